This is an optimization exercise on Yosys and OpenROAD, whose aim is small area, a short achievable clock period and few clock cycles per item, not a production implementation. In this exercise RTL edits were held to simulation tests only and were not proved equivalent to the original. The runs stand in the order in which they began. Some may have run side by side, so a run need not build on the results above it, and the first need not be the original design. Not every run is shown, and edits may drop behaviour that the tests do not exercise. Power and IR drop assume default switching activity.

==> design/flow/design.v <==
package bhkt_pkg;
    localparam int BUCKETS  = 16;    
    localparam int WAYS     = 4;
    localparam int KEY_W    = 31;
    localparam int BUCKET_W = (BUCKETS > 1) ? $clog2(BUCKETS) : 1;
    localparam int TAG_W    = KEY_W - BUCKET_W;   
    localparam int FILL_W   = $clog2(WAYS + 1);
    localparam logic [1:0] REQ_INSERT = 2'd0;
    localparam logic [1:0] REQ_DELETE = 2'd1;
    localparam logic [2:0] ST_INSERTED  = 3'd0;
    localparam logic [2:0] ST_DELETED   = 3'd1;
    localparam logic [2:0] ST_FOUND     = 3'd2;
    localparam logic [2:0] ST_NOT_FOUND = 3'd3;
    localparam logic [2:0] ST_FULL      = 3'd4;
endpackage
module bucketed_hash_key_table_core (
    input  logic        aclk,
    input  logic        aresetn,
    input  logic        s_valid,
    output logic        s_ready,
    input  logic [1:0]  s_req_type,
    input  logic [30:0] s_key_value,
    output logic        m_valid,
    input  logic        m_ready,
    output logic [2:0]  m_status
);
    localparam int BUCKETS  = bhkt_pkg::BUCKETS;
    localparam int WAYS     = bhkt_pkg::WAYS;
    localparam int KEY_W    = bhkt_pkg::KEY_W;
    localparam int BUCKET_W = bhkt_pkg::BUCKET_W;
    localparam int TAG_W    = bhkt_pkg::TAG_W;
    localparam int FILL_W   = bhkt_pkg::FILL_W;
    localparam logic [1:0] REQ_INSERT   = bhkt_pkg::REQ_INSERT;
    localparam logic [1:0] REQ_DELETE   = bhkt_pkg::REQ_DELETE;
    localparam logic [2:0] ST_INSERTED  = bhkt_pkg::ST_INSERTED;
    localparam logic [2:0] ST_DELETED   = bhkt_pkg::ST_DELETED;
    localparam logic [2:0] ST_FOUND     = bhkt_pkg::ST_FOUND;
    localparam logic [2:0] ST_NOT_FOUND = bhkt_pkg::ST_NOT_FOUND;
    localparam logic [2:0] ST_FULL      = bhkt_pkg::ST_FULL;
    localparam int OUTQ = 4;
    logic               s_ready_reg;
    logic               s_accept;
    logic               r_valid;
    logic [1:0]         r_type;
    logic [KEY_W-1:0]   r_key;
    assign s_accept = s_valid && s_ready_reg;
    always_ff @(posedge aclk) begin
        r_type <= s_req_type;
        r_key  <= s_key_value;
    end
    logic [TAG_W-1:0]   tag_q  [BUCKETS][WAYS];
    logic [FILL_W-1:0]  fill_q [BUCKETS];
    logic               x_valid;
    logic [1:0]         x_type;
    logic [KEY_W-1:0]   x_key;
    logic [TAG_W-1:0]   x_row [WAYS];
    logic [WAYS-1:0]    x_v;         
    logic [BUCKET_W-1:0] r_bucket, x_bucket;
    logic [TAG_W-1:0]    x_tag;
    assign r_bucket = r_key[BUCKET_W-1:0];
    assign x_bucket = x_key[BUCKET_W-1:0];
    assign x_tag    = x_key[KEY_W-1:BUCKET_W];
    logic               is_ins, is_del;
    logic [WAYS-1:0]    match, pmatch, ins_pos, we;
    logic               found, full, fill_we;
    logic [TAG_W-1:0]   wdata [WAYS];
    logic [WAYS-1:0]    v_next;
    logic [FILL_W-1:0]  fill_next;
    logic [2:0]         status;
    assign is_ins = (x_type == REQ_INSERT);
    assign is_del = (x_type == REQ_DELETE);
    assign full   = x_v[WAYS-1];
    always_comb begin
        for (int w = 0; w < WAYS; w++) begin
            match[w] = x_v[w] && (x_row[w] == x_tag);
        end
        pmatch[0] = match[0];
        for (int w = 1; w < WAYS; w++) pmatch[w] = pmatch[w-1] | match[w];
        found = pmatch[WAYS-1];
        ins_pos[0] = !x_v[0];
        for (int w = 1; w < WAYS; w++) ins_pos[w] = x_v[w-1] && !x_v[w];
        for (int w = 0; w < WAYS; w++) begin
            wdata[w] = (is_ins || w == WAYS-1) ? x_tag : x_row[(w+1) % WAYS];
            we[w]    = x_valid && ((is_ins && ins_pos[w]) ||
                                   (is_del && pmatch[w] && w != WAYS-1));
        end
        fill_we = x_valid && ((is_ins && !full) || (is_del && found));
        v_next  = is_ins ? {x_v[WAYS-2:0], 1'b1} : {1'b0, x_v[WAYS-1:1]};
        fill_next = '0;
        for (int w = 0; w < WAYS; w++) fill_next = fill_next + FILL_W'(v_next[w]);
        if (is_ins)      status = full ? ST_FULL : ST_INSERTED;
        else if (is_del) status = found ? ST_DELETED : ST_NOT_FOUND;
        else             status = found ? ST_FOUND : ST_NOT_FOUND;
    end
    always_ff @(posedge aclk) begin
        for (int b = 0; b < BUCKETS; b++) begin
            for (int w = 0; w < WAYS; w++) begin
                if (we[w] && x_bucket == BUCKET_W'(b)) tag_q[b][w] <= wdata[w];
            end
        end
    end
    always_ff @(posedge aclk) begin
        if (!aresetn) begin
            for (int b = 0; b < BUCKETS; b++) fill_q[b] <= '0;
        end else if (fill_we) begin
            fill_q[x_bucket] <= fill_next;
        end
    end
    logic same;
    logic [FILL_W-1:0] r_fill;
    assign same   = x_valid && (x_bucket == r_bucket);
    assign r_fill = fill_q[r_bucket];
    always_ff @(posedge aclk) begin
        x_type <= r_type;
        x_key  <= r_key;
        for (int w = 0; w < WAYS; w++) begin
            if (same) begin
                if (we[w]) x_row[w] <= wdata[w];
            end else begin
                x_row[w] <= tag_q[r_bucket][w];
            end
        end
        if (same) begin
            if (fill_we) x_v <= v_next;
        end else begin
            for (int w = 0; w < WAYS; w++) x_v[w] <= (FILL_W'(w) < r_fill);
        end
    end
    logic [2:0]           q [OUTQ];
    logic [2:0]           q_cnt;       
    logic [2:0]           n_out;       
    logic                 m_valid_reg;
    logic                 pop;
    logic [2:0]           q_cnt_pop;
    logic [2:0]           n_next;
    assign pop       = m_valid_reg && m_ready;
    assign q_cnt_pop = q_cnt - 3'(pop);
    assign n_next    = n_out + 3'(s_accept) - 3'(pop);
    always_ff @(posedge aclk) begin
        if (!aresetn) begin
            s_ready_reg <= 1'b1;
            r_valid     <= 1'b0;
            x_valid     <= 1'b0;
            q_cnt       <= '0;
            n_out       <= '0;
            m_valid_reg <= 1'b0;
        end else begin
            r_valid     <= s_accept;
            x_valid     <= r_valid;
            n_out       <= n_next;
            s_ready_reg <= (n_next < 3'(OUTQ));
            q_cnt       <= q_cnt_pop + 3'(x_valid);
            m_valid_reg <= (q_cnt_pop != 0) || x_valid;
        end
    end
    always_ff @(posedge aclk) begin
        for (int i = 0; i < OUTQ; i++) begin
            if (x_valid && q_cnt_pop == 3'(i)) q[i] <= status;
            else if (pop) q[i] <= (i == OUTQ-1) ? q[i] : q[i+1];
        end
    end
    assign s_ready  = s_ready_reg;
    assign m_valid  = m_valid_reg;
    assign m_status = q[0];
endmodule
==> design/flow/run.sh <==
#!/bin/bash
# synth_recipe.tcl (not shown) runs the flow's synth.tcl, then flattens the netlist and writes it again
# the make line also repeats each setting of config.mk as NAME=value (left out here)
make -C /OpenROAD-flow-scripts/flow DESIGN_CONFIG=/design/flow/config.mk WORK_HOME=/design/flow/orfs CLKGATE_MAP_FILE= SYNTH_SCRIPT=/design/flow/synth_recipe.tcl finish
==> design/flow/config.mk <==
export PLATFORM = sky130hd
export DESIGN_NAME = bucketed_hash_key_table_core
export DESIGN_NICKNAME = bucketed_hash_key_table_core
export VERILOG_FILES = /design/flow/design.v
export SDC_FILE = /design/flow/constraint.sdc
export NUM_CORES = 4
export LEC_CHECK = 0
export CAP_MARGIN = 20
export CORE_MARGIN = 2
export CORE_UTILIZATION = 40
export SLEW_MARGIN = 20
==> design/flow/constraint.sdc <==
create_clock -name core_clock -period 6.0 [get_ports {aclk}]
set_input_delay 1.2000 -clock core_clock [delete_from_list [all_inputs] [get_ports {aclk}]]
set_output_delay 1.2000 -clock core_clock [all_outputs]
set_load 0.01 [all_outputs]
==> results of run 1 <==
==> layout make-up <==
cell class / instances / area share
clock inverter: 103 / 0.0113
inverter: 17 / 0.000740
antenna: 8 / 0.000232
multi-input combinational: 2065 / 0.185
sequential: 1976 / 0.679
timing repair buffer: 250 / 0.0275
tap: 2495 / 0.0362
clock buffer: 259 / 0.0604
==> cells in the final DEF (no fill, tap or decap), types with 51 or more instances in the layout <==
master | synthesis | routed
a21o_1 | 80 | 80
a21oi_1 | 90 | 90
a221oi_1 | 120 | 120
a222oi_1 | 64 | 64
a22o_1 | 163 | 163
a22oi_1 | 394 | 394
buf_4 | 17 | 182
clkbuf_1 | 113 | 55
clkbuf_16 | 0 | 195
dfxtp_1 | 76 | 72
edfxtp_1 | 1900 | 1900
mux2_2 | 65 | 65
nand2_1 | 93 | 91
nand3_1 | 81 | 78
nand4_1 | 57 | 57
nor2_1 | 190 | 130
nor2_4 | 0 | 52
o21a_1 | 51 | 51
xnor2_1 | 61 | 61
==> path summary, 6_finish.rpt <==
check                                from      endpoint  slack, ns  cells after the start
worst max register to register  x_key[17]  tag_q[4][12]       1.35                      7
worst max-delay path            x_key[17]  tag_q[4][12]       1.35                      7
worst min register to register  r_key[28]     x_key[28]       0.33                      0
worst min-delay path            r_key[28]     x_key[28]       0.33                      0
==> per-layer routing <==
metal,vias to the layer above,track usage
li1,18300,-
met1,24100,0.382
met2,3407,0.411
met3,602,0.0693
met4,22,0.116
met5,-,0
==> Yosys cell counts (all sizes together), types with 9 or more instances <==
cell / n / area share
clkbuf: 113 / 0.0056
o21ai: 48 / 0.0032
and2: 39 / 0.0032
a32oi: 16 / 0.0019
buf: 189 / 0.014
a31oi: 9 / 0.00075
mux2: 65 / 0.0097
o22ai: 32 / 0.0028
a222oi: 64 / 0.0085
nand3: 81 / 0.0054
or3: 27 / 0.0022
a211oi: 53 / 0.0073
nor2b: 16 / 0.0013
nand4: 57 / 0.0047
xor2: 47 / 0.0055
mux4: 15 / 0.0045
nand2: 93 / 0.0046
a22oi: 394 / 0.039
inv: 15 / 0.00075
o21a: 51 / 0.0051
or4: 9 / 0.0010
nor3: 45 / 0.0030
nor4: 23 / 0.0021
a21o: 80 / 0.0080
edfxtp: 1900 / 0.76
xnor2: 69 / 0.0088
a221oi: 121 / 0.014
dfxtp: 76 / 0.020
nor2: 191 / 0.0095
o2111ai: 47 / 0.0055
a21oi: 91 / 0.0061
a22o: 163 / 0.019
mux2i: 17 / 0.0023
==> logic make-up after synthesis <==
kind of cell | share of synthesized area
AO/OA/AOI/OAI | 0.127
XOR/XNOR | 0.0143
adder cells (fa/ha/maj) | 0.00186
buffers and inverters | 0.0207
flip-flops | 0.777
multiplexers | 0.0164
AND/OR/NAND/NOR | 0.0427
==> power by group through the flow <==
| stage | clock network, mW | registers (mW) | logic (mW) |
|---|---|---|---|
| after CTS | 12.0 | 15.8 | 2.06 |
| after detailed placement | 0 | 16.1 | 2.05 |
| after global placement | 0 | 16.1 | 2.03 |
| final | 11.9 | 15.9 | 2.13 |
| after global routing | 12.5 | 15.9 | 2.20 |
| after floorplan | 0 | 16.0 | 1.10 |
==> through the flow <==
stage	setup slack, ns	std cells	power, mW	area [sq um]
floorplan	1.62	4360	17.1	75400
global placement	1.48	6786	18.2	79700
detailed placement	1.45	6799	18.2	80000
CTS	1.44	7161	29.9	86200
global route	1.28	7165	30.5	86300
finish	1.35	7173	29.9	86300
==> key figures, run 1 <==
Worst setup path
  – Crit path largest cell delay: 1.16 ns
  – Peak fanout along the critical path: 27
  – Critical path cell sequence: buf_4 -> xnor2_1 -> nand4_1 -> or4_4 -> o21ai_0 -> nand3_2 -> nor2_4
  – Delay-heaviest family, CP: simple AND/OR/NAND/NOR gates
  – Critical path type: register to register
  – Buffers & Inverters on Critical Path: 1
  – Crit path launch type: register
  – Crit path DAT: 5.11 ns
  – Worst setup EP type: register
  – CP max-delay cell: nor2_4
  – Critical Path RT: ~6.5 ns

Drt
  – Detailed Route WL: 269 mm
  – Avg WL per Cell: ~37 um
  – Vias per cell: 6.47
  – Highest metal used: met5
  – Met1 wire length: about 100 mm
  – Routed wl met3: 33.1 mm
  – Via count: 46400
  – Initial drt markers: around 8000
  – DR pass1 iterations: 7
  – Drc violations: 0
  – Met2 wire len: 119 mm
  – Antenna-violating nets left: 0

Pwr
  – Pint: 22.7 mW
  – VDD IR max: 0.270 mV
  – Pleak: 27.4 nW
  – Power per Cell Area: around 350 nW/um^2
  – Comb pwr share: 0.071
  – Clock group share of total power: 0.398
  – Psw: between 7 and 8 mW
  – Share of total power in sequential cells: 0.530
  – Switching part of the total: 0.241

Timing
  – Final setup TNS: 0 ns
  – Worst-margin pin slew: 1.22 ns
  – Fin crit period: 4.65 ns
  – Clk_skew: approximately 0.06 ns
  – # setup viols final: 0
  – RSZ-0062 raised after global routing: false
  – Final hold violation count: 0
  – Slew Limit Headroom: 0.188
  – Max Freq: 215 MHz
  – Max-slew violation count: 0
  – Min Hold Slack: 0.327 ns
  – Crit share post-route: 0.775

Floorplanning
  – Die footprint: about 190000 sq um
  – Area of the core: about 190000 sq um
  – Chip height: about 440 um
  – Starting Density: 0.402
  – Site Rows: 159
  – Die width: 438 um
  – IO Count: 42

Logic synthesis
  – Flops & latches, synth: 1976
  – Syn Std Cell Area: 75400 sq um
  – Post-synth EDFFs: 1900
  – Seq/Total Area, Yosys: 0.777
  – Asr flop ratio synth: 0
  – Yosys warning count: 5
  – Distinct cells, synth: 82
  – Post-Syn Area per Cell: 17.3 sq um
  – Post-synth net total: ~4400
  – Synth Flop Type: edfxtp_1
  – Mapped Cells: 4360

Global route
  – Initial antenna violation count: 25
  – First-pass GRT wire length: 364 mm
  – Number of global-route vias before repair: 43200
  – Largest net degree at the start of global routing: 152
  – Global route overflow: 0
  – GRT Total Usage: 0.275

Layout
  – Largest registers: tag_q: 1728 flops, x_row: 108 flops, fill_q: 48 flops
  – Final core occ: 0.460
  – Layout area overhead: 14.4%
  – Multi-input gate area: 15900 sq um
  – Largest Register: tag_q
  – FF+latch area: 58600 sq um
  – Final Net Count: between 4000 and 5000
  – FILL cells: ~16000
  – Max reg flops: 1728
  – Proportion of layout cells with a drive suffix above 1: 0.154

CTS
  – Clock buffer depth: 3
  – Post-CTS sizing: 0
  – Cts bufs inserted: 195
  – Clk latency of the worst-skew pair: a little under 0.9 ns
  – CTS Hold Bufs: 0
  – Clk slew on worst S/H paths: 0.06 ns
  – Postcts setup bufs: 0
  – Htree depth: 4
  – Root Buffer Master: clkbuf_16
  – Clk sink count: between 1500 and 2000
  – CTS tree: built

Place
  – RePlAce Congestion: 0.979
  – Hpwl dp: 165 mm
  – IO buf count: 41

Run
  – Maxcap violations: 0

Hold path
  – Hold Path Class: register to register

Outcome
  – Status: finished clean
Testbench counts, summed over its fixed seeds: cycles 24,024, items 24,000.
==> inputs of run 2 (changes only) <==
==> design/flow/design.v (replaced) <==
package bhkt_pkg;
    localparam int BUCKETS  = 16;    
    localparam int WAYS     = 4;
    localparam int KEY_W    = 31;
    localparam int BUCKET_W = (BUCKETS > 1) ? $clog2(BUCKETS) : 1;
    localparam int TAG_W    = KEY_W - BUCKET_W;   
    localparam int FILL_W   = $clog2(WAYS + 1);
    localparam logic [1:0] REQ_INSERT = 2'd0;
    localparam logic [1:0] REQ_DELETE = 2'd1;
    localparam logic [2:0] ST_INSERTED  = 3'd0;
    localparam logic [2:0] ST_DELETED   = 3'd1;
    localparam logic [2:0] ST_FOUND     = 3'd2;
    localparam logic [2:0] ST_NOT_FOUND = 3'd3;
    localparam logic [2:0] ST_FULL      = 3'd4;
endpackage
module bucketed_hash_key_table_core (
    input  logic        aclk,
    input  logic        aresetn,
    input  logic        s_valid,
    output logic        s_ready,
    input  logic [1:0]  s_req_type,
    input  logic [30:0] s_key_value,
    output logic        m_valid,
    input  logic        m_ready,
    output logic [2:0]  m_status
);
    localparam int BUCKETS  = bhkt_pkg::BUCKETS;
    localparam int WAYS     = bhkt_pkg::WAYS;
    localparam int KEY_W    = bhkt_pkg::KEY_W;
    localparam int BUCKET_W = bhkt_pkg::BUCKET_W;
    localparam int TAG_W    = bhkt_pkg::TAG_W;
    localparam int FILL_W   = bhkt_pkg::FILL_W;
    localparam logic [1:0] REQ_INSERT   = bhkt_pkg::REQ_INSERT;
    localparam logic [1:0] REQ_DELETE   = bhkt_pkg::REQ_DELETE;
    localparam logic [2:0] ST_INSERTED  = bhkt_pkg::ST_INSERTED;
    localparam logic [2:0] ST_DELETED   = bhkt_pkg::ST_DELETED;
    localparam logic [2:0] ST_FOUND     = bhkt_pkg::ST_FOUND;
    localparam logic [2:0] ST_NOT_FOUND = bhkt_pkg::ST_NOT_FOUND;
    localparam logic [2:0] ST_FULL      = bhkt_pkg::ST_FULL;
    localparam int OUTQ = 5;
    logic               s_ready_reg;
    logic               s_accept;
    logic               r_valid;
    logic [1:0]         r_type;
    logic [KEY_W-1:0]   r_key;
    assign s_accept = s_valid && s_ready_reg;
    always_ff @(posedge aclk) begin
        r_type <= s_req_type;
        r_key  <= s_key_value;
    end
    logic [TAG_W-1:0]   tag_q  [BUCKETS][WAYS];
    logic [FILL_W-1:0]  fill_q [BUCKETS];
    logic               x1_valid, x2_valid;
    logic [1:0]         x1_type, x2_type;
    logic [KEY_W-1:0]   x1_key, x2_key;
    logic [TAG_W-1:0]   x1_row [WAYS];
    logic [TAG_W-1:0]   x2_row [WAYS];       
    logic [WAYS-1:0]    x1_v, x2_v;          
    logic [WAYS-1:0]    x2_eq;               
    logic [BUCKET_W-1:0] r_bucket, x1_bucket, x2_bucket;
    logic [TAG_W-1:0]    x1_tag, x2_tag;
    assign r_bucket  = r_key[BUCKET_W-1:0];
    assign x1_bucket = x1_key[BUCKET_W-1:0];
    assign x2_bucket = x2_key[BUCKET_W-1:0];
    assign x1_tag    = x1_key[KEY_W-1:BUCKET_W];
    assign x2_tag    = x2_key[KEY_W-1:BUCKET_W];
    logic               is_ins, is_del;
    logic [WAYS-1:0]    match, pmatch, ins_pos, we;
    logic               found, full, fill_we;
    logic [TAG_W-1:0]   wdata [WAYS];
    logic [WAYS-1:0]    v_next;
    logic [FILL_W-1:0]  fill_next;
    logic [2:0]         status;
    assign is_ins = (x2_type == REQ_INSERT);
    assign is_del = (x2_type == REQ_DELETE);
    assign full   = x2_v[WAYS-1];
    always_comb begin
        match = x2_v & x2_eq;
        pmatch[0] = match[0];
        for (int w = 1; w < WAYS; w++) pmatch[w] = pmatch[w-1] | match[w];
        found = pmatch[WAYS-1];
        ins_pos[0] = !x2_v[0];
        for (int w = 1; w < WAYS; w++) ins_pos[w] = x2_v[w-1] && !x2_v[w];
        for (int w = 0; w < WAYS; w++) begin
            wdata[w] = (is_ins || w == WAYS-1) ? x2_tag : x2_row[(w+1) % WAYS];
            we[w]    = x2_valid && ((is_ins && ins_pos[w]) ||
                                    (is_del && pmatch[w] && w != WAYS-1));
        end
        fill_we = x2_valid && ((is_ins && !full) || (is_del && found));
        v_next  = is_ins ? {x2_v[WAYS-2:0], 1'b1} : {1'b0, x2_v[WAYS-1:1]};
        fill_next = '0;
        for (int w = 0; w < WAYS; w++) begin
            if (v_next[w] && (w == WAYS-1 || !v_next[(w+1) % WAYS])) fill_next = FILL_W'(w + 1);
        end
        if (is_ins)      status = full ? ST_FULL : ST_INSERTED;
        else if (is_del) status = found ? ST_DELETED : ST_NOT_FOUND;
        else             status = found ? ST_FOUND : ST_NOT_FOUND;
    end
    always_ff @(posedge aclk) begin
        for (int b = 0; b < BUCKETS; b++) begin
            for (int w = 0; w < WAYS; w++) begin
                if (we[w] && x2_bucket == BUCKET_W'(b)) tag_q[b][w] <= wdata[w];
            end
        end
    end
    always_ff @(posedge aclk) begin
        if (!aresetn) begin
            for (int b = 0; b < BUCKETS; b++) fill_q[b] <= '0;
        end else if (fill_we) begin
            fill_q[x2_bucket] <= fill_next;
        end
    end
    logic              same_r;      
    logic [FILL_W-1:0] r_fill;
    assign same_r = x2_valid && (x2_bucket == r_bucket);
    assign r_fill = fill_q[r_bucket];
    always_ff @(posedge aclk) begin
        x1_type <= r_type;
        x1_key  <= r_key;
        for (int w = 0; w < WAYS; w++) begin
            x1_row[w] <= (same_r && we[w]) ? wdata[w] : tag_q[r_bucket][w];
        end
        if (same_r && fill_we) begin
            x1_v <= v_next;
        end else begin
            for (int w = 0; w < WAYS; w++) x1_v[w] <= (FILL_W'(w) < r_fill);
        end
    end
    logic              same_1;      
    logic [WAYS-1:0]   c;           
    logic              k;           
    assign same_1 = x2_valid && (x2_bucket == x1_bucket);
    always_comb begin
        for (int w = 0; w < WAYS; w++) c[w] = (x1_row[w] == x1_tag);
        k = (x2_tag == x1_tag);
    end
    always_ff @(posedge aclk) begin
        x2_type <= x1_type;
        x2_key  <= x1_key;
        for (int w = 1; w < WAYS; w++) begin
            x2_row[w] <= (same_1 && we[w]) ? wdata[w] : x1_row[w];
        end
        for (int w = 0; w < WAYS; w++) begin
            if (same_1 && we[w])
                x2_eq[w] <= (is_ins || w == WAYS-1) ? k : c[(w+1) % WAYS];
            else
                x2_eq[w] <= c[w];
        end
        x2_v <= (same_1 && fill_we) ? v_next : x1_v;
    end
    logic [2:0]           q [OUTQ];
    logic [OUTQ-1:0]      qv, qv_pop, qv_next;
    logic [OUTQ-1:0]      n_out, n_next;
    logic                 m_valid_reg;
    logic                 pop;
    assign pop     = m_valid_reg && m_ready;
    assign qv_pop  = pop ? {1'b0, qv[OUTQ-1:1]} : qv;
    assign qv_next = x2_valid ? {qv_pop[OUTQ-2:0], 1'b1} : qv_pop;
    always_comb begin
        n_next = n_out;
        if (s_accept && !pop)      n_next = {n_out[OUTQ-2:0], 1'b1};
        else if (!s_accept && pop) n_next = {1'b0, n_out[OUTQ-1:1]};
    end
    always_ff @(posedge aclk) begin
        if (!aresetn) begin
            s_ready_reg <= 1'b1;
            r_valid     <= 1'b0;
            x1_valid    <= 1'b0;
            x2_valid    <= 1'b0;
            qv          <= '0;
            n_out       <= '0;
            m_valid_reg <= 1'b0;
        end else begin
            r_valid     <= s_accept;
            x1_valid    <= r_valid;
            x2_valid    <= x1_valid;
            n_out       <= n_next;
            s_ready_reg <= !n_next[OUTQ-1];
            qv          <= qv_next;
            m_valid_reg <= qv_next[0];
        end
    end
    always_ff @(posedge aclk) begin
        for (int i = 0; i < OUTQ; i++) begin
            if (pop)
                q[i] <= (i < OUTQ-1 && qv[(i+1) % OUTQ]) ? q[(i+1) % OUTQ] : status;
            else
                q[i] <= qv[i] ? q[i] : status;
        end
    end
    assign s_ready  = s_ready_reg;
    assign m_valid  = m_valid_reg;
    assign m_status = q[0];
endmodule
==> key figures, run 2 <==
Outcome
  – Status: finished clean

Timing
  – Final hold violation count: 0
  – Fin crit period: 3.70 ns
  – Max-slew violation count: 0
  – Max Freq: 270 MHz
  – Slew Limit Headroom: 0.160
  – Crit share post-route: 0.617
  – Final setup TNS: 0 ns
  – Final WS setup: 2.30 ns
  – Clk_skew: 0.0461 ns
  – # setup viols final: 0
  – Min Hold Slack: around 0.32 ns
  – RSZ-0062 raised after global routing: false
  – Worst-margin pin slew: approximately 1.3 ns

Logic synthesis
  – Flops & latches, synth: 2105
  – Synth area leaders: edfxtp_1 (69%), dfxtp_1 (8.4%), a22oi_1 (4.0%)
  – Synth area leader: edfxtp_1
  – Mapped Cells: 4812
  – Seq/Total Area, Yosys: 0.773
  – Area fraction of the dominant cell type after synthesis: 0.688
  – Post-Syn Area per Cell: 16.1 sq um
  – Post-synth net total: slightly below 5000
  – Asr flop ratio synth: 0
  – Synth Flop Type: edfxtp_1
  – Yosys warning count: 6
  – Distinct cells, synth: 79
  – Post-synth top cells: edfxtp_1 (1779), a22oi_1 (418), dfxtp_1 (326)
  – Syn Std Cell Area: 77600 sq um
  – Top-count cell post-synth: edfxtp_1
  – Post-synth EDFFs: 1779

Pwr
  – Clock group share of total power: 0.411
  – Psw: between 7 and 8 mW
  – Pleak: 28.9 nW
  – Power per Cell Area: 354 nW/um^2
  – VDD IR max: 0.335 mV
  – Pint: between 20 and 25 mW
  – Switching part of the total: 0.231
  – Comb pwr share: 0.059
  – Share of total power in sequential cells: 0.530
  – Final Power: 31.4 mW

Worst setup path
  – Crit path launch type: register
  – Crit path DAT: 4.44 ns
  – Peak fanout along the critical path: 51
  – Critical path type: register to register
  – Worst setup EP type: register
  – Critical Path RT: 6.74 ns

Layout
  – Max reg flops: approximately 1700
  – Layout area overhead: 14.5%
  – Largest Register: tag_q
  – Multi-input gate area: around 16000 sq um
  – Largest registers: tag_q: 1728 flops, x1_row: 108 flops, x2_row: 81 flops
  – Commonest non-fill, non-tap cell in the layout: edfxtp_1
  – FILL cells: 16400
  – Final Net Count: between 4000 and 5000
  – FF+latch area: 60000 sq um
  – Proportion of layout cells with a drive suffix above 1: 0.140
  – Fin cells: 7645
  – Most frequent cells in the layout: edfxtp_1 (1779), a22oi_1 (418), dfxtp_1 (322)

Hold path
  – Hold Path Class: register to register

CTS
  – Clk sink count: 2105
  – Clk slew on worst S/H paths: around 0.060 ns
  – Post-CTS sizing: 0
  – Postcts setup bufs: 0
  – Root Buffer Master: clkbuf_16
  – CTS Hold Bufs: 0
  – Clock buffer depth: 3
  – CTS tree: built
  – Clk latency of the worst-skew pair: 0.86 ns
  – Htree depth: 4
  – Cts bufs inserted: 203

Global route
  – First-pass GRT wire length: 377 mm
  – GRT Total Usage: 0.275
  – Global route overflow: 0
  – Initial antenna violation count: 21
  – Largest net degree at the start of global routing: 74
  – Number of global-route vias before repair: roughly 46000

Drt
  – Via count: approximately 49000
  – DR pass1 iterations: 7
  – Avg WL per Cell: 36.3 um
  – Drc violations: 0
  – Detailed Route WL: 277 mm
  – Antenna-violating nets left: 0
  – Initial drt markers: 8563
  – Vias per cell: 6.36

Place
  – Inst Count DP: roughly 7300
  – RePlAce Congestion: 1.03
  – Hpwl dp: about 160 mm
  – IO buf count: a little over 40
  – Worst slack at placement: 2.31 ns

Floorplanning
  – Chip height: approximately 440 um
  – IO Count: 42
  – Area of the core: 193000 sq um
  – Die width: between 400 and 500 um
  – Die footprint: 198000 sq um
  – Starting Density: 0.403
  – Site Rows: 161

Run
  – Maxcap violations: 0
[run 2: cell families after synthesis]
| logic type | synth area share |
|---|---|
| and+or+nand+nor | 0.0466 |
| xor gates and xnor gates | 0.0158 |
| AOI/OAI and AO/OA | 0.118 |
| muxes | 0.0226 |
| adders and majority gates | 0.000322 |
| buffers and inverters | 0.0239 |
| DFF | 0.773 |
[run 2: worst paths after layout]
check | from | to | slack [ns] | cells past startpoint
worst max-delay path | r_key[1] | x1_row[0][13] | 2.30 | 5
worst min-delay path | r_key[28] | x1_key[28] | 0.32 | 0
worst max register to register | r_key[1] | x1_row[0][13] | 2.30 | 5
worst min register to register | r_key[28] | x1_key[28] | 0.32 | 0
[run 2: layout make-up]
class	instances	area share
diodes	4	0.000113
clock buffers	299	0.0666
clock inverters	85	0.00965
inverters	84	0.00355
multi-input cells	2303	0.186
flip-flops and latches	2105	0.675
well taps	2526	0.0356
repair buffers	239	0.0237
[run 2: layer usage]
| layer | global-route usage | vias up | share of wire |
|---|---|---|---|
| met4 | 0.144 | 16 | 0.059 |
| met1 | 0.374 | 24900 | 0.38 |
| met3 | 0.0690 | 706 | 0.13 |
| li1 | - | 19400 | - |
| met5 | 0 | - | 0.00039 |
| met2 | 0.408 | 3619 | 0.44 |
[run 2: power groups by stage]
stage | clock network, mW | logic [mW] | registers, mW
6_report | 12.9 | 1.87 | 16.7
5_1_grt | 13.6 | 1.92 | 16.6
4_1_cts | 13.0 | 1.79 | 16.6
3_5_place_dp | 0 | 1.79 | 16.9
3_3_place_gp | 0 | 1.75 | 16.9
2_1_floorplan | 0 | 0.970 | 16.7
[run 2: critical path, stage by stage (launching register included)]
cell and delay [ns]:
dfxtp_4 0.89, xnor2_1 0.19, nand3_1 0.11, nor3_2 0.86, nand2_2 0.95, mux2_2 0.56
[run 2: stage by stage]
stage                util  area [sq um]
global placement    0.426         82000
detailed placement  0.426         82000
floorplan               -         77600
finish              0.461         88800
global route        0.461         88800
CTS                 0.461         88800
Testbench counts for the RTL of run 2, summed over its fixed seeds: cycles 24,032, items 24,000.
==> inputs of run 3 (changes only) <==
--- a/design/flow/design.v
+++ b/design/flow/design.v
@@ -44,9 +44,11 @@
     logic [1:0]         r_type;
     logic [KEY_W-1:0]   r_key;
     assign s_accept = s_valid && s_ready_reg;
+    logic [BUCKETS-1:0] r_oh;        
     always_ff @(posedge aclk) begin
         r_type <= s_req_type;
         r_key  <= s_key_value;
+        for (int b = 0; b < BUCKETS; b++) r_oh[b] <= (s_key_value[BUCKET_W-1:0] == BUCKET_W'(b));
     end
     logic [TAG_W-1:0]   tag_q  [BUCKETS][WAYS];
     logic [FILL_W-1:0]  fill_q [BUCKETS];
@@ -112,13 +114,21 @@
     end
     logic              same_r;      
     logic [FILL_W-1:0] r_fill;
+    logic [TAG_W-1:0]  r_row [WAYS];
     assign same_r = x2_valid && (x2_bucket == r_bucket);
-    assign r_fill = fill_q[r_bucket];
+    always_comb begin
+        r_fill = '0;
+        for (int w = 0; w < WAYS; w++) r_row[w] = '0;
+        for (int b = 0; b < BUCKETS; b++) begin
+            r_fill = r_fill | (fill_q[b] & {FILL_W{r_oh[b]}});
+            for (int w = 0; w < WAYS; w++) r_row[w] = r_row[w] | (tag_q[b][w] & {TAG_W{r_oh[b]}});
+        end
+    end
     always_ff @(posedge aclk) begin
         x1_type <= r_type;
         x1_key  <= r_key;
         for (int w = 0; w < WAYS; w++) begin
-            x1_row[w] <= (same_r && we[w]) ? wdata[w] : tag_q[r_bucket][w];
+            x1_row[w] <= (same_r && we[w]) ? wdata[w] : r_row[w];
         end
         if (same_r && fill_we) begin
             x1_v <= v_next;
--- a/design/flow/config.mk
+++ b/design/flow/config.mk
@@ -8,4 +8,5 @@
 export CAP_MARGIN = 20
 export CORE_MARGIN = 2
 export CORE_UTILIZATION = 40
+export SETUP_SLACK_MARGIN = 3.3
 export SLEW_MARGIN = 20
==> key figures, run 3 <==
Logic synthesis
  – Distinct cells, synth: 59
  – Flops & latches, synth: around 2100
  – Yosys warning count: 7
  – Top-count cell post-synth: edfxtp_1
  – Post-synth top cells: edfxtp_1 (1779), dfxtp_1 (342), a22o_1 (338)
  – Synth area leaders: edfxtp_1 (70%), dfxtp_1 (9.0%), a22o_1 (3.9%)
  – Post-Syn Area per Cell: 17.5 sq um
  – Seq/Total Area, Yosys: 0.791
  – Synth area leader: edfxtp_1
  – Post-synth EDFFs: roughly 1800
  – Synth Flop Type: edfxtp_1
  – Area fraction of the dominant cell type after synthesis: 0.701
  – Syn Std Cell Area: about 76000 sq um
  – Mapped Cells: 4344
  – Post-synth net total: 4383
  – Asr flop ratio synth: 0

CTS
  – Htree depth: 4
  – Root Buffer Master: clkbuf_16
  – CTS Hold Bufs: 0
  – Clock buffer depth: 3
  – Cts bufs inserted: 205
  – Clk latency of the worst-skew pair: 0.84 ns
  – CTS tree: built
  – Clk slew on worst S/H paths: 0.06 ns
  – Clk sink count: 2121

Layout
  – Largest registers: tag_q: 1728 flops, x1_row: 108 flops, x2_row: 81 flops
  – Fin cells: 7144
  – Most frequent cells in the layout: edfxtp_1 (1779), a22o_1 (338), a221oi_1 (337)
  – Max reg flops: roughly 1700
  – Final Net Count: between 4000 and 5000
  – Commonest non-fill, non-tap cell in the layout: edfxtp_1
  – Largest Register: tag_q
  – Proportion of layout cells with a drive suffix above 1: 0.157
  – Layout area overhead: 14.4%
  – FILL cells: about 16000
  – Final core occ: 0.460

Timing
  – Worst-margin pin slew: 1.11 ns
  – Crit share post-route: 0.452
  – Final hold violation count: 0
  – Max-slew violation count: 0
  – Max Freq: 369 MHz
  – Clk_skew: 0.0279 ns
  – Final setup TNS: 0 ns
  – Final WS setup: approximately 3.3 ns
  – RSZ-0062 raised after global routing: true
  – Fin crit period: between 2 and 3 ns
  – # setup viols final: 0
  – Slew Limit Headroom: 0.260

Floorplanning
  – IO Count: 42
  – Starting Density: 0.402
  – Chip height: 441 um
  – Area of the core: between 150000 and 200000 sq um
  – Site Rows: 160
  – Die width: 441 um
  – Die footprint: 194000 sq um

Drt
  – Initial drt markers: 6431
  – Drc violations: 0
  – Avg WL per Cell: ~33 um
  – Antenna-violating nets left: 0
  – Detailed Route WL: 236 mm
  – Vias per cell: 6.17
  – DR pass1 iterations: 6
  – Via count: 44100

Place
  – Worst slack at placement: 2.52 ns
  – IO buf count: 41
  – RePlAce Congestion: 0.920
  – Inst Count DP: 6733
  – Hpwl dp: 124 mm

Pwr
  – Pleak: between 20 and 30 nW
  – VDD IR max: roughly 0.24 mV
  – Power per Cell Area: 358 nW/um^2

Worst setup path
  – Crit path launch type: register
  – Critical Path RT: 6.46 ns
  – Peak fanout along the critical path: 27
  – FF-to-FF path depth: 4
  – Crit path DAT: 3.17 ns
  – Worst setup EP type: register
  – Critical path type: register to register

Hold path
  – Hold Path Class: register to register
  – Hold depth: 0

Global route
  – Initial antenna violation count: 12
  – First-pass GRT wire length: 327 mm
  – Number of global-route vias before repair: 42500
  – Largest net degree at the start of global routing: 89
  – GRT Total Usage: 0.238
  – Global route overflow: 0

Run
  – Maxcap violations: 0

Outcome
  – Status: finished clean
run 3: cell count changes in the layout (fill, tap and decap cells not counted), sizes merged, moves of 66 or more:
cell / change
a21o: +66
nand4: +90
xor2: -87
a22oi: -198
xnor2: +87
a221oi: +245
mux2: +87
inv: -67
nand2: -121
a21oi: -189
a22o: +220
o21ai: -125
run 3: path summary, 6_finish.rpt:
| path | start | to | slack [ns] |
|---|---|---|---|
| max | x2_key[0] | tag_q[52][11] | 3.29 |
| min | r_key[27] | x1_key[27] | 0.32 |
| max reg2reg | x2_key[0] | tag_q[52][11] | 3.29 |
| min reg2reg | r_key[27] | x1_key[27] | 0.32 |
run 3: layout make-up:
class / count / area, sq um / share of cell area
flip-flops and latches: 2121 / 60300 / 0.692
multi-input cells: 1930 / 15300 / 0.176
clock buffers: 285 / 5690 / 0.0653
well taps: 2511 / 3140 / 0.0360
repair buffers: 175 / 1590 / 0.0182
clock inverters: 104 / 1090 / 0.0125
inverters: 12 / 45.0 / 0.000516
diodes: 6 / 15.0 / 0.000172
run 3: repair_timing:
action	in CTS	in global routing
pin swaps	7	6
setup endpoints to repair	215	1545
setup buffers	6	8
gates resized for setup	27	41
cloned	1	0
run 3: per-layer routing:
| layer | wire, um | global-route usage | share of wire |
|---|---|---|---|
| met1 | 95000 | 0.329 | 0.40 |
| met2 | 111000 | 0.381 | 0.47 |
| met3 | 22900 | 0.0464 | 0.097 |
| met4 | 7420 | 0.0766 | 0.031 |
| met5 | 9 | 0 | 0.000038 |
run 3: cells by family (layout without fill, tap and decap cells):
family	after synthesis	count (layout)	synth area share
flops	2121	2121	0.791
compound gates	1073	1073	0.115
other cells	0	6	0
fa+ha+maj	2	2	0.000328
buf+inv	294	576	0.0156
xor+xnor	140	140	0.0161
simple gates	537	538	0.0366
mux	177	177	0.0260
run 3: critical path, cell delays in order (launching register included):
cell and delay (ns):
dfxtp_1 0.55, nor2b_1 0.33, nand3_1 0.60, nor2_4 0.26, buf_4 0.57
run 3: metrics by stage:
stage | hold WS [ns] | area (sq um) | power, mW
after floorplan | 0.310 | 76300 | 17.7
after global placement | 0.312 | 80100 | 18.4
after detailed placement | 0.312 | 80100 | 18.5
after CTS | 0.326 | 87000 | 31.3
after global routing | 0.330 | 87200 | 32.0
final | 0.325 | 87200 | 31.2
run 3: where the power goes:
part | switching, mW | internal (mW) | total (mW)
registers | 0.412 | 16.4 | 16.8
clock network | 5.49 | 7.49 | 13.0
logic | 0.927 | 0.477 | 1.40
Testbench counts for the RTL of run 3, summed over its fixed seeds: cycles 24,032, items 24,000.
==> inputs of run 4 (changes only) <==
==> design/flow/design.v (replaced) <==
package bhkt_pkg;
    localparam int BUCKETS  = 16;    
    localparam int WAYS     = 4;
    localparam int KEY_W    = 31;
    localparam int BUCKET_W = (BUCKETS > 1) ? $clog2(BUCKETS) : 1;
    localparam int TAG_W    = KEY_W - BUCKET_W;   
    localparam int FILL_W   = $clog2(WAYS + 1);
    localparam logic [1:0] REQ_INSERT = 2'd0;
    localparam logic [1:0] REQ_DELETE = 2'd1;
    localparam logic [2:0] ST_INSERTED  = 3'd0;
    localparam logic [2:0] ST_DELETED   = 3'd1;
    localparam logic [2:0] ST_FOUND     = 3'd2;
    localparam logic [2:0] ST_NOT_FOUND = 3'd3;
    localparam logic [2:0] ST_FULL      = 3'd4;
endpackage
module bucketed_hash_key_table_core (
    input  logic        aclk,
    input  logic        aresetn,
    input  logic        s_valid,
    output logic        s_ready,
    input  logic [1:0]  s_req_type,
    input  logic [30:0] s_key_value,
    output logic        m_valid,
    input  logic        m_ready,
    output logic [2:0]  m_status
);
    localparam int BUCKETS  = bhkt_pkg::BUCKETS;
    localparam int WAYS     = bhkt_pkg::WAYS;
    localparam int KEY_W    = bhkt_pkg::KEY_W;
    localparam int BUCKET_W = bhkt_pkg::BUCKET_W;
    localparam int TAG_W    = bhkt_pkg::TAG_W;
    localparam int FILL_W   = bhkt_pkg::FILL_W;
    localparam logic [1:0] REQ_INSERT   = bhkt_pkg::REQ_INSERT;
    localparam logic [1:0] REQ_DELETE   = bhkt_pkg::REQ_DELETE;
    localparam logic [2:0] ST_INSERTED  = bhkt_pkg::ST_INSERTED;
    localparam logic [2:0] ST_DELETED   = bhkt_pkg::ST_DELETED;
    localparam logic [2:0] ST_FOUND     = bhkt_pkg::ST_FOUND;
    localparam logic [2:0] ST_NOT_FOUND = bhkt_pkg::ST_NOT_FOUND;
    localparam logic [2:0] ST_FULL      = bhkt_pkg::ST_FULL;
    localparam int OUTQ = 5;
    logic [TAG_W-1:0]   tag_q  [BUCKETS][WAYS];
    logic [FILL_W-1:0]  fill_q [BUCKETS];
    logic               s_ready_reg;
    logic               s_accept;
    logic               r_valid, x1_valid, x2_valid;
    logic [1:0]         r_type, x1_type;
    logic [KEY_W-1:0]   r_key, x1_key;
    logic [BUCKETS-1:0] r_oh;            
    logic               r_same2;         
    logic               x1_same2;        
    logic [TAG_W-1:0]   x1_row [WAYS];
    logic [WAYS-1:0]    x1_v;            
    logic [TAG_W-1:0]   x2_tag;
    logic [BUCKETS-1:0] x2_oh;           
    logic [TAG_W-1:0]   x2_row [WAYS];   
    logic               x2_ins;          
    logic [WAYS-1:0]    x2_we;           
    logic               x2_fill_we;
    logic [FILL_W-1:0]  x2_fill;         
    logic [WAYS-1:0]    x2_vn;           
    logic [2:0]         x2_status;
    assign s_accept = s_valid && s_ready_reg;
    always_ff @(posedge aclk) begin
        r_type  <= s_req_type;
        r_key   <= s_key_value;
        r_same2 <= (s_key_value[BUCKET_W-1:0] == x1_key[BUCKET_W-1:0]);
        for (int b = 0; b < BUCKETS; b++) r_oh[b] <= (s_key_value[BUCKET_W-1:0] == BUCKET_W'(b));
    end
    logic [TAG_W-1:0]   wdata [WAYS];
    always_comb begin
        for (int w = 0; w < WAYS; w++)
            wdata[w] = (x2_ins || w == WAYS-1) ? x2_tag : x2_row[(w+1) % WAYS];
    end
    always_ff @(posedge aclk) begin
        for (int b = 0; b < BUCKETS; b++) begin
            for (int w = 0; w < WAYS; w++) begin
                if (x2_we[w] && x2_oh[b]) tag_q[b][w] <= wdata[w];
            end
        end
    end
    always_ff @(posedge aclk) begin
        if (!aresetn) begin
            for (int b = 0; b < BUCKETS; b++) fill_q[b] <= '0;
        end else begin
            for (int b = 0; b < BUCKETS; b++) begin
                if (x2_fill_we && x2_oh[b]) fill_q[b] <= x2_fill;
            end
        end
    end
    logic [FILL_W-1:0] r_fill;
    logic [TAG_W-1:0]  r_row [WAYS];
    logic              fwd_r;        
    always_comb begin
        r_fill = '0;
        for (int w = 0; w < WAYS; w++) r_row[w] = '0;
        for (int b = 0; b < BUCKETS; b++) begin
            r_fill = r_fill | (fill_q[b] & {FILL_W{r_oh[b]}});
            for (int w = 0; w < WAYS; w++) r_row[w] = r_row[w] | (tag_q[b][w] & {TAG_W{r_oh[b]}});
        end
    end
    assign fwd_r = x2_valid && r_same2;
    always_ff @(posedge aclk) begin
        x1_type  <= r_type;
        x1_key   <= r_key;
        x1_same2 <= (r_key[BUCKET_W-1:0] == x1_key[BUCKET_W-1:0]);
        for (int w = 0; w < WAYS; w++) begin
            x1_row[w] <= (fwd_r && x2_we[w]) ? wdata[w] : r_row[w];
        end
        if (fwd_r && x2_fill_we) begin
            x1_v <= x2_vn;
        end else begin
            for (int w = 0; w < WAYS; w++) x1_v[w] <= (FILL_W'(w) < r_fill);
        end
    end
    logic [TAG_W-1:0]  x1_tag;
    logic              fwd_1;        
    logic [WAYS-1:0]   c;            
    logic              k;            
    logic [WAYS-1:0]   eq, v, match, pmatch, ins_pos, we;
    logic [TAG_W-1:0]  row [WAYS];
    logic              is_ins, is_del, full, found, fill_we;
    logic [WAYS-1:0]   vn;
    logic [FILL_W-1:0] fill_n;
    logic [2:0]        status;
    assign x1_tag = x1_key[KEY_W-1:BUCKET_W];
    assign fwd_1  = x2_valid && x1_same2;
    assign is_ins = (x1_type == REQ_INSERT);
    assign is_del = (x1_type == REQ_DELETE);
    always_comb begin
        for (int w = 0; w < WAYS; w++) c[w] = (x1_row[w] == x1_tag);
        k = (x2_tag == x1_tag);
        for (int w = 0; w < WAYS; w++) begin
            if (fwd_1 && x2_we[w]) begin
                eq[w]  = (x2_ins || w == WAYS-1) ? k : c[(w+1) % WAYS];
                row[w] = wdata[w];
            end else begin
                eq[w]  = c[w];
                row[w] = x1_row[w];
            end
        end
        v = (fwd_1 && x2_fill_we) ? x2_vn : x1_v;
        full  = v[WAYS-1];
        match = v & eq;
        pmatch[0] = match[0];
        for (int w = 1; w < WAYS; w++) pmatch[w] = pmatch[w-1] | match[w];
        found = pmatch[WAYS-1];
        ins_pos[0] = !v[0];
        for (int w = 1; w < WAYS; w++) ins_pos[w] = v[w-1] && !v[w];
        for (int w = 0; w < WAYS; w++) begin
            we[w] = x1_valid && ((is_ins && ins_pos[w]) ||
                                 (is_del && pmatch[w] && w != WAYS-1));
        end
        fill_we = x1_valid && ((is_ins && !full) || (is_del && found));
        vn = is_ins ? {v[WAYS-2:0], 1'b1} : {1'b0, v[WAYS-1:1]};
        fill_n = '0;
        for (int w = 0; w < WAYS; w++) begin
            if (vn[w] && (w == WAYS-1 || !vn[(w+1) % WAYS])) fill_n = FILL_W'(w + 1);
        end
        if (is_ins)      status = full ? ST_FULL : ST_INSERTED;
        else if (is_del) status = found ? ST_DELETED : ST_NOT_FOUND;
        else             status = found ? ST_FOUND : ST_NOT_FOUND;
    end
    always_ff @(posedge aclk) begin
        x2_tag     <= x1_tag;
        x2_ins     <= is_ins;
        for (int b = 0; b < BUCKETS; b++) x2_oh[b] <= (x1_key[BUCKET_W-1:0] == BUCKET_W'(b));
        for (int w = 1; w < WAYS; w++) x2_row[w] <= row[w];
        x2_we      <= aresetn ? we : '0;
        x2_fill_we <= aresetn && fill_we;
        x2_fill    <= fill_n;
        x2_vn      <= vn;
        x2_status  <= status;
    end
    logic [2:0]           q [OUTQ];
    logic [OUTQ-1:0]      qv, qv_pop, qv_next;
    logic [OUTQ-1:0]      n_out, n_next;
    logic                 m_valid_reg;
    logic                 pop;
    assign pop     = m_valid_reg && m_ready;
    assign qv_pop  = pop ? {1'b0, qv[OUTQ-1:1]} : qv;
    assign qv_next = x2_valid ? {qv_pop[OUTQ-2:0], 1'b1} : qv_pop;
    always_comb begin
        n_next = n_out;
        if (s_accept && !pop)      n_next = {n_out[OUTQ-2:0], 1'b1};
        else if (!s_accept && pop) n_next = {1'b0, n_out[OUTQ-1:1]};
    end
    always_ff @(posedge aclk) begin
        if (!aresetn) begin
            s_ready_reg <= 1'b1;
            r_valid     <= 1'b0;
            x1_valid    <= 1'b0;
            x2_valid    <= 1'b0;
            qv          <= '0;
            n_out       <= '0;
            m_valid_reg <= 1'b0;
        end else begin
            r_valid     <= s_accept;
            x1_valid    <= r_valid;
            x2_valid    <= x1_valid;
            n_out       <= n_next;
            s_ready_reg <= !n_next[OUTQ-1];
            qv          <= qv_next;
            m_valid_reg <= qv_next[0];
        end
    end
    always_ff @(posedge aclk) begin
        for (int i = 0; i < OUTQ; i++) begin
            if (pop)
                q[i] <= (i < OUTQ-1 && qv[(i+1) % OUTQ]) ? q[(i+1) % OUTQ] : x2_status;
            else
                q[i] <= qv[i] ? q[i] : x2_status;
        end
    end
    assign s_ready  = s_ready_reg;
    assign m_valid  = m_valid_reg;
    assign m_status = q[0];
endmodule
--- a/design/flow/config.mk
+++ b/design/flow/config.mk
@@ -7,6 +7,8 @@
 export LEC_CHECK = 0
 export CAP_MARGIN = 20
 export CORE_MARGIN = 2
-export CORE_UTILIZATION = 40
-export SETUP_SLACK_MARGIN = 3.3
+export CORE_UTILIZATION = 65
+export CTS_CLUSTER_DIAMETER = 150
+export CTS_CLUSTER_SIZE = 24
+export SETUP_SLACK_MARGIN = 3.6
 export SLEW_MARGIN = 20
==> key figures, run 4 <==
Outcome
  – Status: finished clean

Logic synthesis
  – Post-synth EDFFs: approximately 1700
  – Yosys warning count: 9
  – Distinct cells, synth: 48
  – Post-Syn Area per Cell: 16.4 sq um
  – Area fraction of the dominant cell type after synthesis: 0.678
  – Post-synth net total: 4719
  – Seq/Total Area, Yosys: 0.785
  – Top-count cell post-synth: edfxtp_1
  – Synth area leader: edfxtp_1
  – Post-synth top cells: edfxtp_1 (1731), a22oi_1 (486), dfxtp_1 (410)
  – Synth area leaders: edfxtp_1 (68%), dfxtp_1 (11%), a22oi_1 (4.8%)
  – Syn Std Cell Area: 76600 sq um
  – Mapped Cells: around 4700
  – Synth Flop Type: edfxtp_1
  – Asr flop ratio synth: 0
  – Flops & latches, synth: about 2100

Layout
  – Max reg flops: 1728
  – Final Net Count: about 4700
  – Most frequent cells in the layout: edfxtp_1 (1731), a22oi_1 (486), dfxtp_1 (338)
  – Commonest non-fill, non-tap cell in the layout: edfxtp_1
  – Proportion of layout cells with a drive suffix above 1: 0.0970
  – Largest registers: tag_q: 1728 flops, x1_row: 108 flops, x2_row: 81 flops
  – Largest Register: tag_q
  – Layout area overhead: 7.24%

Drt
  – Avg WL per Cell: around 38 um
  – Antenna-violating nets left: 0
  – Vias per cell: 7.30
  – Initial drt markers: 8080
  – Detailed Route WL: roughly 240 mm
  – Via count: 45600
  – Drc violations: 0
  – DR pass1 iterations: 8

Timing
  – Max-slew violation count: 0
  – # setup viols final: 0
  – Clk_skew: 0.0341 ns
  – RSZ-0062 raised after global routing: true
  – Worst-margin pin slew: 1.20 ns
  – Fin crit period: approximately 2.5 ns
  – Max Freq: 400 MHz
  – Slew Limit Headroom: 0.199
  – Final setup TNS: 0 ns
  – Final WS setup: 3.50 ns
  – Final hold violation count: 0
  – Crit share post-route: 0.417

CTS
  – Cts bufs inserted: between 90 and 100
  – Htree depth: 3
  – Clk slew on worst S/H paths: 0.09 ns
  – Clock buffer depth: 3
  – CTS tree: built
  – Root Buffer Master: clkbuf_16
  – Clk sink count: 2141
  – Clk latency of the worst-skew pair: 0.76 ns

Pwr
  – Power per Cell Area: 316 nW/um^2
  – Final Power: 26.0 mW
  – Pleak: 26.2 nW
  – VDD IR max: 0.325 mV

Worst setup path
  – Worst setup EP type: primary output
  – Critical path type: register to primary output
  – Crit path largest cell delay: 0.41 ns
  – Peak fanout along the critical path: 1
  – Critical path cell sequence: buf_2
  – Buffers & Inverters on Critical Path: 1
  – Critical Path RT: 4.80 ns
  – Delay-heaviest family, CP: flip-flops
  – Crit path DAT: 1.30 ns
  – Crit path launch type: register
  – CP max-delay cell: edfxtp_1

Global route
  – Initial antenna violation count: 14
  – Number of global-route vias before repair: 42700
  – First-pass GRT wire length: 322 mm
  – Global route overflow: 0
  – GRT Total Usage: 0.384
  – Largest net degree at the start of global routing: 112

Run
  – Maxcap violations: 0

Place
  – IO buf count: 41
  – RePlAce Congestion: 0.959
  – Hpwl dp: 123 mm
  – Worst slack at placement: 2.80 ns

Floorplanning
  – Die width: 347 um
  – Die footprint: about 120000 sq um
  – Area of the core: ~120000 sq um
  – IO Count: 42
  – Starting Density: 0.658
  – Chip height: 347 um
  – Site Rows: 125

Hold path
  – Hold Path Class: register to register
[run 4: logic make-up after synthesis]
family,share of synthesized area
and+or+nand+nor,0.0487
muxes,0.0124
AOI/OAI and AO/OA,0.117
xor gates and xnor gates,0.0165
adders and majority gates,0.000327
buffers and inverters,0.0196
DFF,0.785
[run 4: path summary, 6_finish.rpt]
path | start | endpoint | slack [ns] | cells past startpoint
worst min-delay path | r_key[9] | x1_key[9] | 0.33 | 0
worst max-delay path | q[0][2] | m_status[2] | 3.50 | 1
worst min register to register | r_key[9] | x1_key[9] | 0.33 | 0
worst max register to register | x2_oh[9] | tag_q[39][8] | 3.51 | 2
[run 4: area by class of cell]
class,count,area (sq um)
Clock inverter,6,78.8
Antenna cell,17,42.5
Multi-Input combinational cell,2154,15200
Timing Repair Buffer,144,1420
Clock buffer,182,2830
Tap cell,1524,1910
Sequential cell,2141,60400
Fill cell,7593,34300
Inverter,83,317
[run 4: routing by layer]
| metal | vias to the layer above | GRT usage | share of wire |
|---|---|---|---|
| met1 | 23500 | 0.562 | 0.38 |
| li1 | 18400 | - | - |
| met5 | - | 0 | 0.00049 |
| met3 | 464 | 0.0881 | 0.13 |
| met2 | 3260 | 0.577 | 0.45 |
| met4 | 12 | 0.132 | 0.037 |
[run 4: timing repair]
action / in CTS / in global routing
endpoints found under the setup margin: 584 / 68
cloned: 0 / 0
gates resized for setup: 99 / 43
endpoints found under the hold margin: 0 / 0
hold buffers: 0 / 0
pin swaps: 1 / 2
setup buffers: 5 / 3
[run 4: through the flow]
| stage | hold WS, ns | utilization | area [sq um] | instances |
|---|---|---|---|---|
| finish | 0.332 | 0.705 | 82200 | 6251 |
| detailed placement | 0.312 | 0.676 | 78800 | 6037 |
| global placement | 0.312 | 0.676 | 78800 | 6037 |
| global route | 0.327 | 0.705 | 82100 | 6234 |
| CTS | 0.331 | 0.703 | 81900 | 6230 |
| floorplan | 0.310 | - | 76600 | 4680 |
[run 4: report_power, final]
group	internal [mW]	switching [mW]	total [mW]
combinational	0.423	0.926	1.35
sequential	16.4	0.455	16.9
clock	3.24	4.50	7.74
Testbench counts for the RTL of run 4, summed over its fixed seeds: cycles 24,032, items 24,000.
==> inputs of run 5 (changes only) <==
==> design/flow/design.v (replaced) <==
package bhkt_pkg;
    localparam int BUCKETS  = 16;    
    localparam int WAYS     = 4;
    localparam int KEY_W    = 31;
    localparam int BUCKET_W = (BUCKETS > 1) ? $clog2(BUCKETS) : 1;
    localparam int TAG_W    = KEY_W - BUCKET_W;   
    localparam logic [1:0] REQ_INSERT = 2'd0;
    localparam logic [1:0] REQ_DELETE = 2'd1;
    localparam logic [2:0] ST_INSERTED  = 3'd0;
    localparam logic [2:0] ST_DELETED   = 3'd1;
    localparam logic [2:0] ST_FOUND     = 3'd2;
    localparam logic [2:0] ST_NOT_FOUND = 3'd3;
    localparam logic [2:0] ST_FULL      = 3'd4;
endpackage
module bucketed_hash_key_table_core (
    input  logic        aclk,
    input  logic        aresetn,
    input  logic        s_valid,
    output logic        s_ready,
    input  logic [1:0]  s_req_type,
    input  logic [30:0] s_key_value,
    output logic        m_valid,
    input  logic        m_ready,
    output logic [2:0]  m_status
);
    localparam int BUCKETS  = bhkt_pkg::BUCKETS;
    localparam int WAYS     = bhkt_pkg::WAYS;
    localparam int KEY_W    = bhkt_pkg::KEY_W;
    localparam int BUCKET_W = bhkt_pkg::BUCKET_W;
    localparam int TAG_W    = bhkt_pkg::TAG_W;
    localparam logic [1:0] REQ_INSERT   = bhkt_pkg::REQ_INSERT;
    localparam logic [1:0] REQ_DELETE   = bhkt_pkg::REQ_DELETE;
    localparam logic [2:0] ST_INSERTED  = bhkt_pkg::ST_INSERTED;
    localparam logic [2:0] ST_DELETED   = bhkt_pkg::ST_DELETED;
    localparam logic [2:0] ST_FOUND     = bhkt_pkg::ST_FOUND;
    localparam logic [2:0] ST_NOT_FOUND = bhkt_pkg::ST_NOT_FOUND;
    localparam logic [2:0] ST_FULL      = bhkt_pkg::ST_FULL;
    localparam int OUTQ = 5;
    logic [TAG_W-1:0]   tag_q [BUCKETS][WAYS];
    logic [WAYS-1:0]    val_q [BUCKETS];
    logic               s_ready_reg;
    logic               s_accept;
    logic               r_valid, x1_valid, x2_valid;
    logic [1:0]         r_type, x1_type;
    logic [KEY_W-1:0]   r_key, x1_key;
    logic [BUCKETS-1:0] r_oh;            
    logic               r_same2;         
    logic               x1_same2;        
    logic [TAG_W-1:0]   x1_row [WAYS];
    logic [WAYS-1:0]    x1_v;            
    logic [TAG_W-1:0]   x2_tag;
    logic [BUCKETS-1:0] x2_oh;           
    logic               x2_ins;          
    logic [WAYS-1:0]    x2_we;           
    logic [WAYS-1:0]    x2_wi;           
    logic [2:0]         x2_status;
    assign s_accept = s_valid && s_ready_reg;
    always_ff @(posedge aclk) begin
        r_type  <= s_req_type;
        r_key   <= s_key_value;
        r_same2 <= (s_key_value[BUCKET_W-1:0] == x1_key[BUCKET_W-1:0]);
        for (int b = 0; b < BUCKETS; b++) r_oh[b] <= (s_key_value[BUCKET_W-1:0] == BUCKET_W'(b));
    end
    always_ff @(posedge aclk) begin
        for (int b = 0; b < BUCKETS; b++) begin
            for (int w = 0; w < WAYS; w++) begin
                if (x2_wi[w] && x2_oh[b]) tag_q[b][w] <= x2_tag;
            end
        end
    end
    always_ff @(posedge aclk) begin
        for (int b = 0; b < BUCKETS; b++) begin
            for (int w = 0; w < WAYS; w++) begin
                if (!aresetn)                 val_q[b][w] <= 1'b0;
                else if (x2_we[w] && x2_oh[b]) val_q[b][w] <= x2_ins;
            end
        end
    end
    logic [WAYS-1:0]   r_v;
    logic [TAG_W-1:0]  r_row [WAYS];
    logic              fwd_r;        
    always_comb begin
        r_v = '0;
        for (int w = 0; w < WAYS; w++) r_row[w] = '0;
        for (int b = 0; b < BUCKETS; b++) begin
            r_v = r_v | (val_q[b] & {WAYS{r_oh[b]}});
            for (int w = 0; w < WAYS; w++) r_row[w] = r_row[w] | (tag_q[b][w] & {TAG_W{r_oh[b]}});
        end
    end
    assign fwd_r = x2_valid && r_same2;
    always_ff @(posedge aclk) begin
        x1_type  <= r_type;
        x1_key   <= r_key;
        x1_same2 <= (r_key[BUCKET_W-1:0] == x1_key[BUCKET_W-1:0]);
        for (int w = 0; w < WAYS; w++) begin
            x1_row[w] <= (fwd_r && x2_wi[w]) ? x2_tag : r_row[w];
            x1_v[w]   <= (fwd_r && x2_we[w]) ? x2_ins : r_v[w];
        end
    end
    logic [TAG_W-1:0]  x1_tag;
    logic              fwd_1;        
    logic [WAYS-1:0]   c;            
    logic              k;            
    logic [WAYS-1:0]   eq, v, match, hit, ins_pos, we;
    logic              is_ins, is_del, full, found;
    logic [2:0]        status;
    assign x1_tag = x1_key[KEY_W-1:BUCKET_W];
    assign fwd_1  = x2_valid && x1_same2;
    assign is_ins = (x1_type == REQ_INSERT);
    assign is_del = (x1_type == REQ_DELETE);
    always_comb begin
        for (int w = 0; w < WAYS; w++) c[w] = (x1_row[w] == x1_tag);
        k = (x2_tag == x1_tag);
        for (int w = 0; w < WAYS; w++) begin
            eq[w] = (fwd_1 && x2_wi[w]) ? k : c[w];
            v[w]  = (fwd_1 && x2_we[w]) ? x2_ins : x1_v[w];
        end
        match = v & eq;
        full  = &v;
        found = |match;
        for (int w = 0; w < WAYS; w++) begin
            hit[w]     = match[w];
            ins_pos[w] = !v[w];
            for (int j = 0; j < w; j++) begin
                hit[w]     = hit[w] && !match[j];
                ins_pos[w] = ins_pos[w] && v[j];
            end
            we[w] = x1_valid && ((is_ins && ins_pos[w]) || (is_del && hit[w]));
        end
        if (is_ins)      status = full ? ST_FULL : ST_INSERTED;
        else if (is_del) status = found ? ST_DELETED : ST_NOT_FOUND;
        else             status = found ? ST_FOUND : ST_NOT_FOUND;
    end
    always_ff @(posedge aclk) begin
        x2_tag    <= x1_tag;
        x2_ins    <= is_ins;
        for (int b = 0; b < BUCKETS; b++) x2_oh[b] <= (x1_key[BUCKET_W-1:0] == BUCKET_W'(b));
        for (int w = 0; w < WAYS; w++) begin
            x2_we[w] <= aresetn && we[w];
            x2_wi[w] <= aresetn && we[w] && is_ins;
        end
        x2_status <= status;
    end
    logic [2:0]           q [OUTQ];
    logic [OUTQ-1:0]      qv, qv_pop, qv_next;
    logic [OUTQ-1:0]      n_out, n_next;
    logic                 m_valid_reg;
    logic                 pop;
    assign pop     = m_valid_reg && m_ready;
    assign qv_pop  = pop ? {1'b0, qv[OUTQ-1:1]} : qv;
    assign qv_next = x2_valid ? {qv_pop[OUTQ-2:0], 1'b1} : qv_pop;
    always_comb begin
        n_next = n_out;
        if (s_accept && !pop)      n_next = {n_out[OUTQ-2:0], 1'b1};
        else if (!s_accept && pop) n_next = {1'b0, n_out[OUTQ-1:1]};
    end
    always_ff @(posedge aclk) begin
        if (!aresetn) begin
            s_ready_reg <= 1'b1;
            r_valid     <= 1'b0;
            x1_valid    <= 1'b0;
            x2_valid    <= 1'b0;
            qv          <= '0;
            n_out       <= '0;
            m_valid_reg <= 1'b0;
        end else begin
            r_valid     <= s_accept;
            x1_valid    <= r_valid;
            x2_valid    <= x1_valid;
            n_out       <= n_next;
            s_ready_reg <= !n_next[OUTQ-1];
            qv          <= qv_next;
            m_valid_reg <= qv_next[0];
        end
    end
    always_ff @(posedge aclk) begin
        for (int i = 0; i < OUTQ; i++) begin
            if (pop)
                q[i] <= (i < OUTQ-1 && qv[(i+1) % OUTQ]) ? q[(i+1) % OUTQ] : x2_status;
            else
                q[i] <= qv[i] ? q[i] : x2_status;
        end
    end
    assign s_ready  = s_ready_reg;
    assign m_valid  = m_valid_reg;
    assign m_status = q[0];
endmodule
==> key figures, run 5 <==
Outcome
  – Status: finished clean

Logic synthesis
  – Mapped Cells: 4455
  – Synth area leader: edfxtp_1
  – Post-synth EDFFs: 1731
  – Flops & latches, synth: slightly above 2000
  – Seq/Total Area, Yosys: 0.794
  – Post-Syn Area per Cell: 16.6 sq um
  – Adder-Cell Fraction of Synth Area: 0.000338
  – Post-synth net total: 4494
  – Top-count cell post-synth: edfxtp_1
  – Asr flop ratio synth: 0
  – Synth area leaders: edfxtp_1 (70%), dfxtp_1 (9.2%), a22oi_1 (5.1%)
  – Area fraction of the dominant cell type after synthesis: 0.702
  – Mux cell area share after synthesis: 0.00162
  – Largest family of logic cells by synthesized area: compound AO/OA/AOI/OAI gates
  – Distinct cells, synth: 48
  – Syn Std Cell Area: 74100 sq um
  – Synth Flop Type: edfxtp_1
  – Post-synth top cells: edfxtp_1 (1731), a22oi_1 (502), dfxtp_1 (341)
  – Post-synthesis simple-gate area fraction: 0.0512
  – Yosys warning count: 6
  – XOR/XNOR share of the synthesized area: 0.0170
  – Post-synthesis compound-gate area fraction: 0.118

Floorplanning
  – Chip height: 342 um
  – Area of the core: roughly 110000 sq um
  – IO Count: 42
  – Site Rows: 123
  – Die width: 342 um
  – Starting Density: 0.657
  – Die footprint: about 120000 sq um

Pwr
  – VDD IR max: 0.278 mV
  – Pleak: 24.2 nW
  – Power per Cell Area: 309 nW/um^2

Worst setup path
  – Critical Path RT: 4.80 ns
  – Worst setup EP type: primary output
  – Crit path DAT: 1.30 ns
  – Delay-heaviest family, CP: flip-flops
  – Crit path launch type: register
  – Buffers & Inverters on Critical Path: 1
  – Critical path type: register to primary output
  – CP max-delay cell: edfxtp_1
  – Peak fanout along the critical path: 1
  – Crit path largest cell delay: 0.42 ns
  – Critical path cell sequence: buf_2

Layout
  – Final instance area: 79000 sq um
  – Most frequent cells in the layout: edfxtp_1 (1731), a22oi_1 (502), dfxtp_1 (264)
  – Final Net Count: 4409
  – Final core occ: 0.700
  – Largest registers: tag_q: 1728 flops, x1_row: 108 flops, val_q: 64 flops
  – Proportion of layout cells with a drive suffix above 1: 0.0802
  – Layout area overhead: 6.68%
  – Max reg flops: 1728
  – Largest Register: tag_q
  – Fin cells: 5952
  – Commonest non-fill, non-tap cell in the layout: edfxtp_1

Drt
  – Initial drt markers: 7034
  – DR pass1 iterations: 7
  – Drc violations: 0
  – Antenna-violating nets left: 0
  – Detailed Route WL: about 220 mm
  – Avg WL per Cell: 36.5 um
  – Vias per cell: about 7.2
  – Via count: between 40000 and 50000

Run
  – Maxcap violations: 0

Timing
  – Max-slew violation count: 0
  – Fin crit period: between 2 and 3 ns
  – Final hold violation count: 0
  – Final setup TNS: 0 ns
  – Final WS setup: 3.50 ns
  – Slew Limit Headroom: 0.198
  – Clk_skew: 0.0240 ns
  – RSZ-0062 raised after global routing: true
  – Max Freq: 400 MHz
  – # setup viols final: 0
  – Crit share post-route: 0.417
  – Worst-margin pin slew: 1.20 ns

Global route
  – Number of global-route vias before repair: roughly 40000
  – First-pass GRT wire length: 300 mm
  – Largest net degree at the start of global routing: 105
  – Initial antenna violation count: 7
  – GRT Total Usage: 0.369
  – Global route overflow: 0

CTS
  – CTS tree: built
  – Root Buffer Master: clkbuf_16
  – Clk slew on worst S/H paths: 0.10 ns
  – CTS Hold Bufs: 0
  – Htree depth: 3
  – Cts bufs inserted: 96
  – Clk latency of the worst-skew pair: 0.72 ns
  – Clk sink count: 2072
  – Clock buffer depth: 3

Hold path
  – Hold Path Class: register to register

Place
  – RePlAce Congestion: 0.855
  – IO buf count: 41
  – Hpwl dp: 105 mm
  – Area post-placement: approximately 76000 sq um
  – Inst Count DP: between 5000 and 6000
  – Worst slack at placement: ~3.0 ns
-- run 5: cell types whose count changed after synthesis, moves of 62 or more --
cell / delta
dfxtp_1: -69
nor2_1: +62
inv_1: -73
xor2_1: -90
xnor2_1: +90
o21ai_0: -78
-- run 5: what timing repair did --
action                                  CTS  global route
cloned                                    0             2
setup buffers                             2             2
pin swaps                                 0             2
hold endpoints to repair                  0             0
gates resized for setup                  74            21
endpoints found under the setup margin   25            63
-- run 5: cells by family (layout without fill, tap and decap cells) --
kind of cell	Yosys count	in the layout
buf+inv	316	312
other cells	0	1
fa+ha+maj	2	2
simple gates	794	794
xor+xnor	144	144
mux	11	11
flops	2072	2072
compound gates	1116	1116
-- run 5: power breakdown --
group	leakage (nW)	internal, mW	total [mW]	switching (mW)
combinational	4.52	0.342	0.965	0.624
clock	1.32	3.13	7.48	4.35
sequential	18.4	15.7	16.0	0.291
total	24.2	19.2	24.4	5.26
-- run 5: through the flow --
| stage | power [mW] | hold WS (ns) |
|---|---|---|
| after floorplan | 16.7 | 0.310 |
| after global placement | 17.2 | 0.311 |
| after detailed placement | 17.2 | 0.320 |
| after CTS | 24.4 | 0.336 |
| after global routing | 25.0 | 0.344 |
| final | 24.4 | 0.337 |
-- run 5: path summary, 6_finish.rpt --
| check | from | endpoint | slack [ns] | depth (start not counted) |
|---|---|---|---|---|
| hold / removal | r_type[1] | x1_type[1] | 0.34 | 0 |
| hold reg to reg | r_type[1] | x1_type[1] | 0.34 | 0 |
| setup / recovery | q[0][0] | m_status[0] | 3.50 | 1 |
| setup reg to reg | x2_oh[6] | tag_q[26][25] | 3.57 | 1 |
-- run 5: area by class of cell --
| cell class | instances | area, sq um |
|---|---|---|
| clock buffers | 175 | 2740 |
| diodes | 1 | 2.50 |
| multi-input cells | 2067 | 14100 |
| inverters | 9 | 33.8 |
| clock inverters | 4 | 50.0 |
| fillers | 7208 | 33800 |
| well taps | 1500 | 1880 |
| flip-flops and latches | 2072 | 59000 |
| repair buffers | 124 | 1260 |
-- run 5: per-layer routing --
metal	vias up	share of wire	GRT usage
met1	21900	0.38	0.536
met5	-	0.00053	0
met3	436	0.13	0.0784
met2	3048	0.46	0.563
li1	17600	-	-
met4	12	0.038	0.127
Testbench counts for the RTL of run 5, summed over its fixed seeds: cycles 24,032, items 24,000.
==> inputs of run 6 (changes only) <==
--- a/design/flow/design.v
+++ b/design/flow/design.v
@@ -87,7 +87,7 @@
             for (int w = 0; w < WAYS; w++) r_row[w] = r_row[w] | (tag_q[b][w] & {TAG_W{r_oh[b]}});
         end
     end
-    assign fwd_r = x2_valid && r_same2;
+    assign fwd_r = r_same2;
     always_ff @(posedge aclk) begin
         x1_type  <= r_type;
         x1_key   <= r_key;
@@ -105,7 +105,7 @@
     logic              is_ins, is_del, full, found;
     logic [2:0]        status;
     assign x1_tag = x1_key[KEY_W-1:BUCKET_W];
-    assign fwd_1  = x2_valid && x1_same2;
+    assign fwd_1  = x1_same2;
     assign is_ins = (x1_type == REQ_INSERT);
     assign is_del = (x1_type == REQ_DELETE);
     always_comb begin
@@ -146,7 +146,7 @@
     logic [OUTQ-1:0]      n_out, n_next;
     logic                 m_valid_reg;
     logic                 pop;
-    assign pop     = m_valid_reg && m_ready;
+    assign pop     = qv[0] && m_ready;
     assign qv_pop  = pop ? {1'b0, qv[OUTQ-1:1]} : qv;
     assign qv_next = x2_valid ? {qv_pop[OUTQ-2:0], 1'b1} : qv_pop;
     always_comb begin
@@ -170,7 +170,7 @@
             n_out       <= n_next;
             s_ready_reg <= !n_next[OUTQ-1];
             qv          <= qv_next;
-            m_valid_reg <= qv_next[0];
+            m_valid_reg <= x2_valid || qv[1] || (qv[0] && !m_ready);
         end
     end
     always_ff @(posedge aclk) begin
@@ -181,7 +181,13 @@
                 q[i] <= qv[i] ? q[i] : x2_status;
         end
     end
+    logic [2:0] m_status_reg;
+    always_ff @(posedge aclk) begin
+        if (!pop && qv[0])      m_status_reg <= q[0];
+        else if (pop && qv[1])  m_status_reg <= q[1];
+        else                    m_status_reg <= x2_status;
+    end
     assign s_ready  = s_ready_reg;
     assign m_valid  = m_valid_reg;
-    assign m_status = q[0];
+    assign m_status = m_status_reg;
 endmodule
==> key figures, run 6 <==
CTS
  – Root Buffer Master: clkbuf_16
  – CTS tree: built
  – Clk sink count: 2076
  – Clk latency of the worst-skew pair: 0.74 ns
  – CTS Hold Bufs: 0
  – Clk slew on worst S/H paths: 0.10 ns
  – Cts bufs inserted: 96
  – Clock buffer depth: 3
  – Htree depth: 3

Timing
  – Max Freq: 399 MHz
  – Clk_skew: 0.0258 ns
  – Final hold violation count: 0
  – Final setup TNS: 0 ns
  – Worst-margin pin slew: 1.19 ns
  – Crit share post-route: 0.417
  – Max-slew violation count: 0
  – # setup viols final: 0
  – RSZ-0062 raised after global routing: true
  – Slew Limit Headroom: 0.208
  – Fin crit period: 2.50 ns

Layout
  – Proportion of layout cells with a drive suffix above 1: 0.0898
  – Largest Register: tag_q
  – FILL cells: around 7500
  – Max reg flops: ~1700
  – Layout area overhead: 7.21%
  – Most frequent cells in the layout: edfxtp_1 (1731), a22oi_1 (452), dfxtp_1 (266)
  – Final Net Count: roughly 4400
  – Largest registers: tag_q: 1728 flops, x1_row: 108 flops, val_q: 64 flops
  – Final core occ: 0.699
  – Commonest non-fill, non-tap cell in the layout: edfxtp_1
  – Final instance area: between 70000 and 80000 sq um

Worst setup path
  – Critical path type: register to register
  – Crit path to: x2_status[0]
  – Crit path DAT: 3.13 ns
  – Worst Setup SP: x1_key[6]
  – Critical Path RT: 6.62 ns
  – Worst R2R End: x2_status[0]
  – Crit path launch type: register
  – Peak fanout along the critical path: 6
  – Worst setup EP type: register
  – Reg2reg setup slack: approximately 3.5 ns
  – FF-to-FF path depth: 6
  – RR Startpoint: x1_key[6]

Floorplanning
  – Site Rows: 124
  – Starting Density: 0.652
  – Chip height: 342 um
  – IO Count: 42
  – Area of the core: ~110000 sq um
  – Die width: approximately 340 um
  – Die footprint: 117000 sq um

Place
  – RePlAce Congestion: 0.900
  – IO buf count: 41
  – Area post-placement: 76300 sq um
  – Hpwl dp: between 100 and 150 mm

Global route
  – Initial antenna violation count: 16
  – Global route overflow: 0
  – Number of global-route vias before repair: 40500
  – Largest net degree at the start of global routing: a little under 80
  – First-pass GRT wire length: 310 mm
  – GRT Total Usage: 0.381

Pwr
  – Pleak: 24.6 nW
  – Power per Cell Area: 308 nW/um^2
  – Switching part of the total: 0.218
  – Psw: 5.34 mW
  – Share of total power in sequential cells: 0.654
  – Clock group share of total power: 0.305
  – Comb pwr share: 0.041
  – VDD IR max: 0.262 mV
  – Final Power: 24.5 mW
  – Pint: 19.2 mW

Drt
  – Avg WL per Cell: 37.5 um
  – Antenna-violating nets left: 0
  – Detailed Route WL: between 200 and 250 mm
  – Via count: 43500
  – Drc violations: 0
  – Initial drt markers: 6869
  – DR pass1 iterations: 6
  – Vias per cell: ~7.3

Logic synthesis
  – Post-synth top cells: edfxtp_1 (1731), a22oi_1 (452), dfxtp_1 (345)
  – Asr flop ratio synth: 0
  – Syn Std Cell Area: approximately 74000 sq um
  – Top-count cell post-synth: edfxtp_1
  – Distinct cells, synth: 51
  – Yosys warning count: 6
  – Area fraction of the dominant cell type after synthesis: 0.700
  – Synth Flop Type: edfxtp_1
  – Flops & latches, synth: 2076
  – Synth area leader: edfxtp_1
  – Synth area leaders: edfxtp_1 (70%), dfxtp_1 (9.3%), a22oi_1 (4.6%)
  – Post-synth net total: 4474
  – Post-synth EDFFs: 1731
  – Seq/Total Area, Yosys: 0.793
  – Post-Syn Area per Cell: roughly 17 sq um
  – Mapped Cells: between 4000 and 5000

Hold path
  – Hold Path Class: register to register
  – Hold_sp: r_type[1]

Run
  – Maxcap violations: 0

Outcome
  – Status: finished clean
## run 6: repair_timing
action,in CTS,in global routing
setup endpoints to repair,270,551
hold endpoints to repair,0,0
cloned,1,2
setup buffers,3,9
resized for setup,113,40
pin swaps,6,4
## run 6: how the worst min path moves through the flow
stage / end / cells past startpoint
floorplan: x1_key[10] / 0
global placement: x1_type[1] / 0
detailed placement: x1_type[1] / 0
CTS: x1_type[1] / 0
global route: x1_type[1] / 0
finish: x1_type[1] / 0
## run 6: power groups by stage
| stage | combinational (mW) | sequential (mW) | clock [mW] |
|---|---|---|---|
| after floorplan | 0.528 | 16.2 | 0 |
| after global placement | 0.927 | 16.3 | 0 |
| after detailed placement | 0.942 | 16.3 | 0 |
| after CTS | 0.974 | 16.0 | 7.49 |
| after global routing | 1.07 | 16.0 | 7.93 |
| final | 1.01 | 16.0 | 7.47 |
## run 6: per-layer routing
metal / vias up / part of all wire / global-route usage
li1: 17600 / - / -
met1: 22400 / 0.38 / 0.549
met2: 3012 / 0.46 / 0.589
met3: 476 / 0.12 / 0.0746
met4: 4 / 0.041 / 0.137
met5: - / 0.00012 / 0
## run 6: area by class of cell
cell class | instances | area [sq um] | area share
multi-input cells | 2044 | 14300 | 0.180
inverters | 8 | 30.0 | 0.000377
flip-flops and latches | 2076 | 59100 | 0.742
clock buffers | 174 | 2700 | 0.0338
well taps | 1512 | 1890 | 0.0238
diodes | 12 | 30.0 | 0.000377
clock inverters | 7 | 103 | 0.00129
repair buffers | 144 | 1470 | 0.0185
## run 6: stage by stage
stage	hold slack, ns	std cells	worst slack (ns)
after floorplan	0.310	4435	3.66
after CTS	0.354	5954	3.54
after global routing	0.354	5965	3.48
final	0.345	5977	3.50
after global placement	0.320	5769	2.99
after detailed placement	0.328	5769	2.99
## run 6: worst max-delay path, cell delays in order, from the launching register on
cell and delay (ns):
dfxtp_1 0.73, xnor2_1 0.19, nand4_1 0.25, or4_4 0.62
a32oi_4 0.24, nor4_2 0.11, mux2_4 0.26
## run 6: cell families after synthesis
group,synth area share
flip-flops,0.793
AO/OA/AOI/OAI,0.119
AND/OR/NAND/NOR,0.0506
buffers and inverters,0.0178
XOR/XNOR,0.0171
multiplexers,0.00222
adder cells (fa/ha/maj),0.000337
Testbench counts for the RTL of run 6, summed over its fixed seeds: cycles 24,032, items 24,000.
==> inputs of run 7 (changes only) <==
--- a/design/flow/design.v
+++ b/design/flow/design.v
@@ -44,21 +44,26 @@
     logic [1:0]         r_type, x1_type;
     logic [KEY_W-1:0]   r_key, x1_key;
     logic [BUCKETS-1:0] r_oh;            
-    logic               r_same2;         
-    logic               x1_same2;        
-    logic [TAG_W-1:0]   x1_row [WAYS];
+    localparam int      PAIRS = (TAG_W + 1) / 2;
+    logic [PAIRS-1:0]   x1_d [WAYS];     
     logic [WAYS-1:0]    x1_v;            
+    logic               x1_same_a;       
+    logic               x1_same_b;       
+    logic               x1_k_a;          
+    logic               x1_k_b;          
     logic [TAG_W-1:0]   x2_tag;
     logic [BUCKETS-1:0] x2_oh;           
     logic               x2_ins;          
     logic [WAYS-1:0]    x2_we;           
     logic [WAYS-1:0]    x2_wi;           
     logic [2:0]         x2_status;
+    logic               x3_ins;
+    logic [WAYS-1:0]    x3_we;
+    logic [WAYS-1:0]    x3_wi;
     assign s_accept = s_valid && s_ready_reg;
     always_ff @(posedge aclk) begin
         r_type  <= s_req_type;
         r_key   <= s_key_value;
-        r_same2 <= (s_key_value[BUCKET_W-1:0] == x1_key[BUCKET_W-1:0]);
         for (int b = 0; b < BUCKETS; b++) r_oh[b] <= (s_key_value[BUCKET_W-1:0] == BUCKET_W'(b));
     end
     always_ff @(posedge aclk) begin
@@ -78,7 +83,8 @@
     end
     logic [WAYS-1:0]   r_v;
     logic [TAG_W-1:0]  r_row [WAYS];
-    logic              fwd_r;        
+    logic [TAG_W-1:0]  r_tag;
+    assign r_tag = r_key[KEY_W-1:BUCKET_W];
     always_comb begin
         r_v = '0;
         for (int w = 0; w < WAYS; w++) r_row[w] = '0;
@@ -87,33 +93,38 @@
             for (int w = 0; w < WAYS; w++) r_row[w] = r_row[w] | (tag_q[b][w] & {TAG_W{r_oh[b]}});
         end
     end
-    assign fwd_r = r_same2;
-    always_ff @(posedge aclk) begin
-        x1_type  <= r_type;
-        x1_key   <= r_key;
-        x1_same2 <= (r_key[BUCKET_W-1:0] == x1_key[BUCKET_W-1:0]);
-        for (int w = 0; w < WAYS; w++) begin
-            x1_row[w] <= (fwd_r && x2_wi[w]) ? x2_tag : r_row[w];
-            x1_v[w]   <= (fwd_r && x2_we[w]) ? x2_ins : r_v[w];
-        end
+    always_ff @(posedge aclk) begin
+        x1_type   <= r_type;
+        x1_key    <= r_key;
+        x1_v      <= r_v;
+        for (int w = 0; w < WAYS; w++) begin
+            for (int i = 0; i < PAIRS; i++) begin
+                x1_d[w][i] <= (r_row[w][2*i] ^ r_tag[2*i]) |
+                              ((2*i+1 < TAG_W) && (r_row[w][(2*i+1) % TAG_W] ^ r_tag[(2*i+1) % TAG_W]));
+            end
+        end
+        x1_same_a <= |(x2_oh & r_oh);
+        x1_same_b <= (r_key[BUCKET_W-1:0] == x1_key[BUCKET_W-1:0]);
+        x1_k_a    <= (x2_tag == r_tag);
+        x1_k_b    <= (x1_key[KEY_W-1:BUCKET_W] == r_tag);
     end
     logic [TAG_W-1:0]  x1_tag;
-    logic              fwd_1;        
     logic [WAYS-1:0]   c;            
-    logic              k;            
     logic [WAYS-1:0]   eq, v, match, hit, ins_pos, we;
     logic              is_ins, is_del, full, found;
     logic [2:0]        status;
     assign x1_tag = x1_key[KEY_W-1:BUCKET_W];
-    assign fwd_1  = x1_same2;
     assign is_ins = (x1_type == REQ_INSERT);
     assign is_del = (x1_type == REQ_DELETE);
     always_comb begin
-        for (int w = 0; w < WAYS; w++) c[w] = (x1_row[w] == x1_tag);
-        k = (x2_tag == x1_tag);
-        for (int w = 0; w < WAYS; w++) begin
-            eq[w] = (fwd_1 && x2_wi[w]) ? k : c[w];
-            v[w]  = (fwd_1 && x2_we[w]) ? x2_ins : x1_v[w];
+        for (int w = 0; w < WAYS; w++) c[w] = ~|x1_d[w];
+        for (int w = 0; w < WAYS; w++) begin
+            if (x1_same_b && x2_wi[w])      eq[w] = x1_k_b;
+            else if (x1_same_a && x3_wi[w]) eq[w] = x1_k_a;
+            else                            eq[w] = c[w];
+            if (x1_same_b && x2_we[w])      v[w] = x2_ins;
+            else if (x1_same_a && x3_we[w]) v[w] = x3_ins;
+            else                            v[w] = x1_v[w];
         end
         match = v & eq;
         full  = &v;
@@ -138,13 +149,17 @@
         for (int w = 0; w < WAYS; w++) begin
             x2_we[w] <= aresetn && we[w];
             x2_wi[w] <= aresetn && we[w] && is_ins;
-        end
+            x3_we[w] <= aresetn && x2_we[w];
+            x3_wi[w] <= aresetn && x2_wi[w];
+        end
+        x3_ins    <= x2_ins;
         x2_status <= status;
     end
     logic [2:0]           q [OUTQ];
     logic [OUTQ-1:0]      qv, qv_pop, qv_next;
     logic [OUTQ-1:0]      n_out, n_next;
     logic                 m_valid_reg;
+    logic                 s_ready_q;
     logic                 pop;
     assign pop     = qv[0] && m_ready;
     assign qv_pop  = pop ? {1'b0, qv[OUTQ-1:1]} : qv;
@@ -157,6 +172,7 @@
     always_ff @(posedge aclk) begin
         if (!aresetn) begin
             s_ready_reg <= 1'b1;
+            s_ready_q   <= 1'b1;
             r_valid     <= 1'b0;
             x1_valid    <= 1'b0;
             x2_valid    <= 1'b0;
@@ -169,6 +185,8 @@
             x2_valid    <= x1_valid;
             n_out       <= n_next;
             s_ready_reg <= !n_next[OUTQ-1];
+            s_ready_q   <= !((n_out[OUTQ-1] && !(pop && !s_accept)) ||
+                             (n_out[OUTQ-2] && s_accept && !pop));
             qv          <= qv_next;
             m_valid_reg <= x2_valid || qv[1] || (qv[0] && !m_ready);
         end
@@ -187,7 +205,7 @@
         else if (pop && qv[1])  m_status_reg <= q[1];
         else                    m_status_reg <= x2_status;
     end
-    assign s_ready  = s_ready_reg;
+    assign s_ready  = s_ready_q;
     assign m_valid  = m_valid_reg;
     assign m_status = m_status_reg;
 endmodule
--- a/design/flow/config.mk
+++ b/design/flow/config.mk
@@ -10,5 +10,5 @@
 export CORE_UTILIZATION = 65
 export CTS_CLUSTER_DIAMETER = 150
 export CTS_CLUSTER_SIZE = 24
-export SETUP_SLACK_MARGIN = 3.6
+export SETUP_SLACK_MARGIN = 3.75
 export SLEW_MARGIN = 20
==> key figures, run 7 <==
Floorplanning
  – Die width: 339 um
  – Die footprint: ~110000 sq um
  – IO Count: 42
  – Area of the core: between 100000 and 150000 sq um
  – Site Rows: 122
  – Starting Density: 0.657
  – Chip height: 339 um

Global route
  – Initial antenna violation count: 6
  – Number of global-route vias before repair: 40900
  – GRT Total Usage: 0.381
  – Largest net degree at the start of global routing: 114
  – Global route overflow: 0
  – First-pass GRT wire length: approximately 300 mm

Timing
  – Worst-margin pin slew: 1.11 ns
  – Slew Limit Headroom: 0.260
  – Max-slew violation count: 0
  – Final setup TNS: 0 ns
  – Fin crit period: 2.37 ns
  – Min Hold Slack: 0.335 ns
  – Clk_skew: 0.0325 ns
  – # setup viols final: 0
  – Crit share post-route: 0.394
  – Final hold violation count: 0
  – Max Freq: 423 MHz
  – RSZ-0062 raised after global routing: true

Pwr
  – VDD IR max: 0.297 mV
  – Power per Cell Area: 306 nW/um^2
  – Pleak: 24.2 nW
  – Final Power: 24.0 mW

Worst setup path
  – Worst setup EP type: primary output
  – Crit path DAT: roughly 1.2 ns
  – CP max-delay cell: dfxtp_1
  – Critical path cell sequence: buf_2
  – Buffers & Inverters on Critical Path: 1
  – Peak fanout along the critical path: 1
  – Critical Path RT: about 4.8 ns
  – Delay-heaviest family, CP: flip-flops
  – Crit path launch type: register
  – Critical path type: register to primary output
  – Crit path largest cell delay: about 0.32 ns

Logic synthesis
  – Post-synth top cells: edfxtp_1 (1731), a221oi_1 (456), a22o_1 (452)
  – Synth Flop Type: edfxtp_1
  – Mapped Cells: 4156
  – Flops & latches, synth: 2036
  – Yosys warning count: 6
  – Post-synth net total: 4195
  – Post-Syn Area per Cell: 17.5 sq um
  – Distinct cells, synth: 47
  – Post-synth EDFFs: ~1700
  – Synth area leaders: edfxtp_1 (71%), dfxtp_1 (8.4%), a221oi_1 (5.5%)
  – Top-count cell post-synth: edfxtp_1
  – Synth area leader: edfxtp_1
  – Asr flop ratio synth: 0
  – Seq/Total Area, Yosys: 0.798
  – Area fraction of the dominant cell type after synthesis: 0.714
  – Syn Std Cell Area: approximately 73000 sq um

Layout
  – Proportion of layout cells with a drive suffix above 1: 0.0845
  – Multi-input gate area: 13700 sq um
  – FF+latch area: 58200 sq um
  – Layout area overhead: 7.65%
  – Fin cells: 5680
  – Commonest non-fill, non-tap cell in the layout: edfxtp_1
  – Most frequent cells in the layout: edfxtp_1 (1731), a221oi_1 (456), a22o_1 (452)
  – Largest Register: tag_q
  – Final core occ: 0.707
  – Max reg flops: 1728
  – Final Net Count: 4149
  – FILL cells: 6869
  – Largest registers: tag_q: 1728 flops, val_q: 64 flops, x1_d: 56 flops

CTS
  – Clock buffer depth: 3
  – Clk slew on worst S/H paths: approximately 0.090 ns
  – CTS Hold Bufs: 0
  – Htree depth: 3
  – Clk latency of the worst-skew pair: between 0.7 and 0.8 ns
  – CTS tree: built
  – Clk sink count: about 2000
  – Root Buffer Master: clkbuf_16
  – Cts bufs inserted: 94

Drt
  – Avg WL per Cell: 39.3 um
  – Vias per cell: 7.46
  – Via count: 42400
  – Drc violations: 0
  – Initial drt markers: between 6000 and 7000
  – Antenna-violating nets left: 0
  – Detailed Route WL: 223 mm
  – DR pass1 iterations: 6

Place
  – Hpwl dp: 97.2 mm
  – IO buf count: 41
  – Inst Count DP: 5481
  – RePlAce Congestion: 0.830

Outcome
  – Status: finished clean

Run
  – Maxcap violations: 0

Hold path
  – Hold Path Class: register to register
-- run 7: changes by cell type in the layout (fill, tap and decap cells not counted), moves of 58 or more --
| cell | delta |
|---|---|
| nor2_1 | -166 |
| a21oi_1 | -61 |
| nand3_1 | -58 |
| xnor2_1 | +66 |
| a22oi_1 | -451 |
| a221oi_1 | +234 |
| a22o_1 | +230 |
-- run 7: final cells by class --
type	count	area share
Clock buffer	172	0.0343
Multi-Input combinational cell	1811	0.174
Timing Repair Buffer	155	0.0234
Tap cell	1488	0.0238
Inverter	12	0.000575
Antenna cell	1	0.0000319
Sequential cell	2036	0.743
Clock inverter	5	0.000926
-- run 7: routing by layer --
layer / track usage / up-vias / routed length [um]
li1: - / 16800 / -
met1: 0.517 / 21700 / 78600
met2: 0.604 / 3249 / 104000
met3: 0.0828 / 558 / 29500
met4: 0.163 / 0 / 11700
met5: 0 / - / 0
-- run 7: stage by stage --
step | setup slack, ns | area, sq um
after floorplan | 3.78 | 72800
after global placement | 3.09 | 74900
after detailed placement | 3.11 | 75000
after CTS | 3.60 | 78100
after global routing | 3.59 | 78400
final | 3.63 | 78400
-- run 7: final timing paths --
path                    to  cells after the start       startpoint  slack [ns]
max reg2reg  tag_q[20][21]                      1         x2_oh[5]        3.70
min reg2reg     x2_tag[21]                      0       x1_key[25]        0.34
max            m_status[2]                      1  m_status_reg[2]        3.63
min             x2_tag[21]                      0       x1_key[25]        0.34
-- run 7: logic make-up (layout without fill, tap and decap cells) --
logic type / Yosys count / in the layout / synth area share
flops: 2036 / 2036 / 0.798
compound gates: 1037 / 1037 / 0.122
simple gates: 595 / 595 / 0.0410
buf+inv: 309 / 344 / 0.0168
xor+xnor: 167 / 167 / 0.0201
mux: 10 / 10 / 0.00155
fa+ha+maj: 2 / 2 / 0.000344
other cells: 0 / 1 / 0
-- run 7: power by group --
group | switching, mW | internal, mW
clock network | 4.23 | 3.11
registers | 0.156 | 15.4
logic | 0.731 | 0.359
total | 5.11 | 18.9
-- run 7: repair_timing --
item	4_1_cts	5_1_grt
cloned	4	1
gates resized for setup	66	19
hold endpoints to repair	0	0
setup buffers	9	7
endpoints found under the setup margin	712	197
pin swaps	0	0
Testbench counts for the RTL of run 7, summed over its fixed seeds: cycles 24,032, items 24,000.
==> inputs of run 8 (changes only) <==
--- a/design/flow/design.v
+++ b/design/flow/design.v
@@ -53,6 +53,7 @@
     logic               x1_k_b;          
     logic [TAG_W-1:0]   x2_tag;
     logic [BUCKETS-1:0] x2_oh;           
+    logic [BUCKETS-1:0] x2_ohi;          
     logic               x2_ins;          
     logic [WAYS-1:0]    x2_we;           
     logic [WAYS-1:0]    x2_wi;           
@@ -69,7 +70,7 @@
     always_ff @(posedge aclk) begin
         for (int b = 0; b < BUCKETS; b++) begin
             for (int w = 0; w < WAYS; w++) begin
-                if (x2_wi[w] && x2_oh[b]) tag_q[b][w] <= x2_tag;
+                if (x2_wi[w] && x2_ohi[b]) tag_q[b][w] <= x2_tag;
             end
         end
     end
@@ -145,7 +146,10 @@
     always_ff @(posedge aclk) begin
         x2_tag    <= x1_tag;
         x2_ins    <= is_ins;
-        for (int b = 0; b < BUCKETS; b++) x2_oh[b] <= (x1_key[BUCKET_W-1:0] == BUCKET_W'(b));
+        for (int b = 0; b < BUCKETS; b++) begin
+            x2_oh[b]  <= (x1_key[BUCKET_W-1:0] == BUCKET_W'(b));
+            x2_ohi[b] <= (x1_key[BUCKET_W-1:0] == BUCKET_W'(b)) && x1_valid && is_ins;
+        end
         for (int w = 0; w < WAYS; w++) begin
             x2_we[w] <= aresetn && we[w];
             x2_wi[w] <= aresetn && we[w] && is_ins;
==> key figures, run 8 <==
Worst setup path
  – Worst setup EP type: primary output
  – Critical path type: register to primary output
  – Crit path largest cell delay: between 0.3 and 0.4 ns
  – Critical path cell sequence: buf_6
  – Critical Path RT: 4.80 ns
  – Crit path DAT: 1.17 ns
  – Crit path launch type: register
  – Buffers & Inverters on Critical Path: 1
  – CP max-delay cell: dfxtp_2
  – Delay-heaviest family, CP: flip-flops
  – Peak fanout along the critical path: 1

Layout
  – Most frequent cells in the layout: edfxtp_1 (1731), a22o_1 (452), a221oi_1 (451)
  – Max reg flops: 1728
  – Layout area overhead: 7.30%
  – Commonest non-fill, non-tap cell in the layout: edfxtp_1
  – Final Net Count: 4173
  – Proportion of layout cells with a drive suffix above 1: 0.0797
  – FILL cells: 7057
  – Largest registers: tag_q: 1728 flops, val_q: 64 flops, x1_d: 56 flops
  – Final core occ: 0.701
  – Final instance area: 78600 sq um
  – Largest Register: tag_q

CTS
  – Clock buffer depth: 3
  – CTS Hold Bufs: 0
  – Root Buffer Master: clkbuf_16
  – Clk latency of the worst-skew pair: 0.73 ns
  – Clk sink count: 2052
  – Htree depth: 3
  – CTS tree: built
  – Cts bufs inserted: 95
  – Clk slew on worst S/H paths: 0.10 ns

Logic synthesis
  – Flops & latches, synth: ~2000
  – Post-Syn Area per Cell: 17.4 sq um
  – Area fraction of the dominant cell type after synthesis: 0.710
  – Synth area leaders: edfxtp_1 (71%), dfxtp_1 (8.8%), a221oi_1 (5.4%)
  – Distinct cells, synth: 52
  – Syn Std Cell Area: 73200 sq um
  – Top-count cell post-synth: edfxtp_1
  – Post-synth top cells: edfxtp_1 (1731), a221oi_1 (452), a22o_1 (452)
  – Post-synth net total: 4237
  – Seq/Total Area, Yosys: 0.797
  – Yosys warning count: 6
  – Synth Flop Type: edfxtp_1
  – Asr flop ratio synth: 0
  – Mapped Cells: 4198
  – Post-synth EDFFs: around 1700
  – Synth area leader: edfxtp_1

Global route
  – Global route overflow: 0
  – Number of global-route vias before repair: 40300
  – Largest net degree at the start of global routing: 114
  – First-pass GRT wire length: 300 mm
  – GRT Total Usage: 0.372
  – Initial antenna violation count: 5

Timing
  – RSZ-0062 raised after global routing: true
  – # setup viols final: 0
  – Min Hold Slack: 0.350 ns
  – Crit share post-route: 0.394
  – Max-slew violation count: 0
  – Fin crit period: 2.37 ns
  – Clk_skew: ~0.025 ns
  – Max Freq: 423 MHz
  – Slew Limit Headroom: 0.183
  – Final setup TNS: 0 ns
  – Final hold violation count: 0
  – Worst-margin pin slew: approximately 1.2 ns

Drt
  – Antenna-violating nets left: 0
  – Via count: 42200
  – DR pass1 iterations: 7
  – Vias per cell: 7.39
  – Avg WL per Cell: ~38 um
  – Initial drt markers: 7167
  – Detailed Route WL: about 220 mm
  – Drc violations: 0

Floorplanning
  – IO Count: 42
  – Site Rows: 123
  – Starting Density: 0.653
  – Die footprint: ~120000 sq um
  – Chip height: approximately 340 um
  – Area of the core: 112000 sq um
  – Die width: 340 um

Run
  – Maxcap violations: 0

Place
  – IO buf count: 41
  – Hpwl dp: 101 mm
  – Area post-placement: 75300 sq um
  – RePlAce Congestion: just under 0.9

Outcome
  – Status: finished clean

Pwr
  – VDD IR max: ~0.27 mV
  – Power per Cell Area: 307 nW/um^2
  – Pleak: 24.2 nW

Hold path
  – Hold Path Class: register to register
## run 8: kinds of logic after synthesis
group / count (synthesis) / share of synthesized area
compound gates: 1036 / 0.122
xor+xnor: 167 / 0.0200
fa+ha+maj: 2 / 0.000342
buf+inv: 309 / 0.0172
flops: 2052 / 0.797
mux: 9 / 0.00138
simple gates: 623 / 0.0422
## run 8: path summary, 6_finish.rpt
kind                                start            to  slack [ns]  depth (start not counted)
worst max-delay path            s_ready_q       s_ready        3.63                          1
worst min-delay path            r_type[0]    x1_type[0]        0.35                          0
worst max register to register   x2_wi[2]  tag_q[30][5]        3.68                          1
worst min register to register  r_type[0]    x1_type[0]        0.35                          0
## run 8: where the power goes
part,internal [mW],switching [mW]
sequential,15.5,0.146
combinational,0.350,0.702
clock,3.12,4.28
## run 8: what timing repair did
item	in CTS	in global routing
setup buffers	6	5
gates resized for setup	44	26
pin swaps	3	6
hold endpoints to repair	0	0
setup endpoints to repair	66	137
gates cloned	1	3
## run 8: layout make-up
cell class	instances	area, sq um	area share
Clock buffer	173	2730	0.0348
Tap cell	1500	1880	0.0239
Timing Repair Buffer	136	1600	0.0204
Multi-Input combinational cell	1837	13800	0.175
Antenna cell	1	2.50	0.0000318
Inverter	12	45.0	0.000573
Clock inverter	4	50.0	0.000637
Sequential cell	2052	58500	0.744
## run 8: layer usage
metal / routed length, um / part of all wire / up-vias / global-route usage
met5: 14 / 0.000064 / - / 0
met2: 106000 / 0.48 / 2969 / 0.609
met4: 9980 / 0.045 / 2 / 0.152
met1: 78400 / 0.36 / 21800 / 0.503
li1: - / - / 16900 / -
met3: 25400 / 0.12 / 513 / 0.0646
## run 8: stage by stage
stage	setup WS (ns)	total power [mW]	instances
global route	3.60	24.7	5714
floorplan	3.78	16.5	4198
CTS	3.60	24.1	5704
finish	3.63	24.1	5715
global placement	3.06	17.0	5519
detailed placement	3.02	17.0	5520
Testbench counts for the RTL of run 8, summed over its fixed seeds: cycles 24,032, items 24,000.

==> re-timing with driven ports <==
The results above use ideal ports. As a check the final layouts listed here were re-extracted and re-timed, cells and wires unchanged.
Step 1: set_driving_cell puts a clkbuf_16 on aclk and a buf_2 on each other input, an assumption about the parent block.
Step 2 also shifts input and output timing later by t, the mid clock arrival at the registers, as if the neighbouring blocks saw the same clock.
a / b / c = no drivers / after step 1 / after step 2; a / b = the first two.
| run | t (ns) | slack for setup (ns) | worst setup path after step 2 |
|---|---|---|---|
| run 1 | 0.933 | 1.351 / 1.351 / 1.351 | register to register |
| run 2 | 0.922 | 2.296 / 2.296 / 2.291 | input to register |
| run 3 | 0.912 | 3.287 / 3.287 / 2.485 | input to register |
| run 4 | 0.814 | 3.497 / 3.423 / 3.036 | input to register |
| run 5 | 0.784 | 3.499 / 3.427 / 3.019 | input to register |
| run 6 | 0.810 | 3.496 / 3.496 / 2.962 | input to register |
| run 7 | 0.795 | 3.633 / 3.555 / 3.089 | input to register |
| run 8 | 0.798 | 3.634 / 3.558 / 3.144 | input to register |
After both steps every run listed still meets setup and hold. For run 3, which loses most, drivers alone change the setup slack by 0.000 ns; drivers and shift together by -0.802 ns.
